Source: an optimization exercise on an open RTL-to-GDS flow (aim: a short achievable clock period and few clock cycles). Production flows keep margins and buffers that such runs may drop.
Only simulation tests tie the RTL to the original design; equivalence was not proved.
The runs stand in the order in which they began. Some may have run side by side, so a run need not build on the results above it, and the first need not be the original design.
The series may have gaps, and a smaller design here may also do less where the tests do not look.
Power and IR drop assume default switching activity.

===== flow/config.mk =====
export PLATFORM = sky130hd
export DESIGN_NAME = cpu_core
export DESIGN_NICKNAME = cpu_core
export VERILOG_FILES = /design/flow/design.v
export SDC_FILE = /design/flow/constraint.sdc
export NUM_CORES = 4
export LEC_CHECK = 0
export CAP_MARGIN = 20
export CORE_MARGIN = 2
export CORE_UTILIZATION = 55
export SLEW_MARGIN = 20

===== flow/constraint.sdc =====
create_clock -name core_clock -period 8.0 [get_ports {clk}]
set_input_delay 1.6000 -clock core_clock [delete_from_list [all_inputs] [get_ports {clk}]]
set_output_delay 1.6000 -clock core_clock [all_outputs]
set_load 0.01 [all_outputs]

===== flow/design.v =====
package cpu_pkg;
    typedef logic [32-1:0] word_t;
    typedef logic [32-1:0] addr_t;      
    typedef logic [5-1:0]  reg_idx_t;
    typedef logic [4:0] alu_op_t;
    typedef logic [1:0] a_sel_t;
    typedef logic [1:0] b_sel_t;
    typedef logic [1:0] wb_sel_t;                
    typedef logic       dst_sel_t;               
    typedef logic [1:0] br_sel_t;
endpackage
`timescale 1ns/10ps
module fetch_decode (
    input  logic               clk,
    input  logic               rst,
    input  logic               i_stall,
    input  cpu_pkg::word_t     i_inst,
    input  logic               i_inst_valid,
    input  cpu_pkg::reg_idx_t  i_wb_dst,
    input  logic               i_redirect,
    input  cpu_pkg::addr_t     i_redirect_pc,
    output cpu_pkg::addr_t     o_inst_addr,
    output cpu_pkg::word_t     o_inst,
    output cpu_pkg::addr_t     o_pc,
    output logic               o_reg_we,
    output cpu_pkg::wb_sel_t   o_wb_sel,
    output cpu_pkg::dst_sel_t  o_dst_sel,
    output cpu_pkg::alu_op_t   o_alu_op,
    output cpu_pkg::a_sel_t    o_a_sel,
    output cpu_pkg::b_sel_t    o_b_sel,
    output logic               o_sign_ext,
    output logic               o_mem_r,
    output logic               o_mem_w,
    output cpu_pkg::br_sel_t   o_br_sel
);
    cpu_pkg::addr_t    pc;
    cpu_pkg::addr_t    pc_next;
    cpu_pkg::reg_idx_t d_dst;
    cpu_pkg::a_sel_t   base_a;
    cpu_pkg::b_sel_t   base_b;
    logic              rs_fwd;
    logic              rt_fwd;
    logic              br_in_exec;
    logic              br_in_mem;
    logic              br_in_wb;
    logic              bubble;
    logic              pc_freeze;
    logic [5:0]        d_op;
    logic [5:0]        d_fn;
    cpu_pkg::reg_idx_t d_rs;
    cpu_pkg::reg_idx_t d_rt;
    cpu_pkg::reg_idx_t d_rd;
    logic [5:0]        n_op;
    cpu_pkg::reg_idx_t n_rs;
    cpu_pkg::reg_idx_t n_rt;
    function automatic logic uses_rs(cpu_pkg::word_t w);
        logic [5:0] fn;
        fn = w[5:0];
        case (w[31:26])
            6'b000000: uses_rs = !(fn == 6'b000000 || fn == 6'b000010 ||
                                         fn == 6'b000011);
            6'b000010, 6'b001111: uses_rs = 1'b0;
            default: uses_rs = 1'b1;
        endcase
    endfunction
    function automatic logic uses_rt(cpu_pkg::word_t w);
        case (w[31:26])
            6'b000000, 6'b101011, 6'b000100, 6'b000101: uses_rt = 1'b1;
            default: uses_rt = 1'b0;
        endcase
    endfunction
    assign d_op = o_inst[31:26];
    assign d_fn = o_inst[5:0];
    assign d_rs = o_inst[25:21];
    assign d_rt = o_inst[20:16];
    assign d_rd = o_inst[15:11];
    assign n_op = i_inst[31:26];
    assign n_rs = i_inst[25:21];
    assign n_rt = i_inst[20:16];
    assign rs_fwd = (d_rs != '0) && (d_rs == i_wb_dst);      
    assign rt_fwd = (d_rt != '0) && (d_rt == i_wb_dst);
    always_comb begin
        o_reg_we   = 1'b0;
        o_wb_sel   = 2'd0;
        o_dst_sel  = 1'b0;
        o_alu_op   = 5'h00;
        base_a     = 2'd0;
        base_b     = 2'd0;
        o_sign_ext = 1'b0;
        o_mem_r    = 1'b0;
        o_mem_w    = 1'b0;
        o_br_sel   = 2'd0;
        case (d_op)
            6'b000000: begin
                o_reg_we = 1'b1;
                case (d_fn)
                    6'b100000, 6'b100001: o_alu_op = 5'h00;
                    6'b100010, 6'b100011: o_alu_op = 5'h01;
                    6'b100100:               o_alu_op = 5'h02;
                    6'b100101:                o_alu_op = 5'h04;
                    6'b100110:               o_alu_op = 5'h05;
                    6'b100111:               o_alu_op = 5'h06;
                    6'b101010:               o_alu_op = 5'h03;
                    6'b101011:              o_alu_op = 5'h0A;
                    6'b000000, 6'b000100: o_alu_op = 5'h07;
                    6'b000010, 6'b000110: o_alu_op = 5'h08;
                    6'b000011, 6'b000111: o_alu_op = 5'h09;
                    default:                   o_reg_we = 1'b0;
                endcase
                if (d_fn[5:3] == 3'b000) begin       
                    base_a = 2'd1;
                    base_b = 2'd2;
                end
            end
            6'b001000, 6'b001001, 6'b001010, 6'b001011,
            6'b001100, 6'b001101, 6'b001110, 6'b001111: begin
                o_reg_we   = 1'b1;
                o_dst_sel  = 1'b1;
                base_b     = 2'd1;
                o_sign_ext = (d_op[2] == 1'b0);       
                case (d_op)
                    6'b001010:              o_alu_op = 5'h03;
                    6'b001011:             o_alu_op = 5'h0A;
                    6'b001100:              o_alu_op = 5'h02;
                    6'b001101:               o_alu_op = 5'h04;
                    6'b001110, 6'b001111: o_alu_op = 5'h05;
                    default:                   o_alu_op = 5'h00;
                endcase
                if (d_op == 6'b001111) begin
                    base_a   = 2'd2;
                    o_wb_sel = 2'd2;
                end
            end
            6'b100011: begin
                o_reg_we   = 1'b1;
                o_dst_sel  = 1'b1;
                o_wb_sel   = 2'd1;
                base_b     = 2'd1;
                o_sign_ext = 1'b1;
                o_mem_r    = 1'b1;
            end
            6'b101011: begin
                base_b     = 2'd1;
                o_sign_ext = 1'b1;
                o_mem_w    = 1'b1;
            end
            6'b000100: begin
                o_alu_op = 5'h0B;
                o_br_sel = 2'd1;
            end
            6'b000101: begin
                o_alu_op = 5'h0C;
                o_br_sel = 2'd2;
            end
            default: ;
        endcase
        o_a_sel = base_a;
        if ((base_a == 2'd0 && rs_fwd) || (base_a == 2'd1 && rt_fwd))
            o_a_sel = 2'd3;
        o_b_sel = base_b;
        if ((base_b == 2'd0 && rt_fwd) || (o_mem_w && rt_fwd) ||
            (base_b == 2'd2 && d_fn[2] && rs_fwd))
            o_b_sel = 2'd3;
    end
    assign d_dst = !o_reg_we ? '0 :
                   (o_dst_sel == 1'b0) ? d_rd : d_rt;
    assign br_in_exec = (o_br_sel != 2'd0);
    assign bubble     = !i_inst_valid || br_in_exec || br_in_mem || br_in_wb ||
                        (uses_rs(i_inst) && n_rs != '0 && n_rs == d_dst) ||
                        (uses_rt(i_inst) && n_rt != '0 && n_rt == d_dst);
    assign pc_freeze = (bubble || n_op == 6'b000100 || n_op == 6'b000101) && !i_redirect;
    assign pc_next   = i_redirect ? i_redirect_pc :
                       (n_op == 6'b000010) ? {pc[31:28], i_inst[25:0], 2'b00} :
                       pc + 32'd4;
    assign o_inst_addr = pc;
    always_ff @(posedge clk) begin
        if (rst) begin
            pc        <= '0;
            o_inst    <= 32'h0000_0000;
            o_pc      <= '0;
            br_in_mem <= 1'b0;
            br_in_wb  <= 1'b0;
        end else if (!i_stall) begin
            pc        <= pc_freeze ? pc : pc_next;
            o_inst    <= bubble ? 32'h0000_0000 : i_inst;
            o_pc      <= pc;
            br_in_mem <= br_in_exec;
            br_in_wb  <= br_in_mem;
        end
    end
endmodule
`timescale 1ns/10ps
module execute_stage (
    input  logic               clk,
    input  logic               rst,
    input  logic               i_stall,
    input  cpu_pkg::word_t     i_inst,
    input  cpu_pkg::addr_t     i_pc,
    input  logic               i_reg_we,
    input  cpu_pkg::wb_sel_t   i_wb_sel,
    input  cpu_pkg::dst_sel_t  i_dst_sel,
    input  cpu_pkg::alu_op_t   i_alu_op,
    input  cpu_pkg::a_sel_t    i_a_sel,
    input  cpu_pkg::b_sel_t    i_b_sel,
    input  logic               i_sign_ext,
    input  logic               i_mem_r,
    input  logic               i_mem_w,
    input  cpu_pkg::br_sel_t   i_br_sel,
    input  cpu_pkg::word_t     i_rs_data,
    input  cpu_pkg::word_t     i_rt_data,
    input  cpu_pkg::word_t     i_fwd,
    output cpu_pkg::reg_idx_t  o_rs_idx,
    output cpu_pkg::reg_idx_t  o_rt_idx,
    output cpu_pkg::word_t     o_inst,
    output cpu_pkg::addr_t     o_pc,
    output logic               o_reg_we,
    output cpu_pkg::wb_sel_t   o_wb_sel,
    output cpu_pkg::dst_sel_t  o_dst_sel,
    output logic               o_mem_r,
    output logic               o_mem_w,
    output cpu_pkg::br_sel_t   o_br_sel,
    output cpu_pkg::word_t     o_result,
    output cpu_pkg::word_t     o_store_data
);
    cpu_pkg::word_t imm;
    cpu_pkg::word_t alu_a;
    cpu_pkg::word_t alu_b;
    cpu_pkg::word_t alu_out;
    assign o_rs_idx = i_inst[25:21];
    assign o_rt_idx = i_inst[20:16];
    assign imm = {{16{i_sign_ext & i_inst[15]}}, i_inst[15:0]};
    always_comb begin
        case (i_a_sel)
            2'd0:   alu_a = i_rs_data;
            2'd1:   alu_a = i_rt_data;
            2'd2: alu_a = '0;
            default:     alu_a = i_fwd;
        endcase
        case (i_b_sel)
            2'd0:    alu_b = i_rt_data;
            2'd1:   alu_b = imm;
            2'd2: alu_b = i_inst[2] ? i_rs_data : cpu_pkg::word_t'(i_inst[10:6]);
            default:      alu_b = i_mem_w ? imm : i_fwd;
        endcase
    end
    always_comb begin
        case (i_alu_op)
            5'h00:  alu_out = alu_a + alu_b;
            5'h01:  alu_out = alu_a - alu_b;
            5'h02:  alu_out = alu_a & alu_b;
            5'h03:  alu_out = cpu_pkg::word_t'($signed(alu_a) < $signed(alu_b));
            5'h04:   alu_out = alu_a | alu_b;
            5'h05:  alu_out = alu_a ^ alu_b;
            5'h06:  alu_out = ~(alu_a | alu_b);
            5'h07:  alu_out = alu_a << alu_b[4:0];
            5'h08:  alu_out = alu_a >> alu_b[4:0];
            5'h09:  alu_out = $signed(alu_a) >>> alu_b[4:0];
            5'h0A: alu_out = cpu_pkg::word_t'(alu_a < alu_b);
            5'h0B:   alu_out = cpu_pkg::word_t'(alu_a == alu_b);
            5'h0C:   alu_out = cpu_pkg::word_t'(alu_a != alu_b);
            default:       alu_out = '0;
        endcase
    end
    always_ff @(posedge clk) begin
        if (rst) begin
            o_reg_we  <= 1'b0;
            o_wb_sel  <= 2'd0;
            o_dst_sel <= 1'b0;
            o_mem_r   <= 1'b0;
            o_mem_w   <= 1'b0;
            o_br_sel  <= 2'd0;
        end else if (!i_stall) begin
            o_reg_we  <= i_reg_we;
            o_wb_sel  <= i_wb_sel;
            o_dst_sel <= i_dst_sel;
            o_mem_r   <= i_mem_r;
            o_mem_w   <= i_mem_w;
            o_br_sel  <= i_br_sel;
        end
    end
    always_ff @(posedge clk) begin
        if (!i_stall) begin
            o_inst       <= i_inst;
            o_pc         <= i_pc;
            o_result     <= alu_out;
            o_store_data <= (i_b_sel == 2'd3) ? i_fwd : i_rt_data;
        end
    end
endmodule
`timescale 1ns/10ps
module memory_stage (
    input  logic               clk,
    input  logic               rst,
    input  logic               i_stall,
    input  cpu_pkg::word_t     i_inst,
    input  cpu_pkg::addr_t     i_pc,
    input  logic               i_reg_we,
    input  cpu_pkg::wb_sel_t   i_wb_sel,
    input  cpu_pkg::dst_sel_t  i_dst_sel,
    input  logic               i_mem_r,
    input  logic               i_mem_w,
    input  cpu_pkg::br_sel_t   i_br_sel,
    input  cpu_pkg::word_t     i_result,
    input  cpu_pkg::word_t     i_store_data,
    input  cpu_pkg::word_t     i_data_in,
    output cpu_pkg::addr_t     o_data_addr,
    output cpu_pkg::word_t     o_data_out,
    output logic               o_data_we,
    output logic               o_data_rd,
    output logic               o_wb_we,
    output cpu_pkg::reg_idx_t  o_wb_idx,
    output cpu_pkg::word_t     o_wb_data,
    output logic               o_redirect,
    output cpu_pkg::addr_t     o_redirect_pc
);
    cpu_pkg::word_t    wb_next;
    cpu_pkg::reg_idx_t dst_idx;
    cpu_pkg::addr_t    seq_pc;
    cpu_pkg::addr_t    br_offset;
    assign o_data_addr = i_result;
    assign o_data_out  = i_store_data;
    assign o_data_we   = i_mem_w;
    assign o_data_rd   = i_mem_r;
    always_comb begin
        case (i_wb_sel)
            2'd1: wb_next = i_data_in;
            2'd2:  wb_next = {i_result[15:0], 16'b0};
            default:      wb_next = i_result;
        endcase
    end
    assign dst_idx   = !i_reg_we ? '0 :
                       (i_dst_sel == 1'b0) ? i_inst[15:11] : i_inst[20:16];
    assign seq_pc    = i_pc + 32'd4;
    assign br_offset = {{14{i_inst[15]}}, i_inst[15:0], 2'b00};
    always_ff @(posedge clk) begin
        if (rst) begin
            o_wb_we    <= 1'b0;
            o_wb_idx   <= '0;
            o_redirect <= 1'b0;
        end else if (!i_stall) begin
            o_wb_we    <= i_reg_we;
            o_wb_idx   <= dst_idx;
            o_redirect <= (i_br_sel != 2'd0);
        end
    end
    always_ff @(posedge clk) begin
        if (!i_stall) begin
            o_wb_data     <= wb_next;
            o_redirect_pc <= (|i_result) ? seq_pc + br_offset : seq_pc;      
        end
    end
endmodule
`timescale 1ns/10ps
module reg_file (
    input  logic               clk,
    input  logic               rst,
    input  cpu_pkg::reg_idx_t  i_rs_idx,
    input  cpu_pkg::reg_idx_t  i_rt_idx,
    input  logic               i_we,
    input  cpu_pkg::reg_idx_t  i_w_idx,
    input  cpu_pkg::word_t     i_w_data,
    output cpu_pkg::word_t     o_rs_data,
    output cpu_pkg::word_t     o_rt_data
);
    cpu_pkg::word_t regs [1:31];     
    assign o_rs_data = (i_rs_idx == '0) ? '0 : regs[i_rs_idx];
    assign o_rt_data = (i_rt_idx == '0) ? '0 : regs[i_rt_idx];
    always_ff @(posedge clk) begin
        if (rst) begin
            for (int i = 1; i < 32; i++)
                regs[i] <= '0;
        end else if (i_we && i_w_idx != '0) begin
            regs[i_w_idx] <= i_w_data;
        end
    end
endmodule
`timescale 1ns/10ps
module cpu_core (
    input  logic            clk,
    input  logic            rst,
    output cpu_pkg::addr_t  o_inst_addr,
    input  cpu_pkg::word_t  i_inst,
    input  logic            i_inst_valid,
    output cpu_pkg::addr_t  o_data_addr,
    input  cpu_pkg::word_t  i_data_in,
    output cpu_pkg::word_t  o_data_out,
    output logic            o_data_we,
    output logic            o_data_rd,
    input  logic            i_data_ready
);
    logic              stall;
    cpu_pkg::word_t    fd_inst;
    cpu_pkg::addr_t    fd_pc;
    logic              fd_reg_we;
    cpu_pkg::wb_sel_t  fd_wb_sel;
    cpu_pkg::dst_sel_t fd_dst_sel;
    cpu_pkg::alu_op_t  fd_alu_op;
    cpu_pkg::a_sel_t   fd_a_sel;
    cpu_pkg::b_sel_t   fd_b_sel;
    logic              fd_sign_ext;
    logic              fd_mem_r;
    logic              fd_mem_w;
    cpu_pkg::br_sel_t  fd_br_sel;
    cpu_pkg::reg_idx_t ex_rs_idx;
    cpu_pkg::reg_idx_t ex_rt_idx;
    cpu_pkg::word_t    ex_inst;
    cpu_pkg::addr_t    ex_pc;
    logic              ex_reg_we;
    cpu_pkg::wb_sel_t  ex_wb_sel;
    cpu_pkg::dst_sel_t ex_dst_sel;
    logic              ex_mem_r;
    logic              ex_mem_w;
    cpu_pkg::br_sel_t  ex_br_sel;
    cpu_pkg::word_t    ex_result;
    cpu_pkg::word_t    ex_store_data;
    cpu_pkg::word_t    rf_rs_data;
    cpu_pkg::word_t    rf_rt_data;
    logic              wb_we;
    cpu_pkg::reg_idx_t wb_idx;
    cpu_pkg::word_t    wb_data;
    logic              redirect;
    cpu_pkg::addr_t    redirect_pc;
    assign stall = ~i_data_ready;
    fetch_decode i_fetch_decode (
        .clk           (clk),
        .rst           (rst),
        .i_stall       (stall),
        .i_inst        (i_inst),
        .i_inst_valid  (i_inst_valid),
        .i_wb_dst      (wb_idx),
        .i_redirect    (redirect),
        .i_redirect_pc (redirect_pc),
        .o_inst_addr   (o_inst_addr),
        .o_inst        (fd_inst),
        .o_pc          (fd_pc),
        .o_reg_we      (fd_reg_we),
        .o_wb_sel      (fd_wb_sel),
        .o_dst_sel     (fd_dst_sel),
        .o_alu_op      (fd_alu_op),
        .o_a_sel       (fd_a_sel),
        .o_b_sel       (fd_b_sel),
        .o_sign_ext    (fd_sign_ext),
        .o_mem_r       (fd_mem_r),
        .o_mem_w       (fd_mem_w),
        .o_br_sel      (fd_br_sel)
    );
    execute_stage i_execute_stage (
        .clk          (clk),
        .rst          (rst),
        .i_stall      (stall),
        .i_inst       (fd_inst),
        .i_pc         (fd_pc),
        .i_reg_we     (fd_reg_we),
        .i_wb_sel     (fd_wb_sel),
        .i_dst_sel    (fd_dst_sel),
        .i_alu_op     (fd_alu_op),
        .i_a_sel      (fd_a_sel),
        .i_b_sel      (fd_b_sel),
        .i_sign_ext   (fd_sign_ext),
        .i_mem_r      (fd_mem_r),
        .i_mem_w      (fd_mem_w),
        .i_br_sel     (fd_br_sel),
        .i_rs_data    (rf_rs_data),
        .i_rt_data    (rf_rt_data),
        .i_fwd        (wb_data),
        .o_rs_idx     (ex_rs_idx),
        .o_rt_idx     (ex_rt_idx),
        .o_inst       (ex_inst),
        .o_pc         (ex_pc),
        .o_reg_we     (ex_reg_we),
        .o_wb_sel     (ex_wb_sel),
        .o_dst_sel    (ex_dst_sel),
        .o_mem_r      (ex_mem_r),
        .o_mem_w      (ex_mem_w),
        .o_br_sel     (ex_br_sel),
        .o_result     (ex_result),
        .o_store_data (ex_store_data)
    );
    memory_stage i_memory_stage (
        .clk           (clk),
        .rst           (rst),
        .i_stall       (stall),
        .i_inst        (ex_inst),
        .i_pc          (ex_pc),
        .i_reg_we      (ex_reg_we),
        .i_wb_sel      (ex_wb_sel),
        .i_dst_sel     (ex_dst_sel),
        .i_mem_r       (ex_mem_r),
        .i_mem_w       (ex_mem_w),
        .i_br_sel      (ex_br_sel),
        .i_result      (ex_result),
        .i_store_data  (ex_store_data),
        .i_data_in     (i_data_in),
        .o_data_addr   (o_data_addr),
        .o_data_out    (o_data_out),
        .o_data_we     (o_data_we),
        .o_data_rd     (o_data_rd),
        .o_wb_we       (wb_we),
        .o_wb_idx      (wb_idx),
        .o_wb_data     (wb_data),
        .o_redirect    (redirect),
        .o_redirect_pc (redirect_pc)
    );
    reg_file i_reg_file (
        .clk       (clk),
        .rst       (rst),
        .i_rs_idx  (ex_rs_idx),
        .i_rt_idx  (ex_rt_idx),
        .i_we      (wb_we),
        .i_w_idx   (wb_idx),
        .i_w_data  (wb_data),
        .o_rs_data (rf_rs_data),
        .o_rt_data (rf_rt_data)
    );
endmodule

===== flow/run.sh =====
#!/bin/bash
# synth_recipe.tcl (not shown) runs the flow's synth.tcl, then flattens the netlist and writes it again
# the make line also repeats each setting of config.mk as NAME=value (left out here)
make -C /OpenROAD-flow-scripts/flow DESIGN_CONFIG=/design/flow/config.mk WORK_HOME=/design/flow/orfs CLKGATE_MAP_FILE= SYNTH_SCRIPT=/design/flow/synth_recipe.tcl finish

==> run notes, run 1 <==
outcome=finished clean; CP required=8520 ps; clock root buffer=clkbuf_16; Port-buffer cells=165; H-tree Lvls=4; first-pass GRT wire length=448000 um; Final HPWL DP=216000 um; HP Class=flop to flop; WS Path Type=flop to flop; cell area after synthesis=80400 um^2; CTS tree=done; max_cap viols=0; Seq/Total Area, Yosys=0.482; CP Capture Type=flop; post-CTS setup buffers=0; Placement Setup Slack=1180 ps; slowest stage cell, crit path=and3_1; #FFs+latches synth=approximately 1300; ys flop type=edfxtp_1; PnR worst setup slack=885 ps; total CTS buffers=147; final setup fails=0; Final Hold Fails=0; crit path DAT=7630 ps; row count=between 100 and 150; gr ovfl total=0; largest area contributor in the netlist=edfxtp_1; Lkg Pwr=about 32 nW; number of global-route vias before repair=59500; cell area after layout=89700 um^2; Worst Skew=34.2 ps; die area=149000 um^2; EDFF count, synth=1205; Post-synth ARST share=0; DRT antenna net count=0; DRT Wirelength=321000 um; initial core utilization=0.553; synth top area cells=edfxtp_1, mux4_2, and2_1; DP Area=about 85000 um^2; worst slew pin tran=1230 ps; Max Root-Sink Buffers=3; startpoint types=flop; # DRC=0; Final nets=7064; fraction of final layout cells sized beyond drive strength 1=0.173; total power=0.0213 W; core area=145000 um^2; RSZ-0062 raised after global routing=false; drt first pass iters=8; pin count of the biggest net entering global routing=about 150; Yosys Warn Count=4; Die Y=386 um; clk slew on worst S/H paths=60 ps; Synth cell types=98; peak fanout along the critical path=42; Resized cells post-CTS=0; top-area cell type share of the netlist area=0.450; Tot GR Track Use=0.428; routed len/inst=36.1 um; # clock sinks=1333; DRT iter0 DRCs=10800; slew margin rel.=0.170; Syn-to-layout area delta=11.6%; Final min period=7120 ps; Max Slew Vio Count=0; I/O pin total=166; max incr delay on CP=590 ps; WHS=417 ps; Peak VDD IR=0.000221 V; clk latency of the worst-skew pair=just over 800 ps; Placer Congestion=1.01; critical-path cell list=nor4_2 -> and3_1 -> nand3_1 -> o2bb2ai_4 -> buf_4 -> a211oi_2 -> nor2_4 -> ha_1 -> inv_1 -> fa_1 -> o21bai_1 -> a21oi_1 -> o21bai_1 -> a311oi_1 -> buf_4 -> nor4b_1 -> o21ai_0 -> a31oi_1 -> nand2_1 -> a211oi_1 -> xnor2_1 -> o22ai_1; initial antenna violation count=23; vias after detailed routing=63100; syn_area_per_cell=11.8 um^2; setup tns final=0 ps; P per Cell Area=238 nW/um^2; Post-Synthesis Cells=6785; period utilization=0.889; Die X=around 390 um; hold-fix buffers at CTS=0; vias per cell=7.09; Max Clk Rate=around 140 MHz
## where the power goes
part / switching, W / internal, W
Combinational: 0.00399 / 0.00199
Sequential: 0.000402 / 0.00803
Clock: 0.00302 / 0.00390
## registers in the layout, indices dropped and copies added, names as in the netlist, named ones only
signal                        flops
i_execute_stage.o_result         32
i_execute_stage.o_dst_sel         1
i_fetch_decode.br_in_wb           1
i_execute_stage.o_wb_sel          2
i_fetch_decode.o_pc              32
i_fetch_decode.pc                32
i_memory_stage.o_wb_idx           5
i_memory_stage.o_wb_data         32
i_fetch_decode.br_in_mem          1
i_memory_stage.o_redirect_pc     32
i_execute_stage.o_store_data     32
i_execute_stage.o_mem_w           1
i_execute_stage.o_inst           21
i_reg_file.regs                1024
i_memory_stage.o_wb_we            1
i_execute_stage.o_reg_we          1
i_fetch_decode.o_inst            32
i_execute_stage.o_br_sel          2
i_execute_stage.o_pc             32
i_execute_stage.o_mem_r           1
i_memory_stage.o_redirect         1
## path summary, 6_finish.rpt
check	startpoint	endpoint	slack, ps	depth (start not counted)
setup reg to reg	i_fetch_decode.o_inst[28]	i_execute_stage.o_result[30]	880	22
setup / recovery	i_fetch_decode.o_inst[28]	i_execute_stage.o_result[30]	880	22
hold reg to reg	i_execute_stage.o_pc[0]	i_memory_stage.o_redirect_pc[0]	420	0
hold / removal	i_execute_stage.o_pc[0]	i_memory_stage.o_redirect_pc[0]	420	0
## layout make-up
type | count | area, um^2
timing repair buffer | 481 | 4310
inverter | 137 | 515
clock buffer | 190 | 3880
multi-input combinational | 4753 | 38900
clock inverter | 78 | 938
antenna | 9 | 22.5
tap | 1917 | 2400
sequential | 1333 | 38800
fill | 11400 | 55700
## critical path, delay by kind of cell (launching register included)
family / cells / cell delay [ps]
xor gates and xnor gates: 1 / 160
adders and majority gates: 2 / 850
AOI/OAI and AO/OA: 10 / 2450
and+or+nand+nor: 6 / 2050
DFF: 1 / 480
buffers and inverters: 3 / 810
## per-layer routing
layer	part of all wire	wire (um)	vias up	track usage
met5	0.00017	56	-	0
met4	0.063	20200	10	0.225
met3	0.14	45100	931	0.128
met2	0.42	136000	4886	0.613
met1	0.37	120000	31500	0.586
li1	-	-	25800	-
## cell usage in the layout, fill, tap and decap left out, types with 47 or more instances in the layout
cell type	n
edfxtp_1	1205
a21oi_1	230
inv_1	123
and3_1	50
o21ai_0	230
clkbuf_16	147
mux2i_1	264
ha_1	140
nor3_1	98
a211oi_1	56
dfxtp_1	118
mux2_2	47
and2_1	987
buf_4	292
a22oi_1	152
nand3_1	145
nand2_1	502
nor2_1	343
xnor2_1	87
mux4_2	483
clkdlybuf4s50_1	163
## cells by family after synthesis
kind of cell | after synthesis | share of synthesized area
xor+xnor | 108 | 0.0118
buf+inv | 730 | 0.0406
mux | 810 | 0.179
simple gates | 2431 | 0.159
other cells | 1 | 0.0000467
flops | 1333 | 0.482
fa+ha+maj | 143 | 0.0225
compound gates | 1229 | 0.104
## cell usage after synthesis, drive strengths merged (59+ instances only)
library cell / instances
ha: 140
nor2: 384
buf: 207
nor3: 100
and2: 988
nand2: 502
inv: 134
nand3: 145
a22oi: 152
a21oi: 231
edfxtp: 1205
xnor2: 87
a211oi: 59
clkbuf: 386
dfxtp: 128
mux4: 495
o21ai: 262
mux2i: 265
## per-stage QoR
step,utilization,std cells
detailed placement,0.583,8616
finish,0.617,8898
CTS,0.616,8884
global placement,0.583,8615
floorplan,-,6816
global route,0.617,8892
Testbench counts, summed over its fixed seeds: cycles 24,031.
==> run 2: changes to the inputs <==
==> flow/design.v (replaced) <==
package cpu_pkg;
    typedef logic [32-1:0] word_t;
    typedef logic [32-1:0] addr_t;      
    typedef logic [5-1:0]  reg_idx_t;
    typedef logic [4:0] alu_op_t;
    typedef logic [1:0] a_sel_t;
    typedef logic [1:0] b_sel_t;
    typedef logic [1:0] wb_sel_t;                
    typedef logic       dst_sel_t;               
    typedef logic [1:0] br_sel_t;
endpackage
`timescale 1ns/10ps
module reg_file (
    input  logic        clk,
    input  logic        rst,
    input  logic [4:0]  i_rs_idx,
    input  logic [4:0]  i_rt_idx,
    input  logic [4:0]  i_w_idx,         
    input  logic [31:0] i_w_data,
    output logic [31:0] o_rs_data,
    output logic [31:0] o_rt_data
);
    logic [31:0] regs [1:31];
    logic [31:1] vld;
    always_comb begin
        o_rs_data = '0;
        o_rt_data = '0;
        for (int i = 1; i < 32; i++) begin
            o_rs_data = o_rs_data | ({32{vld[i] && i_rs_idx == 5'(i)}} & regs[i]);
            o_rt_data = o_rt_data | ({32{vld[i] && i_rt_idx == 5'(i)}} & regs[i]);
        end
    end
    always_ff @(posedge clk) begin
        if (rst)
            vld <= '0;
        else
            for (int i = 1; i < 32; i++)
                if (i_w_idx == 5'(i))
                    vld[i] <= 1'b1;
    end
    always_ff @(posedge clk) begin
        for (int i = 1; i < 32; i++)
            if (i_w_idx == 5'(i))
                regs[i] <= i_w_data;
    end
endmodule
`timescale 1ns/10ps
module cpu_core (
    input  logic            clk,
    input  logic            rst,
    output cpu_pkg::addr_t  o_inst_addr,
    input  cpu_pkg::word_t  i_inst,
    input  logic            i_inst_valid,
    output cpu_pkg::addr_t  o_data_addr,
    input  cpu_pkg::word_t  i_data_in,
    output cpu_pkg::word_t  o_data_out,
    output logic            o_data_we,
    output logic            o_data_rd,
    input  logic            i_data_ready
);
    localparam logic [1:0] FW_NONE = 2'd0;
    localparam logic [1:0] FW_M    = 2'd1;       
    localparam logic [1:0] FW_W    = 2'd2;       
    localparam logic [1:0] FW_LD   = 2'd3;       
    logic        stall;
    assign stall = ~i_data_ready;
    logic [31:2] pc;
    logic [31:2] pc1;
    logic [5:0]  f_op, f_fn;
    logic [4:0]  f_rs, f_rt, f_rd;
    logic [15:0] f_imm;
    logic        f_special, f_r_ok, f_r_shimm, f_r_shv, f_lui;
    logic        f_i_alu, f_lw, f_sw, f_beq, f_bne, f_j, f_br;
    logic        f_wen, f_uses_rs, f_uses_rt, f_b_imm;
    logic [4:0]  f_dst;
    logic [31:0] f_immv;
    logic [10:0] f_alu;      
    logic        f_pred;
    logic [31:2] f_btgt, f_jtgt;
    logic        hazard, issue;
    logic [31:0] rf_rs, rf_rt, f_rsv, f_rtv;
    logic [1:0]  f_fa, f_fb, f_fs;
    logic [31:0] e_a, e_b, e_s;
    logic [1:0]  e_fa, e_fb, e_fs;
    logic [10:0] e_alu;
    logic        e_shv;
    logic [4:0]  e_shamt;
    logic [4:0]  e_dst;
    logic        e_ld, e_st, e_br, e_bne, e_pred;
    logic [31:2] e_alt;
    logic [31:0] a, b, s, sum, alu;
    logic [4:0]  amt;
    logic        e_eq, e_taken, e_misp;
    logic [31:0] m_res, m_sd;
    logic        m_rd, m_we;
    logic [4:0]  m_dst;
    logic [31:0] w_data;
    logic [4:0]  w_dst;
    assign o_inst_addr = {pc, 2'b00};
    assign f_op  = i_inst[31:26];
    assign f_fn  = i_inst[5:0];
    assign f_rs  = i_inst[25:21];
    assign f_rt  = i_inst[20:16];
    assign f_rd  = i_inst[15:11];
    assign f_imm = i_inst[15:0];
    always_comb begin
        f_special = (f_op == 6'b000000);
        f_r_shimm = f_special && (f_fn == 6'b000000 || f_fn == 6'b000010 || f_fn == 6'b000011);
        f_r_shv   = f_special && (f_fn == 6'b000100 || f_fn == 6'b000110 || f_fn == 6'b000111);
        f_r_ok    = f_r_shimm || f_r_shv ||
                    (f_special && (f_fn[5:4] == 2'b10) &&
                     (f_fn[3:2] == 2'b00 || f_fn[3:2] == 2'b01 || f_fn[3:1] == 3'b101));
        f_i_alu   = (f_op[5:3] == 3'b001);
        f_lui     = (f_op == 6'b001111);
        f_lw      = (f_op == 6'b100011);
        f_sw      = (f_op == 6'b101011);
        f_beq     = (f_op == 6'b000100);
        f_bne     = (f_op == 6'b000101);
        f_br      = f_beq || f_bne;
        f_j       = (f_op == 6'b000010);
        f_wen     = f_r_ok || f_i_alu || f_lw;
        f_dst     = !f_wen ? 5'd0 : f_special ? f_rd : f_rt;
        f_uses_rs = (f_r_ok && !f_r_shimm) || (f_i_alu && !f_lui) || f_lw || f_sw || f_br;
        f_uses_rt = f_r_ok || f_sw || f_br;
        f_b_imm   = f_i_alu || f_lw || f_sw;
        if (f_lui)
            f_immv = {f_imm, 16'b0};
        else if (f_i_alu && f_op[2])             
            f_immv = {16'b0, f_imm};
        else
            f_immv = {{16{f_imm[15]}}, f_imm};
        f_alu = '0;
        if (f_special) begin
            case (f_fn)
                6'b100000, 6'b100001:   f_alu[0]  = 1'b1;
                6'b100010, 6'b100011:   f_alu[1]  = 1'b1;
                6'b100100:                 f_alu[2]  = 1'b1;
                6'b100101:                  f_alu[3]  = 1'b1;
                6'b100110:                 f_alu[4]  = 1'b1;
                6'b100111:                 f_alu[5]  = 1'b1;
                6'b101010:                 f_alu[6]  = 1'b1;
                6'b101011:                f_alu[7]  = 1'b1;
                6'b000000, 6'b000100:   f_alu[8]  = 1'b1;
                6'b000010, 6'b000110:   f_alu[9]  = 1'b1;
                6'b000011, 6'b000111:   f_alu[10] = 1'b1;
                default: ;
            endcase
        end else begin
            case (f_op)
                6'b001010:  f_alu[6] = 1'b1;
                6'b001011: f_alu[7] = 1'b1;
                6'b001100:  f_alu[2] = 1'b1;
                6'b001101:   f_alu[3] = 1'b1;
                6'b001110:  f_alu[4] = 1'b1;
                default:       f_alu[0] = 1'b1;   
            endcase
        end
    end
    assign f_pred = f_beq ? (f_rs == f_rt || f_imm[15]) :
                    f_bne ? (f_rs != f_rt) : 1'b0;
    logic [16:0] tgt_lo;
    logic [13:0] hi, hi_p1, hi_m1;
    assign pc1    = pc + 30'd1;
    assign hi     = pc1[31:18];
    assign hi_p1  = hi + 14'd1;
    assign hi_m1  = hi - 14'd1;
    assign tgt_lo = {1'b0, pc1[17:2]} + {1'b0, f_imm};
    assign f_btgt = {f_imm[15] ? (tgt_lo[16] ? hi : hi_m1) : (tgt_lo[16] ? hi_p1 : hi),
                     tgt_lo[15:0]};
    assign f_jtgt = {pc[31:28], i_inst[25:0]};
    reg_file i_reg_file (
        .clk       (clk),
        .rst       (rst),
        .i_rs_idx  (f_rs),
        .i_rt_idx  (f_rt),
        .i_w_idx   (w_dst),
        .i_w_data  (w_data),
        .o_rs_data (rf_rs),
        .o_rt_data (rf_rt)
    );
    assign f_rsv = (w_dst != 5'd0 && w_dst == f_rs) ? w_data : rf_rs;
    assign f_rtv = (w_dst != 5'd0 && w_dst == f_rt) ? w_data : rf_rt;
    function automatic logic [1:0] fsel(input logic [4:0] r, input logic [4:0] ed, input logic eld,
                                        input logic [4:0] md);
        if (r != 5'd0 && r == ed)
            fsel = eld ? FW_LD : FW_M;
        else if (r != 5'd0 && r == md)
            fsel = FW_W;
        else
            fsel = FW_NONE;
    endfunction
    assign f_fa = f_lui   ? FW_NONE : fsel(f_rs, e_dst, e_ld, m_dst);
    assign f_fb = f_b_imm ? FW_NONE : fsel(f_rt, e_dst, e_ld, m_dst);
    assign f_fs = fsel(f_rt, e_dst, e_ld, m_dst);
    assign hazard = e_ld && e_dst != 5'd0 &&
                    ((f_uses_rs && f_rs == e_dst) || (f_uses_rt && !f_sw && f_rt == e_dst));
    assign issue = i_inst_valid && !hazard && !e_misp;
    always_comb begin
        case (e_fa)
            FW_M:    a = m_res;
            FW_W:    a = w_data;
            default: a = e_a;
        endcase
        case (e_fb)
            FW_M:    b = m_res;
            FW_W:    b = w_data;
            default: b = e_b;
        endcase
        case (e_fs)
            FW_M:    s = m_res;
            FW_W:    s = w_data;
            FW_LD:   s = i_data_in;
            default: s = e_s;
        endcase
    end
    logic e_sub;
    assign e_sub = e_alu[1] | e_alu[6] | e_alu[7];
    assign sum   = a + (b ^ {32{e_sub}}) + {31'b0, e_sub};
    assign amt   = e_shv ? a[4:0] : e_shamt;
    always_comb begin
        logic slt, sltu;
        slt  = (a[31] ^ b[31]) ? a[31] : sum[31];
        sltu = (a[31] ^ b[31]) ? b[31] : sum[31];
        alu  = ({32{e_alu[0] | e_alu[1]}} & sum)
             | ({32{e_alu[2]}} & (a & b))
             | ({32{e_alu[3]}} & (a | b))
             | ({32{e_alu[4]}} & (a ^ b))
             | ({32{e_alu[5]}} & ~(a | b))
             | {31'b0, (e_alu[6] & slt) | (e_alu[7] & sltu)}
             | ({32{e_alu[8]}} & (b << amt))
             | ({32{e_alu[9]}} & (b >> amt))
             | ({32{e_alu[10]}} & 32'($signed(b) >>> amt));
    end
    assign e_eq    = (a == b);
    assign e_taken = e_bne ? !e_eq : e_eq;
    assign e_misp  = e_br && (e_taken != e_pred);
    assign o_data_addr = m_res;
    assign o_data_out  = m_sd;
    assign o_data_rd   = m_rd;
    assign o_data_we   = m_we;
    always_ff @(posedge clk) begin
        if (rst)
            pc <= '0;
        else if (!stall) begin
            if (e_misp)
                pc <= e_alt;
            else if (!i_inst_valid || hazard)
                pc <= pc;
            else if (f_j)
                pc <= f_jtgt;
            else if (f_pred)
                pc <= f_btgt;
            else
                pc <= pc1;
        end
    end
    always_ff @(posedge clk) begin
        if (rst) begin
            e_dst <= '0;
            e_ld  <= 1'b0;
            e_st  <= 1'b0;
            e_br  <= 1'b0;
        end else if (!stall) begin
            e_dst <= issue ? f_dst : 5'd0;
            e_ld  <= issue && f_lw;
            e_st  <= issue && f_sw;
            e_br  <= issue && f_br;
        end
    end
    always_ff @(posedge clk) begin
        if (!stall) begin
            e_a     <= f_lui ? 32'd0 : f_rsv;
            e_b     <= f_b_imm ? f_immv : f_rtv;
            e_s     <= f_rtv;
            e_fa    <= f_fa;
            e_fb    <= f_fb;
            e_fs    <= f_fs;
            e_alu   <= f_alu;
            e_shv   <= f_r_shv;
            e_shamt <= i_inst[10:6];
            e_bne   <= f_bne;
            e_pred  <= f_pred;
            e_alt   <= f_pred ? pc1 : f_btgt;
        end
    end
    always_ff @(posedge clk) begin
        if (rst) begin
            m_rd  <= 1'b0;
            m_we  <= 1'b0;
            m_dst <= '0;
        end else if (!stall) begin
            m_rd  <= e_ld;
            m_we  <= e_st;
            m_dst <= e_dst;
        end
    end
    always_ff @(posedge clk) begin
        if (!stall) begin
            m_res <= alu;
            m_sd  <= s;
        end
    end
    always_ff @(posedge clk) begin
        if (rst)
            w_dst <= '0;
        else if (!stall)
            w_dst <= m_dst;
    end
    always_ff @(posedge clk) begin
        if (!stall)
            w_data <= m_rd ? i_data_in : m_res;
    end
endmodule
--- a/flow/config.mk
+++ b/flow/config.mk
@@ -7,5 +7,8 @@
 export LEC_CHECK = 0
+export ABC_CLOCK_PERIOD_IN_PS = 2500
 export CAP_MARGIN = 20
 export CORE_MARGIN = 2
-export CORE_UTILIZATION = 55
+export CORE_UTILIZATION = 50
+export SETUP_SLACK_MARGIN = 5
 export SLEW_MARGIN = 20
+export TNS_END_PERCENT = 100
==> run 2 against run 1 <==
  * Still clean on timing, DRC and antenna
  * Cell area grew 3.3%
  * Sequential power shrank 7.1%
  * First-iteration DRC count grew 42%
  * Critical endpoint is now m_res[31]
  * Largest cell class is now registers
  * Largest power group unchanged
==> run notes, run 2 <==
Seq/Total Area, Yosys=0.584 (was 0.482); vias after detailed routing=66700 (was 63100); P per Cell Area=196 nW/um^2 (was 238 nW/um^2); syn_area_per_cell=12.3 um^2 (was 11.8 um^2); WS Path Type=flop to flop (unchanged); Sequential Power Share=0.431 (was 0.395); Die Y=369 um (was 386 um); Worst R2R Path Depth=16 (was 22); sw frac=0.280 (was 0.348); CP Capture Type=flop (unchanged); most common cell after layout, fill and taps aside=edfxtp_1 (unchanged); HP Class=flop to flop (unchanged); Reg area=38900 um^2 (was 38800 um^2); row count=133 (was 140); DRT iter0 DRCs=15300 (was 10800); first-pass GRT wire length=497000 um (was 448000 um); Final HPWL DP=198000 um (was 216000 um); slew margin rel.=0.165 (was 0.170); Peak VDD IR=0.000166 V (was 0.000221 V); Max Clk Rate=232 MHz (was 141 MHz); Die X=369 um (was 386 um); die area=136000 um^2 (was 149000 um^2); startpoint types=flop (unchanged); number of global-route vias before repair=60100 (was 59500); footprint of the multi-input gates=32000 um^2 (was 38900 um^2); Yosys Warn Count=3 (was 4); Final nets=6581 (was 7064); Tot GR Track Use=0.532 (was 0.428); Sw Pwr=0.00509 W (was 0.00742 W); max reg flops=992 (was 1024); combinational share of power=0.186 (was 0.280); Post-synth ARST share=0 (unchanged); RSZ-0062 raised after global routing=true (was false); clk latency of the worst-skew pair=820 ps (was 830 ps); outcome=finished clean (unchanged); core area=132000 um^2 (was 145000 um^2); top-area cell type share of the netlist area=0.560 (was 0.450); Max Root-Sink Buffers=3 (unchanged); # clock sinks=1320 (was 1333); initial antenna violation count=26 (was 23); # DRC=0 (unchanged); number of fillers in the final layout=8904 (was 11400); ys flop type=edfxtp_1 (unchanged); H-tree Lvls=4 (unchanged); initial core utilization=0.505 (was 0.553); commonest cells in the synthesized netlist=edfxtp_1, a22oi_1, clkbuf_1, nor2_1, a221oi_1 (was edfxtp_1, and2_1, nand2_1, mux4_2, clkbuf_1); max_cap viols=0 (unchanged); routed len/inst=45.5 um (was 36.1 um); DP Area=72400 um^2 (was 84800 um^2); Syn-to-layout area delta=39.4% (was 11.6%); total CTS buffers=145 (was 147); RR Startpoint=e_fa[1] (was i_fetch_decode.o_inst[28]); fraction of final layout cells sized beyond drive strength 1=0.393 (was 0.173); #FFs+latches synth=1320 (was 1333); clk slew on worst S/H paths=60 ps (about the same); Worst Skew=47.0 ps (was 34.2 ps); Worst Hold Path EP=pc[10] (was i_memory_stage.o_redirect_pc[0]); gr ovfl total=0 (unchanged); synth top area cells=edfxtp_1, a22oi_1, a221oi_1 (was edfxtp_1, mux4_2, and2_1); post-layout util=0.704 (was 0.617); P_int=0.0131 W (was 0.0139 W); DRT antenna net count=0 (unchanged); EDFF count, synth=1239 (was 1205); Max Slew Vio Count=0 (unchanged); Reg-to-Reg End=m_res[31] (was i_execute_stage.o_result[30]); CP required=8520 ps (about the same); Hold Startpoint=pc[10] (was i_execute_stage.o_pc[0]); worst slew pin tran=1250 ps (was 1230 ps); clock root buffer=clkbuf_16 (unchanged); drt first pass iters=15 (was 8); Lkg Pwr=32.8 nW (was 32.2 nW); setup tns final=0 ps (unchanged); Placer Congestion=1.02 (was 1.01); Final Hold Fails=0 (unchanged); CTS tree=done (unchanged); R2R Setup Slk=3690 ps (was 880 ps); period utilization=0.539 (was 0.889); final setup fails=0 (unchanged); DRT Wirelength=377000 um (was 321000 um); I/O pin total=166 (unchanged); hold path depth=2 (was 0); largest area contributor in the netlist=edfxtp_1 (unchanged); hold-fix buffers at CTS=0 (unchanged); pin count of the biggest net entering global routing=80 (was 148); vias per cell=8.04 (was 7.09); Port-buffer cells=163 (was 165); cell area after synthesis=66500 um^2 (was 80400 um^2); crit path DAT=4830 ps (was 7630 ps); commonest cells after routing, fill and taps aside=edfxtp_1, buf_4, a22oi_1, a22o_1, nor2_1 (was edfxtp_1, and2_1, nand2_1, mux4_2, nor2_1); Synth cell types=94 (was 98); Final min period=4310 ps (was 7120 ps); peak fanout along the critical path=7 (was 42); most frequent cell after synthesis=edfxtp_1 (unchanged); Biggest register=i_reg_file.regs (unchanged); clock share of power=0.383 (was 0.324); Post-Synthesis Cells=5417 (was 6785); cell area after layout=92600 um^2 (was 89700 um^2)
-- run 2: changes by cell type in the layout (fill, tap and decap cells not counted), moves of 138 or more --
cell | previous run | this run
a221oi_2 | 6 | 228
a22o_1 | 44 | 295
a22oi_1 | 152 | 380
and2_1 | 987 | 9
buf_12 | 19 | 184
buf_4 | 292 | 684
buf_6 | 0 | 215
mux2i_1 | 264 | 126
mux4_2 | 483 | 32
nand2_1 | 502 | 250
o21ai_0 | 230 | 79
-- run 2: area by class of cell --
class	instances	share of cell area
repair inverters	1	0.000324
clock buffers	181	0.0420
clock inverters	85	0.00992
inverters	106	0.00453
flip-flops and latches	1320	0.420
diodes	28	0.000756
repair buffers	1283	0.152
multi-input cells	3537	0.346
well taps	1755	0.0237
-- run 2: timing repair --
| action | CTS | global route |
|---|---|---|
| resized for setup | 1666 | 312 |
| setup buffers | 655 | 210 |
| setup endpoints to repair | 367 | 342 |
| gates cloned | 47 | 7 |
| pin swaps | 379 | 312 |
-- run 2: per-layer routing --
metal	wire (um)	part of all wire	global-route usage
met5	881	0.0023	0.0456
met4	37600	0.10	0.364
met3	73300	0.19	0.293
met2	140000	0.37	0.684
met1	125000	0.33	0.671
-- run 2: cells by family (layout without fill, tap and decap cells) --
logic type	Yosys count	in the layout	synth area share
fa+ha+maj	119	119	0.0226
compound gates	1788	1791	0.205
xor+xnor	148	148	0.0195
buf+inv	571	1656	0.0329
simple gates	1209	1216	0.0891
mux	261	261	0.0467
flops	1320	1320	0.584
other cells	1	30	0.0000564
-- run 2: metrics by stage --
step	power (W)	worst slack, ps	cells	hold slack (ps)
2_1_floorplan	0.00940	4170	5418	445
3_3_place_gp	0.0103	2150	7078	480
3_5_place_dp	0.0103	2170	7082	473
4_1_cts	0.0177	3890	8050	494
5_1_grt	0.0185	3650	8275	531
6_report	0.0182	3690	8296	505
-- run 2: worst max path at each step --
stage | startpoint | end | depth (start not counted)
2_1_floorplan | i_inst[0] | pc[24] | 12
3_3_place_gp | i_inst[17] | e_b[22] | 11
3_5_place_dp | i_inst[18] | e_b[22] | 11
4_1_cts | e_fb[1] | m_res[31] | 16
5_1_grt | e_alu[6] | m_res[31] | 13
6_report | e_fa[1] | m_res[31] | 16
-- run 2: power by group through the flow --
stage	sequential [W]	combinational (W)	clock [W]
after floorplan	0.00802	0.00138	0
final	0.00783	0.00338	0.00697
after CTS	0.00782	0.00301	0.00690
after global routing	0.00783	0.00347	0.00718
after detailed placement	0.00801	0.00225	0
after global placement	0.00802	0.00223	0
-- run 2: worst max-delay path, cell delays in order, from the launching register on --
cell	delay, ps
edfxtp_1	440
inv_1	120
ha_4	170
buf_12	130
buf_4	190
a22oi_1	80
o21ai_1	330
ha_2	380
a21o_1	170
a21o_1	210
a21oi_2	220
and3_4	260
o211ai_1	230
nand2_2	280
o41a_1	190
a31oi_2	150
or4_4	490
Testbench counts for the RTL of run 2, summed over its fixed seeds: cycles 15,994.
==> run 3: changes to the inputs <==
==> flow/design.v (replaced) <==
package cpu_pkg;
    typedef logic [32-1:0] word_t;
    typedef logic [32-1:0] addr_t;      
    typedef logic [5-1:0]  reg_idx_t;
    typedef logic [4:0] alu_op_t;
    typedef logic [1:0] a_sel_t;
    typedef logic [1:0] b_sel_t;
    typedef logic [1:0] wb_sel_t;                
    typedef logic       dst_sel_t;               
    typedef logic [1:0] br_sel_t;
endpackage
`timescale 1ns/10ps
module ks_add #(
    parameter int N = 32,
    parameter int L = 5              
) (
    input  logic [N-1:0] a,
    input  logic [N-1:0] b,
    input  logic         cin,
    output logic [N-1:0] sum,
    output logic         cout
);
    logic [N-1:0] g [0:L];
    logic [N-1:0] p [0:L];
    logic [N:0]   c;
    assign g[0] = a & b;
    assign p[0] = a ^ b;
    genvar k, i;
    generate
        for (k = 1; k <= L; k++) begin : g_lvl
            for (i = 0; i < N; i++) begin : g_bit
                if (i >= (1 << (k - 1))) begin : g_op
                    assign g[k][i] = g[k-1][i] | (p[k-1][i] & g[k-1][i - (1 << (k - 1))]);
                    assign p[k][i] = p[k-1][i] & p[k-1][i - (1 << (k - 1))];
                end else begin : g_pass
                    assign g[k][i] = g[k-1][i];
                    assign p[k][i] = p[k-1][i];
                end
            end
        end
    endgenerate
    assign c    = {g[L] | (p[L] & {N{cin}}), cin};
    assign sum  = p[0] ^ c[N-1:0];
    assign cout = c[N];
endmodule
module mux2w #(
    parameter int W = 32
) (
    input  logic         s,
    input  logic [W-1:0] a,          
    input  logic [W-1:0] b,          
    output logic [W-1:0] o
);
    assign o = s ? a : b;
endmodule
module br_target (
    input  logic [31:2] pc,
    input  logic [15:0] imm,
    output logic [31:2] tgt
);
    logic [15:0] lo;
    logic        c;
    logic [13:0] hi, hi_p1, hi_m1;
    assign hi    = pc[31:18];
    assign hi_p1 = hi + 14'd1;
    assign hi_m1 = hi - 14'd1;
    ks_add #(.N(16), .L(4)) i_lo (
        .a    (pc[17:2]),
        .b    (imm),
        .cin  (1'b1),
        .sum  (lo),
        .cout (c)
    );
    assign tgt = {imm[15] ? (c ? hi : hi_m1) : (c ? hi_p1 : hi), lo};
endmodule
`timescale 1ns/10ps
module reg_file (
    input  logic        clk,
    input  logic        rst,
    input  logic [4:0]  i_rs_idx,
    input  logic [4:0]  i_rt_idx,
    input  logic [4:0]  i_w_idx,         
    input  logic [31:0] i_w_data,
    output logic [31:0] o_rs_data,
    output logic [31:0] o_rt_data
);
    logic [31:0] regs [1:31];
    logic [31:1] vld;
    always_comb begin
        o_rs_data = '0;
        o_rt_data = '0;
        for (int i = 1; i < 32; i++) begin
            o_rs_data = o_rs_data | ({32{vld[i] && i_rs_idx == 5'(i)}} & regs[i]);
            o_rt_data = o_rt_data | ({32{vld[i] && i_rt_idx == 5'(i)}} & regs[i]);
        end
    end
    always_ff @(posedge clk) begin
        if (rst)
            vld <= '0;
        else
            for (int i = 1; i < 32; i++)
                if (i_w_idx == 5'(i))
                    vld[i] <= 1'b1;
    end
    always_ff @(posedge clk) begin
        for (int i = 1; i < 32; i++)
            if (i_w_idx == 5'(i))
                regs[i] <= i_w_data;
    end
endmodule
`timescale 1ns/10ps
module cpu_core (
    input  logic            clk,
    input  logic            rst,
    output cpu_pkg::addr_t  o_inst_addr,
    input  cpu_pkg::word_t  i_inst,
    input  logic            i_inst_valid,
    output cpu_pkg::addr_t  o_data_addr,
    input  cpu_pkg::word_t  i_data_in,
    output cpu_pkg::word_t  o_data_out,
    output logic            o_data_we,
    output logic            o_data_rd,
    input  logic            i_data_ready
);
    logic [31:2] pc;
    logic [31:0] e_a, e_b, e_s;      
    logic        e_fa, e_fb;         
    logic [31:0] e_bx;               
    logic        e_fbp, e_fbn;       
    logic [1:0]  e_fs;               
    logic [10:0] e_alu;              
    logic [31:0] e_sv;               
    logic        e_fsv;
    logic [4:0]  e_sa;               
    logic        e_fsa;
    logic [31:0] e_ca, e_cb;         
    logic        e_fca, e_fcb;
    logic [4:0]  e_dst;              
    logic        e_ld, e_st, e_br, e_bne, e_pred;
    logic        e_kill;             
    logic [31:2] e_alt;              
    logic [31:0] m_res;              
    logic [31:0] m_addr, m_sd;       
    logic        m_rd, m_we;
    logic [4:0]  m_dst;
    logic [31:0] w_data;
    logic [4:0]  w_dst;
    logic        stall;
    assign stall = ~i_data_ready & (m_rd | m_we);
    logic [4:0]  ek_dst;
    logic        ek_ld, ek_st, ek_br;
    assign ek_dst = e_kill ? 5'd0 : e_dst;
    assign ek_ld  = e_ld & ~e_kill;
    assign ek_st  = e_st & ~e_kill;
    assign ek_br  = e_br & ~e_kill;
    logic [31:0] w_next;
    assign w_next = m_rd ? i_data_in : m_res;
    assign o_inst_addr = {pc, 2'b00};
    assign o_data_addr = m_addr;
    assign o_data_out  = m_sd;
    assign o_data_rd   = m_rd;
    assign o_data_we   = m_we;
    logic [5:0]  f_op, f_fn;
    logic [4:0]  f_rs, f_rt, f_rd;
    logic [15:0] f_imm;
    logic        f_special, f_r_ok, f_r_shimm, f_r_shv, f_lui;
    logic        f_i_alu, f_lw, f_sw, f_beq, f_bne, f_j, f_br;
    logic        f_wen, f_uses_rs, f_uses_rt, f_b_imm;
    logic [4:0]  f_dst;
    logic [31:0] f_immv;
    logic [10:0] f_alu;
    logic        f_sub;
    assign f_op  = i_inst[31:26];
    assign f_fn  = i_inst[5:0];
    assign f_rs  = i_inst[25:21];
    assign f_rt  = i_inst[20:16];
    assign f_rd  = i_inst[15:11];
    assign f_imm = i_inst[15:0];
    always_comb begin
        f_special = (f_op == 6'b000000);
        f_r_shimm = f_special && (f_fn == 6'b000000 || f_fn == 6'b000010 || f_fn == 6'b000011);
        f_r_shv   = f_special && (f_fn == 6'b000100 || f_fn == 6'b000110 || f_fn == 6'b000111);
        f_r_ok    = f_r_shimm || f_r_shv ||
                    (f_special && (f_fn[5:4] == 2'b10) &&
                     (f_fn[3:2] == 2'b00 || f_fn[3:2] == 2'b01 || f_fn[3:1] == 3'b101));
        f_i_alu   = (f_op[5:3] == 3'b001);
        f_lui     = (f_op == 6'b001111);
        f_lw      = (f_op == 6'b100011);
        f_sw      = (f_op == 6'b101011);
        f_beq     = (f_op == 6'b000100);
        f_bne     = (f_op == 6'b000101);
        f_br      = f_beq || f_bne;
        f_j       = (f_op == 6'b000010);
        f_wen     = f_r_ok || f_i_alu || f_lw;
        f_dst     = !f_wen ? 5'd0 : f_special ? f_rd : f_rt;
        f_uses_rs = (f_r_ok && !f_r_shimm) || (f_i_alu && !f_lui) || f_lw || f_sw || f_br;
        f_uses_rt = f_r_ok || f_sw || f_br;
        f_b_imm   = f_i_alu || f_lw || f_sw;
        if (f_lui)
            f_immv = {f_imm, 16'b0};
        else if (f_i_alu && f_op[2])             
            f_immv = {16'b0, f_imm};
        else
            f_immv = {{16{f_imm[15]}}, f_imm};
        f_alu = '0;
        if (f_special) begin
            case (f_fn)
                6'b100000, 6'b100001:   f_alu[0]  = 1'b1;
                6'b100010, 6'b100011:   f_alu[1]  = 1'b1;
                6'b100100:                 f_alu[2]  = 1'b1;
                6'b100101:                  f_alu[3]  = 1'b1;
                6'b100110:                 f_alu[4]  = 1'b1;
                6'b100111:                 f_alu[5]  = 1'b1;
                6'b101010:                 f_alu[6]  = 1'b1;
                6'b101011:                f_alu[7]  = 1'b1;
                6'b000000, 6'b000100:   f_alu[8]  = 1'b1;
                6'b000010, 6'b000110:   f_alu[9]  = 1'b1;
                6'b000011, 6'b000111:   f_alu[10] = 1'b1;
                default: ;
            endcase
        end else begin
            case (f_op)
                6'b001010:  f_alu[6] = 1'b1;
                6'b001011: f_alu[7] = 1'b1;
                6'b001100:  f_alu[2] = 1'b1;
                6'b001101:   f_alu[3] = 1'b1;
                6'b001110:  f_alu[4] = 1'b1;
                default:       f_alu[0] = 1'b1;   
            endcase
        end
    end
    assign f_sub = f_alu[1] | f_alu[6] | f_alu[7];
    logic [31:0] rf_rs, rf_rt;
    reg_file i_reg_file (
        .clk       (clk),
        .rst       (rst),
        .i_rs_idx  (f_rs),
        .i_rt_idx  (f_rt),
        .i_w_idx   (w_dst),
        .i_w_data  (w_data),
        .o_rs_data (rf_rs),
        .o_rt_data (rf_rt)
    );
    function automatic logic [31:0] pick(input logic [4:0] r, input logic [31:0] rf);
        if (r != 5'd0 && r == m_dst)
            pick = w_next;
        else if (r != 5'd0 && r == w_dst)
            pick = w_data;
        else
            pick = rf;
    endfunction
    logic [31:0] f_rsv, f_rtv;
    logic        f_rs_e, f_rt_e;         
    assign f_rsv  = pick(f_rs, rf_rs);
    assign f_rtv  = pick(f_rt, rf_rt);
    assign f_rs_e = f_rs != 5'd0 && f_rs == ek_dst;
    assign f_rt_e = f_rt != 5'd0 && f_rt == ek_dst;
    logic hazard, issue;
    assign hazard = ek_ld && ((f_uses_rs && f_rs_e) || (f_uses_rt && !f_sw && f_rt_e));
    assign issue  = i_inst_valid && !hazard;
    logic f_guess, f_dep_e, f_fast, f_pred;
    logic e_zok, e_zero;
    assign f_guess = f_beq ? (f_rs == f_rt || f_imm[15]) :
                     f_bne ? (f_rs != f_rt) : 1'b0;
    assign f_dep_e = (f_rt == 5'd0) ? f_rs_e : (f_rs == 5'd0 && f_rt_e);
    assign f_fast  = e_zok && f_dep_e;
    assign f_pred  = f_fast ? (f_beq ? e_zero : (f_bne && !e_zero)) : f_guess;
    logic [31:2] pc1, f_btgt, f_jtgt;
    assign pc1 = pc + 30'd1;
    br_target i_btgt (
        .pc  (pc),
        .imm (f_imm),
        .tgt (f_btgt)
    );
    assign f_jtgt = {pc[31:28], i_inst[25:0]};
    logic        e_misp;
    logic        take_b;
    logic [31:2] pc_other;
    assign take_b   = !e_misp && issue && !f_j && f_pred;
    assign pc_other = e_misp           ? e_alt  :
                      !issue           ? pc     :
                      f_j              ? f_jtgt : pc1;
    logic [31:2] pc_d, f_alt;
    mux2w #(.W(30)) i_pc_mux (
        .s (take_b),
        .a (f_btgt),
        .b (pc_other),
        .o (pc_d)
    );
    mux2w #(.W(30)) i_alt_mux (
        .s (f_pred),
        .a (pc1),
        .b (f_btgt),
        .o (f_alt)
    );
    always_ff @(posedge clk) begin
        if (rst)
            pc <= '0;
        else if (!stall)
            pc <= pc_d;
    end
    always_ff @(posedge clk) begin
        if (rst) begin
            e_dst  <= '0;
            e_ld   <= 1'b0;
            e_st   <= 1'b0;
            e_br   <= 1'b0;
            e_kill <= 1'b0;
        end else if (!stall) begin
            e_kill <= e_misp;
            e_dst  <= issue ? f_dst : 5'd0;
            e_ld   <= issue && f_lw;
            e_st   <= issue && f_sw;
            e_br   <= issue && f_br;
        end
    end
    always_ff @(posedge clk) begin
        if (!stall) begin
            e_a     <= f_lui ? 32'd0 : f_rsv;
            e_b     <= f_b_imm ? f_immv : f_rtv;
            e_s     <= f_rtv;
            e_fa    <= !f_lui && f_rs_e;
            e_fb    <= !f_b_imm && f_rt_e;
            e_bx    <= f_sub ? ~(f_b_imm ? f_immv : f_rtv) : (f_b_imm ? f_immv : f_rtv);
            e_fbp   <= !f_b_imm && f_rt_e && !f_sub;
            e_fbn   <= !f_b_imm && f_rt_e && f_sub;
            e_fs    <= !f_rt_e ? 2'd0 : ek_ld ? 2'd2 : 2'd1;
            e_alu   <= f_alu;
            e_sv    <= f_rtv;
            e_fsv   <= f_r_ok && f_rt_e;
            e_sa    <= f_r_shv ? f_rsv[4:0] : i_inst[10:6];
            e_fsa   <= f_r_shv && f_rs_e;
            e_ca    <= f_rsv;
            e_cb    <= f_rtv;
            e_fca   <= f_br && f_rs_e;
            e_fcb   <= f_br && f_rt_e;
            e_bne   <= f_bne;
            e_pred  <= f_pred;
            e_alt   <= f_alt;
        end
    end
    logic [31:0] a, b, s, sum, alu;
    logic [31:0] sv, ca, cb, shl, shr;
    logic [4:0]  amt;
    logic        e_sub, e_eq, e_taken;
    assign a = e_fa ? m_res : e_a;
    assign b = e_fb ? m_res : e_b;
    assign s = (e_fs == 2'd1) ? m_res : (e_fs == 2'd2) ? i_data_in : e_s;
    assign e_sub = e_alu[1] | e_alu[6] | e_alu[7];
    logic [31:0] bx;
    assign bx = ({32{e_fbp}} & m_res) | ({32{e_fbn}} & ~m_res) | ({32{!e_fb}} & e_bx);
    ks_add #(.N(32), .L(5)) i_add (
        .a    (a),
        .b    (bx),
        .cin  (e_sub),
        .sum  (sum),
        .cout ()
    );
    assign sv  = e_fsv ? m_res : e_sv;
    assign amt = e_fsa ? m_res[4:0] : e_sa;
    assign ca  = e_fca ? m_res : e_ca;
    assign cb  = e_fcb ? m_res : e_cb;
    assign shl = sv << amt;
    assign shr = 32'($signed({e_alu[10] & sv[31], sv}) >>> amt);
    logic [31:0] alu_o;
    mux2w #(.W(32)) i_res_mux (
        .s (e_alu[0] | e_alu[1]),
        .a (sum),
        .b (alu_o),
        .o (alu)
    );
    always_comb begin
        logic slt, sltu;
        slt  = (a[31] ^ b[31]) ? a[31] : sum[31];
        sltu = (a[31] ^ b[31]) ? b[31] : sum[31];
        alu_o = (
               ({32{e_alu[2]}} & (a & b))
             | ({32{e_alu[3]}} & (a | b))
             | ({32{e_alu[4]}} & (a ^ b))
             | ({32{e_alu[5]}} & ~(a | b))
             | {31'b0, (e_alu[6] & slt) | (e_alu[7] & sltu)}
             | ({32{e_alu[8]}} & shl)
             | ({32{e_alu[9] | e_alu[10]}} & shr));
    end
    assign e_eq    = (ca == cb);
    assign e_taken = e_bne ? !e_eq : e_eq;
    assign e_misp  = ek_br && (e_taken != e_pred);
    logic [31:0] zadd;
    assign zadd   = ~((e_a ^ e_b) ^ {e_a[30:0] | e_b[30:0], 1'b0});
    assign e_zok  = ek_dst != 5'd0 && !ek_ld && !e_fa && !e_fb && (e_alu[0] || e_alu[1] || e_alu[4]);
    assign e_zero = e_alu[0] ? &zadd : (e_a == e_b);
    always_ff @(posedge clk) begin
        if (rst) begin
            m_rd  <= 1'b0;
            m_we  <= 1'b0;
            m_dst <= '0;
        end else if (!stall) begin
            m_rd  <= ek_ld;
            m_we  <= ek_st;
            m_dst <= ek_dst;
        end
    end
    always_ff @(posedge clk) begin
        m_res <= alu;
    end
    always_ff @(posedge clk) begin
        if (!stall) begin
            m_addr <= sum;       
            m_sd   <= s;
        end
    end
    always_ff @(posedge clk) begin
        if (rst)
            w_dst <= '0;
        else
            w_dst <= stall ? 5'd0 : m_dst;
    end
    always_ff @(posedge clk) begin
        w_data <= w_next;
    end
endmodule
--- a/flow/config.mk
+++ b/flow/config.mk
@@ -7,6 +7,6 @@
 export LEC_CHECK = 0
-export ABC_CLOCK_PERIOD_IN_PS = 2500
+export ABC_AREA = 1
 export CAP_MARGIN = 20
 export CORE_MARGIN = 2
-export CORE_UTILIZATION = 50
+export CORE_UTILIZATION = 40
 export SETUP_SLACK_MARGIN = 5
==> run 3 against run 2 <==
  * Critical endpoint is now e_a[24]
  * Critical path depth shrank 5
  * Sequential power grew 14%
  * Cell area grew 19%
  * Global-route usage shrank 4.3 points
  * Largest cell class unchanged
  * Clock skew grew 19 ps
  * Via count grew 27%
  * Maximum frequency grew 26%
  * Non-clock buffer count grew 63
  * Sequential cell count grew 100
==> run notes, run 3 <==
WHS=468 ps (was 505 ps); cell area after synthesis=76800 um^2 (was 66500 um^2); vias per cell=6.67 (was 8.04); max_cap viols=0 (unchanged); most common cell after layout, fill and taps aside=nand2_1 (was edfxtp_1); Die Y=442 um (was 369 um); startpoint types=input pin (was flop); Max Clk Rate=293 MHz (was 232 MHz); # DRC=0 (unchanged); Final min period=3420 ps (was 4310 ps); largest family of logic cells by synthesized area=simple AND/OR/NAND/NOR gates (was compound AO/OA/AOI/OAI gates); Post-Synthesis Cells=8877 (was 5417); HP Class=flop to flop (unchanged); worst slew pin tran=1430 ps (was 1250 ps); number of fillers in the final layout=16200 (was 8904); initial core utilization=0.403 (was 0.505); slowest stage cell, crit path=nand4_1 (was or4_4); H-tree Lvls=4 (unchanged); Tot GR Track Use=0.489 (was 0.532); Yosys Warn Count=9 (was 3); commonest cells after routing, fill and taps aside=nand2_1, edfxtp_1, inv_1, buf_4, nor2_1 (was edfxtp_1, buf_4, a22oi_1, a22o_1, nor2_1); first-pass GRT wire length=650000 um (was 497000 um); DP Area=83000 um^2 (was 72400 um^2); area share of and/or/nand/nor cells after synthesis=0.206 (was 0.0891); syn_area_per_cell=8.65 um^2 (was 12.3 um^2); clk latency of the worst-skew pair=900 ps (was 820 ps); fraction of final layout cells sized beyond drive strength 1=0.312 (was 0.393); number of global-route vias before repair=74500 (was 60100); Synth cell types=59 (was 94); max incr delay on CP=630 ps (was 490 ps); gr ovfl total=0 (unchanged); crit path DAT=4000 ps (was 4830 ps); #FFs+latches synth=1420 (was 1320); Peak VDD IR=0.000194 V (was 0.000166 V); Final HPWL DP=297000 um (was 198000 um); compound-gate portion of the synthesized area=0.136 (was 0.205); Final nets=10200 (was 6581); Final Hold Fails=0 (unchanged); Max Root-Sink Buffers=3 (unchanged); EDFF count, synth=1274 (was 1239); Worst Skew=65.7 ps (was 47.0 ps); adder-cell share of the synthesized area=0.0240 (was 0.0226); DRT iter0 DRCs=16200 (was 15300); most frequent cell after synthesis=nand2_1 (was edfxtp_1); slew margin rel.=0.0491 (was 0.165); Lkg Pwr=45.7 nW (was 32.8 nW); largest area contributor in the netlist=edfxtp_1 (unchanged); P per Cell Area=177 nW/um^2 (was 196 nW/um^2); max reg flops=992 (unchanged); Placed Cells=11400 (was 7082); Final Instance Count excl. Fillers=12700 (was 8296); vias after detailed routing=84700 (was 66700); CTS tree=done (unchanged); ys flop type=edfxtp_1 (unchanged); initial antenna violation count=45 (was 26); commonest cells in the synthesized netlist=nand2_1, edfxtp_1, inv_1, o21ai_0, nor2_1 (was edfxtp_1, a22oi_1, clkbuf_1, nor2_1, a221oi_1); clock root buffer=clkbuf_16 (unchanged); outcome=finished clean (unchanged); routed len/inst=40.3 um (was 45.5 um); WS Path Type=input pin to flop (was flop to flop); Placer Congestion=1.06 (was 1.02); XOR/XNOR Fraction of Synth Area=0.0156 (was 0.0195); RSZ-0062 raised after global routing=true (unchanged); Die X=442 um (was 369 um); DRT antenna net count=0 (unchanged); pin count of the biggest net entering global routing=91 (was 80); setup tns final=0 ps (unchanged); CP required=8590 ps (was 8520 ps); hold-fix buffers at CTS=0 (unchanged); Syn-to-layout area delta=43.2% (was 39.4%); DRT Wirelength=512000 um (was 377000 um); Post-synth ARST share=0 (unchanged); row count=160 (was 133); period utilization=0.427 (was 0.539); # clock sinks=1420 (was 1320); die area=196000 um^2 (was 136000 um^2); I/O pin total=166 (unchanged); Biggest register=i_reg_file.regs (unchanged); drt first pass iters=12 (was 15); critical-path cell list=buf_16 -> buf_12 -> nand2_1 -> inv_1 -> nand2_4 -> buf_6 -> o22ai_1 -> nor4_2 -> nand4_1 -> nand2_2 -> a21oi_2 (was inv_1 -> ha_4 -> buf_12 -> buf_4 -> a22oi_1 -> o21ai_1 -> ha_2 -> a21o_1 -> a21o_1 -> a21oi_2 -> and3_4 -> o211ai_1 -> nand2_2 -> o41a_1 -> a31oi_2 -> or4_4); final setup fails=0 (unchanged); total power=0.0195 W (was 0.0182 W); clk slew on worst S/H paths=60 ps (about the same); core area=190000 um^2 (was 132000 um^2); Max Slew Vio Count=0 (unchanged); mux cell area share after synthesis=0.00195 (was 0.0467); Port-buffer cells=163 (unchanged); synth top area cells=edfxtp_1, nand2_1, inv_1 (was edfxtp_1, a22oi_1, a221oi_1); cell area after layout=110000 um^2 (was 92600 um^2); CP Capture Type=flop (unchanged); Seq/Total Area, Yosys=0.536 (was 0.584); total CTS buffers=161 (was 145); peak fanout along the critical path=11 (was 7); top-area cell type share of the netlist area=0.498 (was 0.560)
-- run 3: metal layers --
metal,vias up,routed length (um),track usage
met5,-,1800,0.0335
met4,61,65200,0.447
met3,3131,80500,0.219
met2,8526,201000,0.687
met1,40300,164000,0.553
li1,32700,-,-
-- run 3: layout make-up --
| class | count | area [um^2] | share of cell area |
|---|---|---|---|
| multi-input combinational | 5854 | 38500 | 0.350 |
| antenna | 49 | 123 | 0.00111 |
| inverter | 1210 | 5620 | 0.0511 |
| clock inverter | 94 | 1050 | 0.00953 |
| tap | 2511 | 3140 | 0.0286 |
| timing repair inverter | 14 | 173 | 0.00157 |
| timing repair buffer | 1346 | 15700 | 0.142 |
| clock buffer | 204 | 4370 | 0.0398 |
| sequential | 1420 | 41300 | 0.376 |
-- run 3: logic make-up (layout without fill, tap and decap cells) --
logic type,after synthesis,after routing
muxes,15,15
other,1,51
adders and majority gates,147,147
and+or+nand+nor,3852,3859
buffers and inverters,1611,2868
AOI/OAI and AO/OA,1694,1694
DFF,1420,1420
xor gates and xnor gates,137,137
-- run 3: worst max-delay path: cells and delay by family --
family          cells  cell delay (ps)
simple gates        5             1370
buf+inv             4              740
compound gates      2              260
-- run 3: worst paths after layout --
| kind | end | slack (ps) | cells after the start | start |
|---|---|---|---|---|
| min | i_reg_file.vld[9] | 470 | 1 | i_reg_file.vld[9] |
| max | e_a[24] | 4580 | 11 | i_inst[25] |
| max reg2reg | pc[18] | 4630 | 25 | e_fcb |
| min reg2reg | i_reg_file.vld[9] | 470 | 1 | i_reg_file.vld[9] |
-- run 3: repair_timing --
action,CTS,global route
setup endpoints to repair,693,375
resized for setup,2429,1099
setup buffers,590,318
pin swaps,370,582
cloned,46,18
hold endpoints to repair,0,0
-- run 3: report_power, final --
| group | total [W] | internal, W | leakage (nW) | switching (W) |
|---|---|---|---|---|
| Combinational | 0.00267 | 0.000878 | 29.5 | 0.00180 |
| Clock | 0.00783 | 0.00442 | 2.64 | 0.00341 |
| Sequential | 0.00895 | 0.00858 | 13.6 | 0.000367 |
| Total | 0.0195 | 0.0139 | 45.7 | 0.00558 |
-- run 3: stage by stage --
stage                     setup WS, ps  utilization
after floorplan                   4380            -
after global placement            2030        0.436
after detailed placement          2000        0.436
after CTS                         4710        0.537
after global routing              4550        0.577
final                             4580        0.578
Testbench counts for the RTL of run 3, summed over its fixed seeds: cycles 15,692.
==> run 4: changes to the inputs <==
==> flow/flow/run.sh (new file) <==
#!/bin/bash
# Layout: the standard flow (standard.sh, unchanged synthesis and steps),
# except that the port buffers buffer_ports inserts are sky130_fd_sc_hd__buf_4
# rather than the cell it picks by default (a clkdlybuf4s50_1 delay buffer).
# make's full output goes to flow_make.log here; ORFS's own logs stay under orfs/logs.
set -euo pipefail
export BUFFER_PORTS_ARGS="-buffer_cell sky130_fd_sc_hd__buf_4"
bash standard.sh finish > flow_make.log 2>&1
==> flow/standard.sh (new file) <==
#!/bin/bash
# synth_recipe.tcl (not shown) runs the flow's synth.tcl, then flattens the netlist and writes it again
# the make line also repeats each setting of config.mk as NAME=value (left out here)
make -C /OpenROAD-flow-scripts/flow DESIGN_CONFIG=/design/flow/config.mk WORK_HOME=/design/flow/orfs CLKGATE_MAP_FILE= SYNTH_SCRIPT=/design/flow/synth_recipe.tcl "${@:-finish}"
removed: flow/run.sh
==> run 4 against run 3 <==
  * Combinational power is 7.5% higher
  * Synthesized cell count stayed put
  * Final cell count hardly changed
  * Still clean on timing, DRC and antenna
  * Cell area hardly changed
  * Clock-buffer cell count is 6 lower
  * Routed wire length is 4.8% lower
  * Critical endpoint is now e_bx[13]
  * Largest power group unchanged
  * First-iteration DRC count is 4.3% higher
  * Setup slack worse by 270 ps
==> run notes, run 4 <==
outcome=finished clean (unchanged); gr ovfl total=0 (unchanged); CP required=8600 ps (was 8590 ps); EDFF count, synth=1274 (unchanged); number of global-route vias before repair=74800 (was 74500); Synth cell types=59 (unchanged); DRT iter0 DRCs=16900 (was 16200); post-layout util=0.577 (was 0.578); Post-Synthesis Cells=8877 (unchanged); Seq/Total Area, Yosys=0.536 (unchanged); pin count of the biggest net entering global routing=149 (was 91); Max Root-Sink Buffers=3 (unchanged); Final min period=3680 ps (was 3420 ps); vias per cell=6.69 (was 6.67); clk latency of the worst-skew pair=910 ps (was 900 ps); worst slew pin tran=1310 ps (was 1430 ps); Tot GR Track Use=0.469 (was 0.489); period utilization=0.460 (was 0.427); Final nets=10200 (about the same); Final HPWL DP=274000 um (was 297000 um); H-tree Lvls=4 (unchanged); DRT Wirelength=488000 um (was 512000 um); total CTS buffers=158 (was 161); # clock sinks=1420 (unchanged); Final Instance Count excl. Fillers=12700 (about the same); fraction of final layout cells sized beyond drive strength 1=0.316 (was 0.312); vias after detailed routing=85000 (was 84700); max reg flops=992 (unchanged); setup tns final=0 ps (unchanged); CP Capture Type=flop (unchanged); largest area contributor in the netlist=edfxtp_1 (unchanged); initial antenna violation count=44 (was 45); Worst Skew=102 ps (was 65.7 ps); WHS=469 ps (was 468 ps); Port-buffer cells=163 (unchanged); Placer Congestion=1.06 (about the same); worst setup path endpoint=e_bx[13] (was e_a[24]); crit path DAT=4280 ps (was 4000 ps); R2R Setup Slk=4560 ps (was 4630 ps); Syn-to-layout area delta=43.1% (was 43.2%); commonest cells in the synthesized netlist=nand2_1, edfxtp_1, inv_1, o21ai_0, nor2_1 (unchanged); hold-fix buffers at CTS=0 (unchanged); peak fanout along the critical path=5 (was 11); Yosys Warn Count=9 (unchanged); first-pass GRT wire length=628000 um (was 650000 um); # DRC=0 (unchanged); Final Hold Fails=0 (unchanged); Biggest register=i_reg_file.regs (unchanged); CP dominant cell by count=nand2_4; routed len/inst=38.4 um (was 40.3 um); slowest stage cell, crit path=nand4_1 (unchanged); commonest cells after routing, fill and taps aside=nand2_1, edfxtp_1, inv_1, buf_4, o21ai_0 (was nand2_1, edfxtp_1, inv_1, buf_4, nor2_1); max incr delay on CP=520 ps (was 630 ps); Max Slew Vio Count=0 (unchanged); number of fillers in the final layout=15800 (was 16200); #FFs+latches synth=1420 (unchanged); P per Cell Area=178 nW/um^2 (was 177 nW/um^2); Setup crit start=i_inst[16] (was i_inst[25]); Placed Cells=11400 (about the same); ys flop type=edfxtp_1 (unchanged); CTS tree=done (unchanged); RR Startpoint=e_fcb (unchanged); top-area cell type share of the netlist area=0.498 (unchanged); die area=196000 um^2 (unchanged); syn_area_per_cell=8.65 um^2 (unchanged); core area=190000 um^2 (unchanged); row count=160 (unchanged); most common cell after layout, fill and taps aside=nand2_1 (unchanged); Peak VDD IR=0.000199 V (was 0.000194 V); Worst R2R Path Depth=26 (was 25); Lkg Pwr=45.3 nW (was 45.7 nW); Die X=442 um (unchanged); cell area after synthesis=76800 um^2 (unchanged); most frequent cell after synthesis=nand2_1 (unchanged); Reg-to-Reg End=pc[15] (was pc[18]); clk slew on worst S/H paths=60 ps (about the same); HP Class=flop to flop (unchanged); DRT antenna net count=0 (unchanged); drt first pass iters=17 (was 12); Post-synth ARST share=0 (unchanged); total power=0.0196 W (was 0.0195 W); hold path depth=2 (was 1); Max Clk Rate=272 MHz (was 293 MHz); slew margin rel.=0.127 (was 0.0491); startpoint types=input pin (unchanged); Die Y=442 um (unchanged); max_cap viols=0 (unchanged); WS Path Type=input pin to flop (unchanged); final setup fails=0 (unchanged); clock root buffer=clkbuf_16 (unchanged); I/O pin total=166 (unchanged); synth top area cells=edfxtp_1, nand2_1, inv_1 (unchanged); critical-path cell list=buf_16 -> nand2_8 -> buf_12 -> nor2_4 -> nand2_4 -> clkinvlp_4 -> buf_12 -> nand2_2 -> o21ai_1 -> nor2_1 -> nand4_1 -> nor2_1 -> nand4_1 -> nand3_4 -> nand2_4 -> nand2_4 -> nand2_4 -> nand2_2 -> nand2_1 (was buf_16 -> buf_12 -> nand2_1 -> inv_1 -> nand2_4 -> buf_6 -> o22ai_1 -> nor4_2 -> nand4_1 -> nand2_2 -> a21oi_2); RSZ-0062 raised after global routing=true (unchanged); initial core utilization=0.403 (unchanged)
[run 4: area by class of cell]
class	instances	area, um^2	share of cell area
Tap cell	2511	3140	0.0286
Timing Repair Buffer	1355	15700	0.143
Clock inverter	92	1130	0.0103
Inverter	1210	5640	0.0514
Sequential cell	1420	41400	0.376
Clock buffer	198	4200	0.0382
Multi-Input combinational cell	5850	38500	0.350
Antenna cell	61	153	0.00139
Timing Repair inverter	11	133	0.00121
[run 4: timing repair]
| action | CTS | global route |
|---|---|---|
| setup buffers | 615 | 320 |
| resized for setup | 1816 | 1090 |
| cloned | 49 | 16 |
| setup endpoints to repair | 387 | 350 |
| pin swaps | 362 | 516 |
[run 4: worst min path at each step]
| stage | from | endpoint | slack (ps) |
|---|---|---|---|
| 3_5_place_dp | i_reg_file.vld[1] | i_reg_file.vld[1] | 460 |
| 2_1_floorplan | i_reg_file.vld[15] | i_reg_file.vld[15] | 440 |
| 6_report | e_dst[3] | e_dst[3] | 470 |
| 5_1_grt | e_ld | e_ld | 480 |
| 4_1_cts | e_dst[3] | e_dst[3] | 470 |
| 3_3_place_gp | i_reg_file.vld[1] | i_reg_file.vld[1] | 450 |
[run 4: worst max-delay path, delay by kind of cell]
kind	cells	cell delay [ps]
buffers and inverters	4	940
AO/OA/AOI/OAI	1	60
AND/OR/NAND/NOR	14	1620
[run 4: metal layers]
metal,up-vias,global-route usage,wire length [um]
met5,-,0.0242,1300
met4,43,0.429,62800
met3,3291,0.223,78000
met2,8792,0.651,192000
met1,40100,0.526,154000
li1,32700,-,-
[run 4: power by group]
group	leakage, nW	internal (W)	switching, W
clock	2.56	0.00424	0.00345
sequential	13.6	0.00859	0.000429
combinational	29.1	0.000991	0.00188
[run 4: cell families after synthesis]
group / share of synthesized area
AND/OR/NAND/NOR: 0.206
AO/OA/AOI/OAI: 0.136
buffers and inverters: 0.0808
flip-flops: 0.536
adder cells (fa/ha/maj): 0.0240
XOR/XNOR: 0.0156
multiplexers: 0.00195
other: 0.0000488
[run 4: per-stage QoR]
| stage | setup slack (ps) | instance area (um^2) |
|---|---|---|
| floorplan | 4380 | 78800 |
| global placement | 2590 | 82400 |
| detailed placement | 2580 | 82400 |
| CTS | 4650 | 102000 |
| global route | 4430 | 110000 |
| finish | 4320 | 110000 |
==> run 5: changes to the inputs <==
--- a/flow/config.mk
+++ b/flow/config.mk
@@ -10,3 +10,3 @@
 export CORE_MARGIN = 2
-export CORE_UTILIZATION = 40
+export CORE_UTILIZATION = 35
 export SETUP_SLACK_MARGIN = 5
==> run 5 against run 4 <==
  * Setup slack better by 150 ps
  * Sequential share of layout area increased by 0.47 points
  * Clock-buffer cell count increased by 7
  * Power rose by 0.93%
  * Non-clock buffer count decreased by 143
  * Combinational power is 3% lower
  * Critical endpoint is now e_bx[11]
==> run notes, run 5 <==
final setup fails=0 (unchanged); Placer Congestion=1.08 (was 1.06); DRT iter0 DRCs=16700 (was 16900); drt first pass iters=13 (was 17); Max Root-Sink Buffers=3 (unchanged); PnR worst setup slack=4470 ps (was 4320 ps); largest area contributor in the netlist=edfxtp_1 (unchanged); most frequent cell after synthesis=nand2_1 (unchanged); Worst Skew=68.1 ps (was 102 ps); Final Instance Count excl. Fillers=12900 (was 12700); vias after detailed routing=84500 (was 85000); Post-synth ARST share=0 (unchanged); cell area after synthesis=76800 um^2 (unchanged); Syn-to-layout area delta=41.3% (was 43.1%); period utilization=0.441 (was 0.460); commonest cells after routing, fill and taps aside=nand2_1, edfxtp_1, inv_1, buf_4, o21ai_0 (unchanged); #FFs+latches synth=1420 (unchanged); H-tree Lvls=4 (unchanged); initial antenna violation count=52 (was 44); pin count of the biggest net entering global routing=173 (was 149); CP Capture Type=flop (unchanged); WHS=467 ps (was 469 ps); Hold Startpoint=e_ld (was e_dst[3]); number of fillers in the final layout=19300 (was 15800); number of global-route vias before repair=73700 (was 74800); startpoint types=input pin (unchanged); Die Y=472 um (was 442 um); Biggest register=i_reg_file.regs (unchanged); setup tns final=0 ps (unchanged); CTS tree=done (unchanged); Synth cell types=59 (unchanged); DRT Wirelength=489000 um (was 488000 um); Post-Synthesis Cells=8877 (unchanged); Tot GR Track Use=0.408 (was 0.469); peak fanout along the critical path=11 (was 5); Reg area=41300 um^2 (was 41400 um^2); commonest cells in the synthesized netlist=nand2_1, edfxtp_1, inv_1, o21ai_0, nor2_1 (unchanged); fraction of final layout cells sized beyond drive strength 1=0.294 (was 0.316); RSZ-0062 raised after global routing=true (unchanged); Placement Setup Slack=2370 ps (was 2580 ps); top-area cell type share of the netlist area=0.498 (unchanged); core area=218000 um^2 (was 190000 um^2); RR Startpoint=e_fa (was e_fcb); clk latency of the worst-skew pair=880 ps (was 910 ps); Final HPWL DP=278000 um (was 274000 um); outcome=finished clean (unchanged); first-pass GRT wire length=624000 um (was 628000 um); EDFF count, synth=1274 (unchanged); footprint of the multi-input gates=38000 um^2 (was 38500 um^2); worst slew pin tran=1400 ps (was 1310 ps); # clock sinks=1420 (unchanged); Yosys Warn Count=9 (unchanged); P per Cell Area=182 nW/um^2 (was 178 nW/um^2); Port-buffer cells=163 (unchanged); HP Class=flop to flop (unchanged); routed len/inst=37.8 um (was 38.4 um); Peak VDD IR=0.000190 V (was 0.000199 V); max_cap viols=0 (unchanged); die area=223000 um^2 (was 196000 um^2); Max Clk Rate=283 MHz (was 272 MHz); max reg flops=992 (unchanged); Lkg Pwr=44.7 nW (was 45.3 nW); row count=171 (was 160); Seq/Total Area, Yosys=0.536 (unchanged); total CTS buffers=160 (was 158); total power=0.0198 W (was 0.0196 W); # DRC=0 (unchanged); clock root buffer=clkbuf_16 (unchanged); syn_area_per_cell=8.65 um^2 (unchanged); synth top area cells=edfxtp_1, nand2_1, inv_1 (unchanged); Final min period=3530 ps (was 3680 ps); ys flop type=edfxtp_1 (unchanged); initial core utilization=0.353 (was 0.403); Final nets=10100 (was 10200); CP required=8570 ps (was 8600 ps); most common cell after layout, fill and taps aside=nand2_1 (unchanged); vias per cell=6.54 (was 6.69); Placed Cells=11700 (was 11400); Final Hold Fails=0 (unchanged); Setup crit start=i_inst[16] (unchanged); gr ovfl total=0 (unchanged); I/O pin total=166 (unchanged); DRT antenna net count=0 (unchanged); WS Path Type=input pin to flop (unchanged); Max Slew Vio Count=0 (unchanged); Die X=472 um (was 442 um); clk slew on worst S/H paths=60 ps (about the same); slew margin rel.=0.0674 (was 0.127); crit path DAT=4100 ps (was 4280 ps)
run 5: final timing paths:
path                to  slack, ps  cells past startpoint
max           e_bx[11]       4470                     16
min               e_ld        470                      2
max reg2reg  m_res[21]       4480                     16
min reg2reg       e_ld        470                      2
run 5: metal layers:
metal | part of all wire | global-route usage
met3 | 0.16 | 0.188
met2 | 0.39 | 0.560
met4 | 0.13 | 0.374
met1 | 0.32 | 0.466
met5 | 0.0037 | 0.0294
run 5: stage by stage:
stage | utilization | instance area [um^2]
4_1_cts | 0.465 | 101000
2_1_floorplan | - | 78800
3_3_place_gp | 0.381 | 82800
5_1_grt | 0.498 | 108000
3_5_place_dp | 0.381 | 82800
6_report | 0.499 | 109000
run 5: worst max-delay path: stages:
cell	delay [ps]
buf_16	120
buf_12	120
nor2_4	50
buf_4	140
nand3_4	220
buf_12	150
buf_16	210
o221ai_1	190
nor4_2	420
nand2_1	200
o21bai_4	310
nand3_2	110
nand2_2	90
inv_2	40
nand2_1	40
nand2_1	50
run 5: layout make-up:
cell class,count,area share
clock buffers,205,0.0403
flip-flops and latches,1420,0.381
inverters,1210,0.0523
repair inverters,17,0.00234
multi-input cells,5863,0.350
repair buffers,1212,0.129
well taps,2854,0.0329
clock inverters,93,0.0108
diodes,60,0.00138
run 5: cells by family after synthesis:
kind of cell             count (synthesis)  synth area share
multiplexers                            15           0.00195
flip-flops                            1420             0.536
buffers and inverters                 1611            0.0808
XOR/XNOR                               137            0.0156
AND/OR/NAND/NOR                       3852             0.206
AO/OA/AOI/OAI                         1694             0.136
other                                    1         0.0000488
adder cells (fa/ha/maj)                147            0.0240
run 5: power by group:
group / internal, W / total [W] / leakage (nW) / switching (W)
registers: 0.00859 / 0.00899 / 13.6 / 0.000403
logic: 0.000930 / 0.00279 / 28.4 / 0.00186
clock network: 0.00456 / 0.00797 / 2.69 / 0.00341
run 5: what timing repair did:
item,4_1_cts,5_1_grt
hold buffers,0,0
resized for setup,1675,1000
setup buffers,533,263
endpoints found under the setup margin,374,311
pin swaps,289,420
gates cloned,51,23
endpoints found under the hold margin,0,0
==> run 6: changes to the inputs <==
--- a/flow/design.v
+++ b/flow/design.v
@@ -140,2 +140,4 @@
     logic        e_kill;             
+    logic        e_v;                
+    logic [31:2] e_pc;
     logic [31:2] e_alt;              
@@ -295,2 +297,4 @@
     );
+    logic [31:2] replay_pc;
+    assign replay_pc = (e_v && !e_kill) ? e_pc : pc;
     always_ff @(posedge clk) begin
@@ -298,3 +302,5 @@
             pc <= '0;
-        else if (!stall)
+        else if (stall)
+            pc <= replay_pc;
+        else
             pc <= pc_d;
@@ -302,3 +308,3 @@
     always_ff @(posedge clk) begin
-        if (rst) begin
+        if (rst || stall) begin
             e_dst  <= '0;
@@ -308,3 +314,4 @@
             e_kill <= 1'b0;
-        end else if (!stall) begin
+            e_v    <= 1'b0;
+        end else begin
             e_kill <= e_misp;
@@ -314,2 +321,3 @@
             e_br   <= issue && f_br;
+            e_v    <= issue;
         end
@@ -317,28 +325,27 @@
     always_ff @(posedge clk) begin
-        if (!stall) begin
-            e_a     <= f_lui ? 32'd0 : f_rsv;
-            e_b     <= f_b_imm ? f_immv : f_rtv;
-            e_s     <= f_rtv;
-            e_fa    <= !f_lui && f_rs_e;
-            e_fb    <= !f_b_imm && f_rt_e;
-            e_bx    <= f_sub ? ~(f_b_imm ? f_immv : f_rtv) : (f_b_imm ? f_immv : f_rtv);
-            e_fbp   <= !f_b_imm && f_rt_e && !f_sub;
-            e_fbn   <= !f_b_imm && f_rt_e && f_sub;
-            e_fs    <= !f_rt_e ? 2'd0 : ek_ld ? 2'd2 : 2'd1;
-            e_alu   <= f_alu;
-            e_sv    <= f_rtv;
-            e_fsv   <= f_r_ok && f_rt_e;
-            e_sa    <= f_r_shv ? f_rsv[4:0] : i_inst[10:6];
-            e_fsa   <= f_r_shv && f_rs_e;
-            e_ca    <= f_rsv;
-            e_cb    <= f_rtv;
-            e_fca   <= f_br && f_rs_e;
-            e_fcb   <= f_br && f_rt_e;
-            e_bne   <= f_bne;
-            e_pred  <= f_pred;
-            e_alt   <= f_alt;
-        end
+        e_pc    <= pc;
+        e_a     <= f_lui ? 32'd0 : f_rsv;
+        e_b     <= f_b_imm ? f_immv : f_rtv;
+        e_s     <= f_rtv;
+        e_fa    <= !f_lui && f_rs_e;
+        e_fb    <= !f_b_imm && f_rt_e;
+        e_bx    <= f_sub ? ~(f_b_imm ? f_immv : f_rtv) : (f_b_imm ? f_immv : f_rtv);
+        e_fbp   <= !f_b_imm && f_rt_e && !f_sub;
+        e_fbn   <= !f_b_imm && f_rt_e && f_sub;
+        e_fs    <= !f_rt_e ? 2'd0 : ek_ld ? 2'd2 : 2'd1;
+        e_alu   <= f_alu;
+        e_sv    <= f_rtv;
+        e_fsv   <= f_r_ok && f_rt_e;
+        e_sa    <= f_r_shv ? f_rsv[4:0] : i_inst[10:6];
+        e_fsa   <= f_r_shv && f_rs_e;
+        e_ca    <= f_rsv;
+        e_cb    <= f_rtv;
+        e_fca   <= f_br && f_rs_e;
+        e_fcb   <= f_br && f_rt_e;
+        e_bne   <= f_bne;
+        e_pred  <= f_pred;
+        e_alt   <= f_alt;
     end
     logic [31:0] a, b, s, sum, alu;
-    logic [31:0] sv, ca, cb, shl, shr;
+    logic [31:0] sv, shl, shr;
     logic [4:0]  amt;
@@ -360,4 +367,2 @@
     assign amt = e_fsa ? m_res[4:0] : e_sa;
-    assign ca  = e_fca ? m_res : e_ca;
-    assign cb  = e_fcb ? m_res : e_cb;
     assign shl = sv << amt;
@@ -384,3 +389,7 @@
     end
-    assign e_eq    = (ca == cb);
+    logic eq_rr, eq_mr, eq_rm;
+    assign eq_rr   = (e_ca == e_cb);
+    assign eq_mr   = (m_res == e_cb);
+    assign eq_rm   = (e_ca == m_res);
+    assign e_eq    = e_fca ? (e_fcb ? 1'b1 : eq_mr) : (e_fcb ? eq_rm : eq_rr);
     assign e_taken = e_bne ? !e_eq : e_eq;
==> flow/run.sh (new file) <==
#!/bin/bash
# synth_recipe.tcl (not shown) runs the flow's synth.tcl, then flattens the netlist and writes it again
# the make line also repeats each setting of config.mk as NAME=value (left out here)
make -C /OpenROAD-flow-scripts/flow DESIGN_CONFIG=/design/flow/config.mk WORK_HOME=/design/flow/orfs CLKGATE_MAP_FILE= SYNTH_SCRIPT=/design/flow/synth_recipe.tcl finish
--- a/flow/config.mk
+++ b/flow/config.mk
@@ -10,3 +10,3 @@
 export CORE_MARGIN = 2
-export CORE_UTILIZATION = 35
+export CORE_UTILIZATION = 40
 export SETUP_SLACK_MARGIN = 5
removed: flow/flow/run.sh
removed: flow/standard.sh
==> run 6 against run 5 <==
  * Still clean
  * Area after synthesis down 2.4%
  * Die area decreased by 14%
  * Synthesized cell count fell by 1.4%
  * Combinational power fell by 18%
  * Worst hold slack got worse by 82 ps
  * Non-clock buffer count shrank 245
  * Critical endpoint is now e_bx[8]
  * Largest cell class unchanged
  * Largest power group unchanged
  * Highest routed layer unchanged
==> run notes, run 6 <==
EDFF count, synth=1056 (was 1274); initial antenna violation count=48 (was 52); Reg-to-Reg End=m_res[30] (was m_res[21]); peak fanout along the critical path=6 (was 11); commonest cells after routing, fill and taps aside=nand2_1, edfxtp_1, inv_1, buf_4, nor2_1 (was nand2_1, edfxtp_1, inv_1, buf_4, o21ai_0); Hold Startpoint=pc[27] (was e_ld); Port-buffer cells=163 (unchanged); adder-cell share of the synthesized area=0.0246 (was 0.0240); DRT antenna net count=0 (unchanged); Max Slew Vio Count=0 (unchanged); synth top area cells=edfxtp_1, nand2_1, dfxtp_1 (was edfxtp_1, nand2_1, inv_1); final setup fails=0 (unchanged); max_cap viols=0 (unchanged); XOR/XNOR Fraction of Synth Area=0.0181 (was 0.0156); clk latency of the worst-skew pair=900 ps (was 880 ps); Worst R2R Path Depth=10 (was 16); first-pass GRT wire length=598000 um (was 624000 um); largest area contributor in the netlist=edfxtp_1 (unchanged); Lkg Pwr=41.4 nW (was 44.7 nW); I/O pin total=166 (unchanged); crit path DAT=4090 ps (was 4100 ps); sw frac=0.280 (was 0.288); Biggest register=i_reg_file.regs (unchanged); fraction of final layout cells sized beyond drive strength 1=0.252 (was 0.294); Sequential Power Share=0.463 (was 0.455); HP Class=flop to flop (unchanged); syn_area_per_cell=8.57 um^2 (was 8.65 um^2); Die X=437 um (was 472 um); Post-synth ARST share=0 (unchanged); # clock sinks=1451 (was 1420); Peak VDD IR=0.000212 V (was 0.000190 V); vias after detailed routing=80000 (was 84500); worst slew pin tran=1250 ps (was 1400 ps); #FFs+latches synth=1451 (was 1420); Post-Synthesis Cells=8751 (was 8877); compound-gate portion of the synthesized area=0.137 (was 0.136); Placement Setup Slack=2000 ps (was 2370 ps); Final Hold Fails=0 (unchanged); Die Y=437 um (was 472 um); core area=186000 um^2 (was 218000 um^2); clock share of power=0.416 (was 0.403); # DRC=0 (unchanged); hold path depth=0 (was 2); top-area cell type share of the netlist area=0.423 (was 0.498); gr ovfl total=0 (unchanged); pin count of the biggest net entering global routing=66 (was 173); Final HPWL DP=272000 um (was 278000 um); Placer Congestion=1.04 (was 1.08); Synth cell types=62 (was 59); outcome=finished clean (unchanged); RSZ-0062 raised after global routing=true (unchanged); Max Root-Sink Buffers=3 (unchanged); Worst Hold Path EP=e_pc[27] (was e_ld); vias per cell=6.57 (was 6.54); WS Path Type=input pin to flop (unchanged); number of global-route vias before repair=70700 (was 73700); commonest cells in the synthesized netlist=nand2_1, inv_1, edfxtp_1, o21ai_0, nor2_1 (was nand2_1, edfxtp_1, inv_1, o21ai_0, nor2_1); DRT iter0 DRCs=14100 (was 16700); cell area after synthesis=75000 um^2 (was 76800 um^2); initial core utilization=0.403 (was 0.353); slew margin rel.=0.168 (was 0.0674); setup tns final=0 ps (unchanged); max reg flops=992 (unchanged); P per Cell Area=188 nW/um^2 (was 182 nW/um^2); Final nets=9723 (was 10100); die area=191000 um^2 (was 223000 um^2); DRT Wirelength=463000 um (was 489000 um); Final Instance Count excl. Fillers=12200 (was 12900); largest family of logic cells by synthesized area=simple AND/OR/NAND/NOR gates (unchanged); area share of and/or/nand/nor cells after synthesis=0.212 (was 0.206); mux cell area share after synthesis=0.00162 (was 0.00195); WHS=385 ps (was 467 ps); period utilization=0.416 (was 0.441); Yosys Warn Count=9 (unchanged); RR Startpoint=e_fb (was e_fa); PnR worst setup slack=4670 ps (was 4470 ps); row count=158 (was 171); Seq/Total Area, Yosys=0.528 (was 0.536); R2R Setup Slk=4750 ps (was 4480 ps); H-tree Lvls=4 (unchanged); routed len/inst=38.0 um (was 37.8 um); combinational share of power=0.120 (was 0.141); drt first pass iters=14 (was 13); footprint of the multi-input gates=36700 um^2 (was 38000 um^2); post-layout util=0.545 (was 0.499); Worst Skew=82.3 ps (was 68.1 ps); Final min period=3330 ps (was 3530 ps); Max Clk Rate=300 MHz (was 283 MHz); startpoint types=input pin (unchanged); clk slew on worst S/H paths=60 ps (about the same); Placed Cells=11200 (was 11700); Sw Pwr=0.00532 W (was 0.00568 W); CP required=8760 ps (was 8570 ps); most frequent cell after synthesis=nand2_1 (unchanged); CTS tree=done (unchanged); Reg area=39800 um^2 (was 41300 um^2); P_int=0.0137 W (was 0.0141 W); total CTS buffers=165 (was 160); clock root buffer=clkbuf_16 (unchanged); Tot GR Track Use=0.457 (was 0.408); Syn-to-layout area delta=35.2% (was 41.3%); CP Capture Type=flop (unchanged); number of fillers in the final layout=16500 (was 19300); most common cell after layout, fill and taps aside=nand2_1 (unchanged); ys flop type=edfxtp_1 (unchanged); hold-fix buffers at CTS=0 (unchanged)
## run 6: worst max path at each step
stage	start	endpoint	depth (start not counted)
2_1_floorplan	w_dst[4]	i_reg_file.regs[29][0]	4
3_3_place_gp	i_inst[21]	pc[29]	19
3_5_place_dp	i_inst[21]	pc[29]	19
4_1_cts	e_fb	m_res[21]	16
5_1_grt	i_inst[16]	pc[20]	20
6_report	i_inst[16]	e_bx[8]	17
## run 6: area by class of cell
cell class	count	area share
repair buffers	967	0.108
flip-flops and latches	1451	0.393
clock inverters	74	0.00825
multi-input cells	5794	0.362
inverters	1124	0.0494
well taps	2480	0.0306
clock buffers	231	0.0465
diodes	55	0.00136
repair inverters	5	0.000494
## run 6: power by group through the flow
stage / logic (W) / clock network (W) / registers (W)
CTS: 0.00206 / 0.00788 / 0.00880
detailed placement: 0.00175 / 0 / 0.00897
floorplan: 0.000930 / 0 / 0.00890
global route: 0.00238 / 0.00817 / 0.00884
global placement: 0.00175 / 0 / 0.00897
finish: 0.00229 / 0.00792 / 0.00882
## run 6: cells by family (layout without fill, tap and decap cells)
group           Yosys count  count (layout)
other cells               1              57
xor+xnor                155             155
mux                      12              12
compound gates         1644            1644
buf+inv                1524            2401
fa+ha+maj               147             147
simple gates           3817            3834
flops                  1451            1451
## run 6: through the flow
stage / total power [W] / area [um^2]
floorplan: 0.00983 / 77800
global placement: 0.0107 / 81500
detailed placement: 0.0107 / 81500
CTS: 0.0187 / 95600
global route: 0.0194 / 101000
finish: 0.0190 / 101000
## run 6: repair_timing
action                     in CTS  in global routing
hold endpoints to repair        0                  0
cloned                         48                 25
pin swaps                     213                346
resized for setup            1689                769
setup buffers                 343                211
setup endpoints to repair     503                306
## run 6: worst max-delay path, cell delays in order
cell        delay, ps
buf_12            110
buf_6             120
nand2_8            80
nor2_4             80
nand2_8           170
clkinvlp_4        250
buf_12            230
nand2_1            90
nand3_2            90
nor4_4            200
nand4_1           400
o211ai_1          240
nand2_1           110
nand2_1            90
nand2_1            70
nand2_1            60
nand2_1            60
## run 6: per-layer routing
| metal | global-route usage | wire length (um) | up-vias |
|---|---|---|---|
| met2 | 0.654 | 187000 | 7726 |
| met4 | 0.399 | 54500 | 38 |
| met1 | 0.524 | 152000 | 37800 |
| met5 | 0.0151 | 990 | - |
| met3 | 0.185 | 67900 | 2771 |
| li1 | - | - | 31600 |
Testbench counts for the RTL of run 6, summed over its fixed seeds: cycles 15,692.
==> run 7: changes to the inputs <==
--- a/flow/design.v
+++ b/flow/design.v
@@ -127,4 +127,4 @@
     logic        e_fa, e_fb;         
-    logic [31:0] e_bx;               
     logic        e_fbp, e_fbn;       
+    logic        e_bp, e_bn;         
     logic [1:0]  e_fs;               
@@ -331,3 +331,4 @@
         e_fb    <= !f_b_imm && f_rt_e;
-        e_bx    <= f_sub ? ~(f_b_imm ? f_immv : f_rtv) : (f_b_imm ? f_immv : f_rtv);
+        e_bp    <= (f_b_imm || !f_rt_e) && !f_sub;
+        e_bn    <= (f_b_imm || !f_rt_e) && f_sub;
         e_fbp   <= !f_b_imm && f_rt_e && !f_sub;
@@ -357,3 +358,4 @@
     logic [31:0] bx;
-    assign bx = ({32{e_fbp}} & m_res) | ({32{e_fbn}} & ~m_res) | ({32{!e_fb}} & e_bx);
+    assign bx = ({32{e_fbp}} & m_res) | ({32{e_fbn}} & ~m_res) |
+                ({32{e_bp}} & e_b) | ({32{e_bn}} & ~e_b);
     ks_add #(.N(32), .L(5)) i_add (
==> run 7 against run 6 <==
  * Setup slack worse by 310 ps
  * Cell area grew 0.12%
  * Register-to-register slack lost 90 ps
  * Critical endpoint is now e_a[6]
  * Routed wire length is 8.8% lower
  * Synthesized cell count fell by 5.9%
  * Critical path depth down 6
  * Combinational power decreased by 6%
  * Core utilization is 1.5 points higher
==> run notes, run 7 <==
clk slew on worst S/H paths=70 ps (was 60 ps); P per Cell Area=183 nW/um^2 (was 188 nW/um^2); Worst Skew=48.0 ps (was 82.3 ps); max reg flops=992 (unchanged); synth top area cells=edfxtp_1, nand2_1, dfxtp_1 (unchanged); DRT antenna net count=0 (unchanged); HP Class=flop to flop (unchanged); DRT iter0 DRCs=14400 (was 14100); vias after detailed routing=77100 (was 80000); EDFF count, synth=1056 (unchanged); vias per cell=6.58 (was 6.57); gr ovfl total=0 (unchanged); H-tree Lvls=4 (unchanged); commonest cells in the synthesized netlist=nand2_1, edfxtp_1, inv_1, o21ai_0, nor2_1 (was nand2_1, inv_1, edfxtp_1, o21ai_0, nor2_1); Max Clk Rate=274 MHz (was 300 MHz); clock root buffer=clkbuf_16 (unchanged); # clock sinks=1421 (was 1451); CTS tree=done (unchanged); CP Capture Type=flop (unchanged); Final nets=9404 (was 9723); setup tns final=0 ps (unchanged); WS Path Type=input pin to flop (unchanged); final setup fails=0 (unchanged); I/O pin total=166 (unchanged); number of global-route vias before repair=69100 (was 70700); ys flop type=edfxtp_1 (unchanged); slew margin rel.=0.193 (was 0.168); die area=186000 um^2 (was 191000 um^2); startpoint types=input pin (unchanged); Tot GR Track Use=0.425 (was 0.457); Max Slew Vio Count=0 (unchanged); drt first pass iters=15 (was 14); pin count of the biggest net entering global routing=70 (was 66); row count=156 (was 158); # DRC=0 (unchanged); worst slew pin tran=1200 ps (was 1250 ps); Yosys Warn Count=9 (unchanged); Final min period=3640 ps (was 3330 ps); Syn-to-layout area delta=39.2% (was 35.2%); commonest cells after routing, fill and taps aside=nand2_1, edfxtp_1, inv_1, buf_4, nor2_1 (unchanged); Placer Congestion=1.08 (was 1.04); Die Y=431 um (was 437 um); CP required=8720 ps (was 8760 ps); cell area after layout=101000 um^2 (about the same); crit path DAT=4370 ps (was 4090 ps); post-layout util=0.561 (was 0.545); Final HPWL DP=249000 um (was 272000 um); Seq/Total Area, Yosys=0.536 (was 0.528); RSZ-0062 raised after global routing=true (unchanged); Final Hold Fails=0 (unchanged); #FFs+latches synth=1421 (was 1451); number of fillers in the final layout=15300 (was 16500); Lkg Pwr=40.6 nW (was 41.4 nW); initial antenna violation count=30 (was 48); fraction of final layout cells sized beyond drive strength 1=0.292 (was 0.252); cell area after synthesis=72900 um^2 (was 75000 um^2); DP Area=79500 um^2 (was 81500 um^2); most frequent cell after synthesis=nand2_1 (unchanged); most common cell after layout, fill and taps aside=nand2_1 (unchanged); DRT Wirelength=422000 um (was 463000 um); initial core utilization=0.403 (about the same); Post-synth ARST share=0 (unchanged); core area=181000 um^2 (was 186000 um^2); largest area contributor in the netlist=edfxtp_1 (unchanged); Biggest register=i_reg_file.regs (unchanged); syn_area_per_cell=8.84 um^2 (was 8.57 um^2); Die X=431 um (was 437 um); period utilization=0.456 (was 0.416); Post-Synthesis Cells=8237 (was 8751); clk latency of the worst-skew pair=840 ps (was 900 ps); Peak VDD IR=0.000203 V (was 0.000212 V); top-area cell type share of the netlist area=0.435 (was 0.423); max_cap viols=0 (unchanged); Port-buffer cells=163 (unchanged); first-pass GRT wire length=549000 um (was 598000 um); total CTS buffers=157 (was 165); Synth cell types=64 (was 62); routed len/inst=36.1 um (was 38.0 um); peak fanout along the critical path=6 (unchanged); outcome=finished clean (unchanged); Max Root-Sink Buffers=3 (unchanged)
==> run 7: cell types whose count changed after synthesis, sizes merged, moves of 39 or more <==
cell,before,now
nand3,441,399
inv,1107,966
nor2,570,491
buf,114,75
nand2,2388,2121
a221oi,74,148
==> run 7: kinds of logic (layout without fill, tap and decap cells) <==
family | after synthesis | count (layout) | synth area share
other cells | 1 | 24 | 0.0000515
simple gates | 3379 | 3403 | 0.194
fa+ha+maj | 147 | 147 | 0.0253
mux | 11 | 11 | 0.00153
buf+inv | 1388 | 2443 | 0.0733
compound gates | 1735 | 1735 | 0.152
flops | 1421 | 1421 | 0.536
xor+xnor | 155 | 155 | 0.0186
==> run 7: worst max-delay path, cell delays in order <==
cell and delay [ps]:
buf_12 110, buf_12 140, buf_6 120, buf_8 130, nand3_4 140, inv_12 50, a22o_4 250, nor4_4 670
nand4_1 670, o211ai_1 360, a21oi_1 100
==> run 7: layout make-up <==
type                            count  area (um^2)  share of cell area
Clock buffer                      191         4230              0.0417
Inverter                          995         4820              0.0475
Sequential cell                  1421        39300               0.387
Timing Repair Buffer             1133        11900               0.117
Tap cell                         2370         2970              0.0292
Multi-Input combinational cell   5453        36700               0.362
Clock inverter                     96         1190              0.0117
Timing Repair inverter             28          347             0.00342
Antenna cell                       22         55.1            0.000543
==> run 7: report_power, final <==
part | internal, W | switching, W | total (W) | leakage (nW)
registers | 0.00830 | 0.000331 | 0.00863 | 12.9
clock network | 0.00443 | 0.00333 | 0.00776 | 2.64
logic | 0.000701 | 0.00146 | 0.00216 | 25.1
total | 0.0134 | 0.00512 | 0.0186 | 40.6
==> run 7: per-stage QoR <==
step	std cells	total power, W	hold slack (ps)	worst slack [ps]
4_1_cts	11400	0.0182	423	4680
6_report	11700	0.0186	431	4360
5_1_grt	11700	0.0189	436	4510
3_5_place_dp	10500	0.0104	471	2030
3_3_place_gp	10500	0.0104	468	1260
2_1_floorplan	8238	0.00951	390	4380
==> run 7: worst paths after layout <==
path                   start      end  slack, ps  cells past startpoint
setup / recovery  i_inst[25]   e_a[6]       4360                     11
hold / removal         pc[6]  e_pc[6]        430                      0
setup reg to reg    e_alu[4]   pc[22]       4660                     16
hold reg to reg        pc[6]  e_pc[6]        430                      0
==> run 7: repair_timing <==
item	CTS	global route
gates resized for setup	1829	776
setup buffers	498	284
pin swaps	333	465
hold buffers	0	0
setup endpoints to repair	452	421
gates cloned	55	19
==> run 7: routing by layer <==
layer / vias up / wire [um] / track usage
met5: - / 993 / 0.0278
met2: 7374 / 169000 / 0.601
li1: 30800 / - / -
met1: 36400 / 138000 / 0.492
met3: 2467 / 65700 / 0.179
met4: 32 / 49400 / 0.367
Testbench counts for the RTL of run 7, summed over its fixed seeds: cycles 15,692.
==> run 8: changes to the inputs <==
--- a/flow/config.mk
+++ b/flow/config.mk
@@ -8,3 +8,3 @@
 export ABC_AREA = 1
-export CAP_MARGIN = 20
+export CAP_MARGIN = 30
 export CORE_MARGIN = 2
@@ -12,3 +12,3 @@
 export SETUP_SLACK_MARGIN = 5
-export SLEW_MARGIN = 20
+export SLEW_MARGIN = 30
 export TNS_END_PERCENT = 100
==> run 8 against run 7 <==
  * Still clean
  * Die area did not move
  * Setup slack worse by 49 ps
  * Critical endpoint is now e_b[20]
  * Sequential power hardly changed
  * Maximum frequency is 1.3% lower
  * Worst hold slack about the same
  * Clock skew up 23 ps
  * Core utilization rose by 0.96 points
  * Global-route usage decreased by 0.11 points
  * Clock-buffer cell count increased by 9
  * Sequential share of layout area down 0.60 points
==> run notes, run 8 <==
outcome=finished clean (unchanged); H-tree Lvls=4 (unchanged); CTS tree=done (unchanged); DRT iter0 DRCs=14200 (was 14400); Crit path max-delay family=simple AND/OR/NAND/NOR gates (unchanged); Final nets=9501 (was 9404); WS Path Type=input pin to flop (unchanged); vias after detailed routing=78100 (was 77100); # clock sinks=1421 (unchanged); most frequent cell after synthesis=nand2_1 (unchanged); Tot GR Track Use=0.424 (was 0.425); RR Startpoint=e_bn (was e_alu[4]); most common cell after layout, fill and taps aside=nand2_1 (unchanged); total CTS buffers=160 (was 157); period utilization=0.462 (was 0.456); top-area cell type share of the netlist area=0.435 (unchanged); # DRC=0 (unchanged); CP required=8750 ps (was 8720 ps); Setup crit start=i_inst[18] (was i_inst[25]); Biggest register=i_reg_file.regs (unchanged); max incr delay on CP=540 ps (was 670 ps); fraction of final layout cells sized beyond drive strength 1=0.311 (was 0.292); Hold Startpoint=pc[5] (was pc[6]); HP Class=flop to flop (unchanged); Worst R2R Path Depth=17 (was 16); critical-path cell list=buf_16 -> clkinv_8 -> nand2_8 -> nor2_4 -> nand3_4 -> inv_12 -> a221oi_4 -> o211ai_1 -> nor2_1 -> nand4_1 -> o21ai_2 -> o21ai_2 -> nand2_1 -> nand2_1 (was buf_12 -> buf_12 -> buf_6 -> buf_8 -> nand3_4 -> inv_12 -> a22o_4 -> nor4_4 -> nand4_1 -> o211ai_1 -> a21oi_1); final setup fails=0 (unchanged); post-layout util=0.570 (was 0.561); clock root buffer=clkbuf_16 (unchanged); Synth cell types=64 (unchanged); Die Y=431 um (unchanged); Die X=431 um (unchanged); Final HPWL DP=249000 um (about the same); Syn-to-layout area delta=41.6% (was 39.2%); #FFs+latches synth=1421 (unchanged); slowest stage cell, crit path=nand4_1 (was nor4_4); DRT antenna net count=0 (unchanged); core area=181000 um^2 (unchanged); initial core utilization=0.403 (unchanged); die area=186000 um^2 (unchanged); EDFF count, synth=1056 (unchanged); syn_area_per_cell=8.84 um^2 (unchanged); largest area contributor in the netlist=edfxtp_1 (unchanged); Max Slew Vio Count=0 (unchanged); Placer Congestion=1.08 (unchanged); crit path DAT=4450 ps (was 4370 ps); Final Hold Fails=0 (unchanged); WHS=431 ps (about the same); slew margin rel.=0.273 (was 0.193); setup tns final=0 ps (unchanged); number of global-route vias before repair=69000 (was 69100); Port-buffer cells=163 (unchanged); footprint of the multi-input gates=37100 um^2 (was 36700 um^2); Levels on crit path=14 (was 11); first-pass GRT wire length=549000 um (about the same); Peak VDD IR=0.000204 V (was 0.000203 V); hold path depth=0 (unchanged); Post-Synthesis Cells=8237 (unchanged); Lkg Pwr=41.5 nW (was 40.6 nW); Post-synth ARST share=0 (unchanged); Final min period=3690 ps (was 3640 ps); number of fillers in the final layout=15000 (was 15300); Yosys Warn Count=9 (unchanged); synth top area cells=edfxtp_1, nand2_1, dfxtp_1 (unchanged); Buf+Inv Stages, Crit Path=3 (was 5); max reg flops=992 (unchanged); Reg area=39300 um^2 (about the same); initial antenna violation count=28 (was 30); gr ovfl total=0 (unchanged); vias per cell=6.61 (was 6.58); I/O pin total=166 (unchanged); ys flop type=edfxtp_1 (unchanged); drt first pass iters=20 (was 15); CP Capture Type=flop (unchanged); Max Clk Rate=271 MHz (was 274 MHz); commonest cells in the synthesized netlist=nand2_1, edfxtp_1, inv_1, o21ai_0, nor2_1 (unchanged); R2R Setup Slk=4660 ps (about the same); commonest cells after routing, fill and taps aside=nand2_1, edfxtp_1, inv_1, buf_4, nor2_1 (unchanged); RSZ-0062 raised after global routing=true (unchanged); P per Cell Area=181 nW/um^2 (was 183 nW/um^2); Max Root-Sink Buffers=3 (unchanged); max_cap viols=0 (unchanged); Worst Skew=70.6 ps (was 48.0 ps); DRT Wirelength=430000 um (was 422000 um); row count=156 (unchanged); pin count of the biggest net entering global routing=70 (unchanged); clk slew on worst S/H paths=60 ps (was 70 ps); startpoint types=input pin (unchanged); worst slew pin tran=1090 ps (was 1200 ps); cell area after synthesis=72900 um^2 (unchanged); peak fanout along the critical path=7 (was 6); routed len/inst=36.4 um (was 36.1 um); clk latency of the worst-skew pair=900 ps (was 840 ps); Seq/Total Area, Yosys=0.536 (unchanged)
[run 8: cell counts after synthesis]
Identical to the previous run, type by type.
[run 8: logic make-up after synthesis]
logic type	share of synthesized area
compound gates	0.152
simple gates	0.194
fa+ha+maj	0.0253
xor+xnor	0.0186
other cells	0.0000515
buf+inv	0.0733
flops	0.536
mux	0.00153
[run 8: timing repair]
item,CTS,global route
setup endpoints to repair,428,391
gates resized for setup,1772,1018
setup buffers,501,364
pin swaps,294,546
hold buffers,0,0
cloned,53,31
[run 8: per-stage QoR]
| step | std cells | setup WS [ps] | cell area (um^2) | power [W] |
|---|---|---|---|---|
| 2_1_floorplan | 8238 | 4380 | 76300 | 0.00951 |
| 3_3_place_gp | 10500 | 1260 | 79400 | 0.0104 |
| 3_5_place_dp | 10500 | 2030 | 79500 | 0.0104 |
| 4_1_cts | 11400 | 4840 | 95000 | 0.0183 |
| 5_1_grt | 11800 | 4540 | 103000 | 0.0190 |
| 6_report | 11800 | 4310 | 103000 | 0.0187 |
[run 8: path summary, 6_finish.rpt]
check	to
max reg2reg	m_res[29]
min	e_pc[5]
max	e_b[20]
min reg2reg	e_pc[5]
[run 8: layout make-up]
type	instances	share of cell area
diodes	26	0.000631
clock buffers	200	0.0417
clock inverters	97	0.0114
inverters	995	0.0470
multi-input cells	5450	0.359
flip-flops and latches	1421	0.381
well taps	2370	0.0287
repair buffers	1232	0.128
repair inverters	26	0.00285
[run 8: worst register-to-register path, stage by stage (launching register included)]
cell	delay (ps)
dfxtp_4	350
buf_12	140
buf_12	150
nand2_1	70
nand4_1	380
ha_4	430
buf_6	140
nand2_8	90
o21ai_4	70
nand2_2	60
o211ai_1	190
a31oi_2	260
nand3_4	220
a21oi_4	210
o21bai_1	110
xor2_1	230
nand2_1	80
o21ai_1	90
[run 8: report_power, final]
group	total [W]	switching (W)	internal, W
registers	0.00864	0.000336	0.00830
logic	0.00224	0.00150	0.000741
clock network	0.00780	0.00341	0.00439
total	0.0187	0.00525	0.0134
[run 8: layer usage]
metal | global-route usage | vias to the layer above | share of wire
met5 | 0.0242 | - | 0.0032
met4 | 0.367 | 40 | 0.12
met3 | 0.180 | 2689 | 0.16
met2 | 0.602 | 7670 | 0.39
met1 | 0.488 | 36700 | 0.32
li1 | - | 31000 | -

## static timing again, ports no longer ideal
How much do the figures lean on ideal ports? The routed layouts below were timed once more, with nothing changed but the port constraints.
Step 1 assumes that a clkbuf_16 drives the clock port and a buf_2 every other input.
Step 2, shift: input delay + t, output delay - t, t = (earliest + latest rising clock arrival at the registers) / 2. This alone moves slack from input paths to output paths.
a / b / c = ideal / step 1 / step 2; a / b = the first two.
| run | shift t [ns] | slack for setup (ns) | worst setup path after step 2 | slew at the worst register clock pin (ns) | worst data-port slew with drivers (ns) |
|---|---|---|---|---|---|
| run 1 | 0.893 | 0.885 / 0.885 / 0.885 | register to register | 0.07 / 0.07 | 0.09 |
| run 2 | 0.875 | 3.686 / 3.686 / 3.515 | input to register | 0.07 / 0.07 | 0.18 |
| run 3 | 0.956 | 4.584 / 4.561 / 3.606 | input to register | 0.07 / 0.07 | 0.24 |
| run 4 | 0.956 | 4.318 / 4.331 / 3.376 | input to register | 0.07 / 0.07 | 0.29 |
| run 5 | 0.945 | 4.472 / 4.482 / 3.540 | input to register | 0.07 / 0.07 | 0.22 |
| run 6 | 0.954 | 4.669 / 4.586 / 3.632 | input to register | 0.08 / 0.08 | 0.27 |
| run 7 | 0.912 | 4.356 / 4.359 / 3.446 | input to register | 0.07 / 0.07 | 0.29 |
| run 8 | 0.953 | 4.307 / 4.306 / 3.354 | input to register | 0.07 / 0.07 | 0.24 |
After both steps every run listed still meets setup and hold. The setup slack of run 6, which loses most, moves by -0.083 ns with the drivers and by -1.037 ns with both steps.
